This is an optimization exercise on Yosys and OpenROAD, whose aim is small area and a short achievable clock period, not a production implementation.
Function was checked by simulation only, so behaviour that the tests miss may differ from the original.
Order is by start time. A run may have started before the one above it ended, and the first run may already hold edits.
Some runs may be left out. An edit can pass the tests and still lose a function that they never use.
Power is estimated from default activity; no workload was simulated.

`flow/config.mk`:
```
export PLATFORM = sky130hd
export DESIGN_NAME = trn_rx_tlp_buffer
export DESIGN_NICKNAME = trn_rx_tlp_buffer
export VERILOG_FILES = /design/flow/design.v
export SDC_FILE = /design/flow/constraint.sdc
export NUM_CORES = 4
export LEC_CHECK = 0
export CAP_MARGIN = 20
export CORE_MARGIN = 2
export CORE_UTILIZATION = 45
export PLACE_DENSITY = 0.6
export SLEW_MARGIN = 20
```
`flow/design.v`:
```
package trn_rx_tlp_buffer_pkg;
  localparam int BEAT_W = 74;
  typedef struct packed {
    logic [6:0]  bar_hit_n;
    logic        errfwd;
    logic        eof;
    logic        rem_n;
    logic [63:0] data;
  } beat_t;
  typedef enum logic [1:0] {
    ST_IDLE = 2'd0,
    ST_PKT  = 2'd1,
    ST_DROP = 2'd2
  } rx_state_e;
endpackage
module trn_rx_tlp_buffer_ram #(
  parameter int DEPTH_LOG2 = 5,
  parameter int WIDTH      = 74
) (
  input  logic                  clk,
  input  logic                  wr_en,
  input  logic [DEPTH_LOG2-1:0] wr_addr,
  input  logic [WIDTH-1:0]      wr_dat,
  input  logic                  rd_en,
  input  logic [DEPTH_LOG2-1:0] rd_addr,
  output logic [WIDTH-1:0]      rd_dat
);
  logic [WIDTH-1:0] mem_q [2**DEPTH_LOG2];
  logic [WIDTH-1:0] rd_dat_q;
  always_ff @(posedge clk) begin
    if (wr_en) mem_q[wr_addr] <= wr_dat;
    if (rd_en) rd_dat_q <= mem_q[rd_addr];
  end
  assign rd_dat = rd_dat_q;
endmodule
module trn_rx_tlp_buffer #(
  parameter int DEPTH_LOG2 = 5
) (
  input  logic                 trn_clk,
  input  logic                 trn_reset_n,
  input  logic                 trn_lnk_up_n,
  input  logic [63:0]          trn_rd,
  input  logic                 trn_rrem_n,
  input  logic                 trn_rsof_n,
  input  logic                 trn_reof_n,
  input  logic                 trn_rsrc_rdy_n,
  input  logic                 trn_rsrc_dsc_n,
  input  logic                 trn_rerrfwd_n,
  input  logic [6:0]           trn_rbar_hit_n,
  output logic                 trn_rdst_rdy_n,
  output logic [63:0]          tlp_data,
  output logic                 tlp_sof,
  output logic                 tlp_eof,
  output logic                 tlp_rem_n,
  output logic                 tlp_errfwd,
  output logic [6:0]           tlp_bar_hit_n,
  output logic                 tlp_valid,
  input  logic                 tlp_ready,
  output logic                 err_pulse
);
  localparam int PW = DEPTH_LOG2 + 1;
  localparam logic [PW-1:0] DEPTH_V  = {1'b1, {DEPTH_LOG2{1'b0}}};
  localparam logic [PW-1:0] LEN_LAST = DEPTH_V - PW'(1);
  trn_rx_tlp_buffer_pkg::rx_state_e       state_q, state_d;
  logic [PW-1:0]   wr_ptr_q, wr_ptr_d;
  logic [PW-1:0]   commit_ptr_q, commit_ptr_d;
  logic [PW-1:0]   rd_ptr_q, rd_ptr_d;        
  logic [PW-1:0]   fetch_ptr_q, fetch_ptr_d;  
  logic            rdst_rdy_n_q, rdst_rdy_n_d;
  logic            err_q, err_d;
  logic [6:0]      bar_q, bar_d;
  logic            s1_vld_q, s1_vld_d;        
  logic            out_first_q, out_first_d;  
  logic            tlp_valid_q, tlp_valid_d;
  logic            tlp_sof_q, tlp_sof_d;
  trn_rx_tlp_buffer_pkg::beat_t           tlp_beat_q, tlp_beat_d;
  logic            beat, sof, eof, dsc, len_hit;
  logic [PW-1:0]   pkt_len, used_next;
  logic            wr_en, rd_en, s2_take, xfer;
  logic [DEPTH_LOG2-1:0] wr_addr;
  trn_rx_tlp_buffer_pkg::beat_t           wr_beat, ram_beat;
  assign beat    = ~trn_rsrc_rdy_n & ~rdst_rdy_n_q & ~trn_lnk_up_n;
  assign sof     = ~trn_rsof_n;
  assign eof     = ~trn_reof_n;
  assign dsc     = ~trn_rsrc_dsc_n;
  assign pkt_len = wr_ptr_q - commit_ptr_q;
  assign len_hit = (pkt_len == LEN_LAST);
  always_comb begin
    wr_beat           = '0;
    wr_beat.data      = trn_rd;
    wr_beat.rem_n     = trn_rrem_n;
    wr_beat.eof       = eof;
    wr_beat.errfwd    = ~trn_rerrfwd_n;
    wr_beat.bar_hit_n = sof ? trn_rbar_hit_n : bar_q;
  end
  always_ff @(posedge trn_clk) begin
    if (!trn_reset_n) state_q <= trn_rx_tlp_buffer_pkg::ST_IDLE;
    else              state_q <= state_d;
  end
  always_comb begin
    state_d = state_q;
    if (trn_lnk_up_n) begin
      state_d = trn_rx_tlp_buffer_pkg::ST_IDLE;
    end else begin
      case (state_q)
        trn_rx_tlp_buffer_pkg::ST_IDLE: if (beat && sof && !eof) state_d = trn_rx_tlp_buffer_pkg::ST_PKT;
        trn_rx_tlp_buffer_pkg::ST_PKT: begin
          if (dsc) begin
            state_d = trn_rx_tlp_buffer_pkg::ST_IDLE;
          end else if (beat) begin
            if (eof)                 state_d = trn_rx_tlp_buffer_pkg::ST_IDLE;
            else if (!sof && len_hit) state_d = trn_rx_tlp_buffer_pkg::ST_DROP;
          end
        end
        trn_rx_tlp_buffer_pkg::ST_DROP: if (dsc || (beat && eof)) state_d = trn_rx_tlp_buffer_pkg::ST_IDLE;
        default: state_d = trn_rx_tlp_buffer_pkg::ST_IDLE;
      endcase
    end
  end
  always_comb begin
    wr_en        = 1'b0;
    wr_addr      = wr_ptr_q[DEPTH_LOG2-1:0];
    wr_ptr_d     = wr_ptr_q;
    commit_ptr_d = commit_ptr_q;
    err_d        = 1'b0;
    bar_d        = (beat && sof) ? trn_rbar_hit_n : bar_q;
    if (trn_lnk_up_n) begin
      wr_ptr_d = commit_ptr_q;
      err_d    = (state_q == trn_rx_tlp_buffer_pkg::ST_PKT);
    end else begin
      case (state_q)
        trn_rx_tlp_buffer_pkg::ST_IDLE: begin
          if (beat) begin
            if (sof) begin
              wr_en    = 1'b1;
              wr_ptr_d = wr_ptr_q + PW'(1);
              if (eof) commit_ptr_d = wr_ptr_q + PW'(1);
            end else begin
              err_d = 1'b1;
            end
          end
        end
        trn_rx_tlp_buffer_pkg::ST_PKT: begin
          if (dsc) begin
            wr_ptr_d = commit_ptr_q;
            err_d    = 1'b1;
          end else if (beat) begin
            if (sof) begin
              err_d    = 1'b1;
              wr_en    = 1'b1;
              wr_addr  = commit_ptr_q[DEPTH_LOG2-1:0];
              wr_ptr_d = commit_ptr_q + PW'(1);
              if (eof) commit_ptr_d = commit_ptr_q + PW'(1);
            end else if (eof) begin
              wr_en        = 1'b1;
              wr_ptr_d     = wr_ptr_q + PW'(1);
              commit_ptr_d = wr_ptr_q + PW'(1);
            end else if (len_hit) begin
              wr_ptr_d = commit_ptr_q;
              err_d    = 1'b1;
            end else begin
              wr_en    = 1'b1;
              wr_ptr_d = wr_ptr_q + PW'(1);
            end
          end
        end
        trn_rx_tlp_buffer_pkg::ST_DROP: if (dsc) err_d = 1'b1;
        default: ;
      endcase
    end
  end
  assign s2_take = s1_vld_q & (~tlp_valid_q | tlp_ready);
  assign xfer    = tlp_valid_q & tlp_ready;
  assign rd_en   = (fetch_ptr_q != commit_ptr_q) & (~s1_vld_q | s2_take);
  always_comb begin
    fetch_ptr_d = fetch_ptr_q;
    s1_vld_d    = s1_vld_q;
    rd_ptr_d    = rd_ptr_q;
    tlp_valid_d = tlp_valid_q;
    tlp_beat_d  = tlp_beat_q;
    tlp_sof_d   = tlp_sof_q;
    out_first_d = out_first_q;
    if (xfer) rd_ptr_d = rd_ptr_q + PW'(1);
    if (s2_take) begin
      s1_vld_d    = 1'b0;
      tlp_valid_d = 1'b1;
      tlp_beat_d  = ram_beat;
      tlp_sof_d   = out_first_q;
      out_first_d = ram_beat.eof;
    end else if (xfer) begin
      tlp_valid_d = 1'b0;
    end
    if (rd_en) begin
      fetch_ptr_d = fetch_ptr_q + PW'(1);
      s1_vld_d    = 1'b1;
    end
  end
  assign used_next    = wr_ptr_d - rd_ptr_d;
  assign rdst_rdy_n_d = (used_next == DEPTH_V) | trn_lnk_up_n;
  always_ff @(posedge trn_clk) begin
    if (!trn_reset_n) begin
      wr_ptr_q     <= '0;
      commit_ptr_q <= '0;
      rd_ptr_q     <= '0;
      fetch_ptr_q  <= '0;
      rdst_rdy_n_q <= 1'b1;
      err_q        <= 1'b0;
      bar_q        <= '0;
      s1_vld_q     <= 1'b0;
      out_first_q  <= 1'b1;
      tlp_valid_q  <= 1'b0;
      tlp_sof_q    <= 1'b0;
      tlp_beat_q   <= '0;
    end else begin
      wr_ptr_q     <= wr_ptr_d;
      commit_ptr_q <= commit_ptr_d;
      rd_ptr_q     <= rd_ptr_d;
      fetch_ptr_q  <= fetch_ptr_d;
      rdst_rdy_n_q <= rdst_rdy_n_d;
      err_q        <= err_d;
      bar_q        <= bar_d;
      s1_vld_q     <= s1_vld_d;
      out_first_q  <= out_first_d;
      tlp_valid_q  <= tlp_valid_d;
      tlp_sof_q    <= tlp_sof_d;
      tlp_beat_q   <= tlp_beat_d;
    end
  end
  trn_rx_tlp_buffer_ram #(
    .DEPTH_LOG2 (DEPTH_LOG2),
    .WIDTH      (trn_rx_tlp_buffer_pkg::BEAT_W)
  ) u_ram (
    .clk     (trn_clk),
    .wr_en   (wr_en),
    .wr_addr (wr_addr),
    .wr_dat  (wr_beat),
    .rd_en   (rd_en),
    .rd_addr (fetch_ptr_q[DEPTH_LOG2-1:0]),
    .rd_dat  (ram_beat)
  );
  assign trn_rdst_rdy_n = rdst_rdy_n_q;
  assign tlp_data       = tlp_beat_q.data;
  assign tlp_sof        = tlp_sof_q;
  assign tlp_eof        = tlp_beat_q.eof;
  assign tlp_rem_n      = tlp_beat_q.rem_n;
  assign tlp_errfwd     = tlp_beat_q.errfwd;
  assign tlp_bar_hit_n  = tlp_beat_q.bar_hit_n;
  assign tlp_valid      = tlp_valid_q;
  assign err_pulse             = err_q;
endmodule
```
`flow/run.sh`:
```
#!/bin/bash
# synth_recipe.tcl (not shown) runs the flow's synth.tcl, then flattens the netlist and writes it again
# the make line also repeats each setting of config.mk as NAME=value (left out here)
make -C /OpenROAD-flow-scripts/flow DESIGN_CONFIG=/design/flow/config.mk WORK_HOME=/design/flow/orfs CLKGATE_MAP_FILE= SYNTH_SCRIPT=/design/flow/synth_recipe.tcl finish
```
`flow/constraint.sdc`:
```
create_clock -name core_clock -period 4.0 [get_ports {trn_clk}]
set_input_delay 0.8000 -clock core_clock [delete_from_list [all_inputs] [get_ports {trn_clk}]]
set_output_delay 0.8000 -clock core_clock [all_outputs]
set_load 0.01 [all_outputs]
```
==> results.py, run 1 <==
metrics = {
    "min_path": {
        "hold_class": "input port to flop",
        "min_path_cells": 1,
        "min_from": "trn_rd[5]",
        "hold_end": "u_ram.mem_q[11][5]",
    },
    "timing": {
        "drv_slew": 0,
        "hold_viol": 0,
        "finalCriticalPeriod_ps": 3810,
        "max_freq_ghz": 0.262,
        "maxSlewHeadroom_pct": 28.1,
        "min_period_over_period_pct": 95.3,
        "worst_pin_slew_ps": 1080,
        "fin_worst_skew_ps": 53.0,
        "tns_ps": 0,
        "setup_viol": 0,
    },
    "final_layout": {
        "design_area_um2": 115000,
        "areaGrowthSynthToFinish_pct": 17.8,
        "fillers": 16300,
        "nets": 4801,
        "final_layout_size_suffix_gt1_share_pct": 32.8,
    },
    "yosys": {
        "syn-instance-count": 4191,
        "synth_common_cells": "2442 x edfxtp_1, 740 x mux4_2, 193 x nand2_1",
        "avgSynthCellArea_um2": 23.2,
        "synth_area_um2": 97300,
        "ys_types": 67,
        "synth-seq-area-share_pct": 77.7,
        "synth_top_area_share_pct": 75.4,
        "synth_top_cells_by_area": "edfxtp_1 75%, mux4_2 17%, dfxtp_1 2.3%",
        "ys_ff_latch": 2555,
        "synth-main-ff-cell": "edfxtp_1",
        "synthArstFlopShare_pct": 0,
        "yosys.area.top_type": "edfxtp_1",
        "synth_edf_count": 2442,
        "ys_warn_count": 2,
        "yosysMostFrequentCell": "edfxtp_1",
    },
    "floorplanning": {
        "io_pins": 159,
        "die_area_um2": 220000,
        "coreArea_um2": 215000,
        "row_count": 170,
        "die_h_um": 469,
        "initial_utilization_pct": 45.3,
        "fp.dieW_um": 469,
    },
    "clock_network": {
        "clkTransAtPathRegs_ps": 60,
        "clockBufferDepth": 4,
        "htreeDepth": 5,
        "clock_latency_ps": 920,
        "cts.sinks": 2555,
        "cts_buffers": 288,
        "cts-root-buf": "clkbuf_16",
        "cts_tree": "built",
        "ctsHoldBuffers": 0,
    },
    "routing": {
        "vias_per_cell": 5.96,
        "ant_nets": 0,
        "first_pass_iters": 5,
        "drt_drc_violations_left": 0,
        "routed_wl_um": 241000,
        "avgRoutedWirePerCell_um": 31.1,
        "drt_iter0_markers": 5040,
        "vias": 46200,
    },
    "global_routing": {
        "grt_pass1_wl_um": 348000,
        "antenna_found_initial": 13,
        "grt_use_total_pct": 22.1,
        "overflow": 0,
        "grt_max_degree": 76,
        "first_global_vias": 47300,
    },
    "critical_path": {
        "critical_path.max_fanout": 4,
        "slowest_stage": "or3_1",
        "cp_slowest_stage_delay_ps": 370,
        "endpoint_kind": "flop",
        "r2r_end": "rdst_rdy_n_q",
        "reg2reg_slack_ps": 190,
        "crit-reg2reg-launch": "wr_ptr_q[0]",
        "worstSetupStartpointType": "flop",
        "r2r_cells": 15,
        "critical_path_buf_inv_count": 1,
        "cpMostUsedCell": "ha_1",
        "crit_family": "compound AO/OA/AOI/OAI gates",
        "path_cells": "inv_1 > ha_1 > fa_2 > xor2_2 > and4bb_2 > a41oi_4 > a211o_1 > a221oi_4 > ha_1 > nor2b_1 > o21ai_1 > a21oi_2 > or3_1 > a21bo_2 > o2111ai_1",
        "path_class": "flop to flop",
        "worstPathRequired_ps": 4840,
        "arrival_ps": 4650,
    },
    "power_and_ir_drop": {
        "p_sw_uw": 15000,
        "vdd_drop_max_mv": 0.536,
        "clkPwrFrac_pct": 38.6,
        "pwr-share-comb_pct": 14.3,
        "p_int_uw": 49400,
        "p_seq_share_pct": 47.2,
        "leakage_uw": 0.0350,
        "p_per_area_nw_per_um2": 561,
        "sw_frac_of_total_pct": 23.2,
    },
    "place": {
        "post_dp_cell_area_um2": 106000,
        "routabilityCongestion": 0.823,
        "io_buffers": 158,
        "dp_hpwl_um": 137000,
    },
    "outcome": {
        "run_status": "complete, no violations",
    },
    "run": {
        "maxCapViolations": 0,
    },
}
placed cells by master, fill, tap and decap left out, types with 5 or more instances in the layout:
cell	Yosys	layout
a211oi_1	5	5
a21oi_1	103	102
a31oi_1	10	6
and3_1	6	6
buf_12	0	167
buf_2	67	56
buf_4	2	124
bufinv_16	0	21
clkbuf_1	136	50
clkbuf_16	0	293
clkbuf_8	0	6
clkdlybuf4s50_1	0	102
clkinv_1	1	58
clkinv_2	0	44
dfxtp_1	113	108
dfxtp_4	0	5
diode_2	0	6
edfxtp_1	2442	2442
ha_1	14	14
inv_1	17	17
inv_6	0	7
mux2_2	82	82
mux2i_1	7	7
mux4_2	740	740
nand2_1	193	193
nand3_1	21	21
nor2_1	64	32
nor2_4	0	32
nor3_1	11	11
o2111ai_1	5	5
o21ai_0	21	20
or3_1	6	6
xnor2_1	17	17
xor2_1	9	8
through the flow:
stage          power (uW)  cells  utilization (%)  hold WS, ps  setup slack (ps)
6_report            64300   7742             53.4          397               189
5_1_grt             66600   7737             53.4          390             -11.3
3_3_place_gp        40300   7249             49.4          439              -307
3_5_place_dp        40300   7249             49.3          445              -256
4_1_cts             65100   7732             53.4          374              21.4
2_1_floorplan       36800   4191                -          427              -769
cells by family after synthesis:
family          count (synthesis)  share of synthesized area, %
xor+xnor                       27                         0.258
flops                        2555                          77.7
mux                           829                          18.1
compound gates                186                          1.16
simple gates                  335                          1.49
buf+inv                       244                          1.05
fa+ha+maj                      15                         0.201
timing repair:
| item | CTS | global route |
|---|---|---|
| setup endpoints to repair | 1 | 1 |
| resized for setup | 1 | 9 |
| pin swaps | 0 | 6 |
| setup buffers | 0 | 3 |
worst register-to-register path: cells and delay by family (launching register included):
kind            cells  cell delay, ps
xor+xnor            1             170
flops               1             320
simple gates        3             860
compound gates      7            1460
fa+ha+maj           3             870
buf+inv             1              60
area by class of cell:
class | count | area, um2 | share of cell area, %
inverters | 18 | 72.6 | 0.0633
multi-input cells | 1392 | 21000 | 18.3
flip-flops and latches | 2555 | 75600 | 66.0
well taps | 2838 | 3550 | 3.10
repair buffers | 450 | 5590 | 4.88
clock buffers | 349 | 7600 | 6.63
clock inverters | 134 | 1170 | 1.02
diodes | 6 | 15.0 | 0.0131
worst max path at each step:
stage / from / slack [ps] / cells after the start / endpoint
6_report: wr_ptr_q[0] / 190 / 15 / rdst_rdy_n_q
3_3_place_gp: trn_rsrc_rdy_n / -310 / 13 / rdst_rdy_n_q
4_1_cts: wr_ptr_q[0] / 20 / 15 / rdst_rdy_n_q
2_1_floorplan: wr_ptr_q[0] / -770 / 10 / u_ram.mem_q[24][0]
3_5_place_dp: trn_rsrc_rdy_n / -260 / 13 / rdst_rdy_n_q
5_1_grt: wr_ptr_q[0] / -10 / 15 / rdst_rdy_n_q
layer usage:
metal  vias up  track usage, %  wire [um]
met5         -               0         57
met4        10            5.33       5200
met3       354            3.47      14100
met2      1627            36.0     119000
met1     25300            31.6     102000
li1      18900               -          -
state kept, by name, summed over array words and instances (netlist names), 2 cells and up:
name and count:
u_ram.mem_q 2368, tlp_beat_q 74, commit_ptr_q 6, rd_ptr_q 6, wr_ptr_q 6, state_q 2, u_ram.rd_dat_q 74, fetch_ptr_q 6
bar_q 7
power groups by stage:
stage	clock network, uW	registers, uW	logic, uW
after global routing	26400	30400	9840
final	24800	30300	9180
after global placement	0	30900	9400
after floorplan	0	30800	6040
after CTS	25300	30400	9450
after detailed placement	0	30900	9420
==> run 2, diff against run 1 <==
==> flow/design.v (replaced) <==
package trn_rx_tlp_buffer_pkg;
  localparam int BEAT_W = 74;
  typedef struct packed {
    logic [6:0]  bar_hit_n;
    logic        errfwd;
    logic        eof;
    logic        rem_n;
    logic [63:0] data;
  } beat_t;
  typedef enum logic [1:0] {
    ST_IDLE = 2'd0,
    ST_PKT  = 2'd1,
    ST_DROP = 2'd2
  } rx_state_e;
endpackage
module trn_rx_tlp_buffer_ram #(
  parameter int DEPTH_LOG2 = 5,
  parameter int WIDTH      = 74
) (
  input  logic                      clk,
  input  logic [2**DEPTH_LOG2-1:0]  wr_sel,
  input  logic [WIDTH-1:0]          wr_dat,
  input  logic [2**DEPTH_LOG2-1:0]  rd_sel,
  output logic [WIDTH-1:0]          rd_dat
);
  localparam int DEPTH = 2**DEPTH_LOG2;
  localparam int N3    = DEPTH / 3;          
  localparam int R     = DEPTH % 3;          
  localparam int NGRP  = N3 + (R != 0);
  logic [WIDTH-1:0] mem_q [DEPTH];
  always_ff @(posedge clk) begin
    for (int i = 0; i < DEPTH; i++)
      if (wr_sel[i]) mem_q[i] <= wr_dat;
  end
  for (genvar b = 0; b < WIDTH; b++) begin : g_bit
    logic [NGRP-1:0] grp_n;
    for (genvar g = 0; g < N3; g++) begin : g_grp
      trn_rx_tlp_buffer_aoi3 u_aoi (
        .a0 (mem_q[3*g][b]),   .s0 (rd_sel[3*g]),
        .a1 (mem_q[3*g+1][b]), .s1 (rd_sel[3*g+1]),
        .a2 (mem_q[3*g+2][b]), .s2 (rd_sel[3*g+2]),
        .y_n(grp_n[g])
      );
    end
    if (R != 0) begin : g_rem
      logic [2:0] a, s;
      for (genvar j = 0; j < 3; j++) begin : g_j
        if (j < R) begin : g_use
          assign a[j] = mem_q[3*N3+j][b];
          assign s[j] = rd_sel[3*N3+j];
        end else begin : g_pad
          assign a[j] = 1'b0;
          assign s[j] = 1'b0;
        end
      end
      trn_rx_tlp_buffer_aoi3 u_aoi (
        .a0 (a[0]), .s0 (s[0]), .a1 (a[1]), .s1 (s[1]), .a2 (a[2]), .s2 (s[2]),
        .y_n(grp_n[N3])
      );
    end
    trn_rx_tlp_buffer_or_n #(.N(NGRP)) u_or (.a_n(grp_n), .y(rd_dat[b]));
  end
endmodule
module trn_rx_tlp_buffer_aoi3 (
  input  logic a0, s0, a1, s1, a2, s2,
  output logic y_n
);
  assign y_n = ~((a0 & s0) | (a1 & s1) | (a2 & s2));
endmodule
module trn_rx_tlp_buffer_or_n #(
  parameter int N = 11
) (
  input  logic [N-1:0] a_n,
  output logic         y
);
  if (N == 11) begin : g_11
    logic h0, h1, h2_n, h01_n;
    trn_rx_tlp_buffer_nand4 u_h0 (.a(a_n[3:0]), .y(h0));
    trn_rx_tlp_buffer_nand4 u_h1 (.a(a_n[7:4]), .y(h1));
    trn_rx_tlp_buffer_and3  u_h2 (.a(a_n[10:8]), .y(h2_n));
    trn_rx_tlp_buffer_nor2  u_h01 (.a(h0), .b(h1), .y(h01_n));
    trn_rx_tlp_buffer_nand2 u_y (.a(h01_n), .b(h2_n), .y(y));
  end else begin : g_any
    assign y = ~&a_n;
  end
endmodule
module trn_rx_tlp_buffer_nand4 (
  input  logic [3:0] a,
  output logic       y
);
  assign y = ~&a;
endmodule
module trn_rx_tlp_buffer_and3 (
  input  logic [2:0] a,
  output logic       y
);
  assign y = &a;
endmodule
module trn_rx_tlp_buffer_nor2 (
  input  logic a, b,
  output logic y
);
  assign y = ~(a | b);
endmodule
module trn_rx_tlp_buffer_nand2 (
  input  logic a, b,
  output logic y
);
  assign y = ~(a & b);
endmodule
module trn_rx_tlp_buffer #(
  parameter int DEPTH_LOG2 = 5
) (
  input  logic                 trn_clk,
  input  logic                 trn_reset_n,
  input  logic                 trn_lnk_up_n,
  input  logic [63:0]          trn_rd,
  input  logic                 trn_rrem_n,
  input  logic                 trn_rsof_n,
  input  logic                 trn_reof_n,
  input  logic                 trn_rsrc_rdy_n,
  input  logic                 trn_rsrc_dsc_n,
  input  logic                 trn_rerrfwd_n,
  input  logic [6:0]           trn_rbar_hit_n,
  output logic                 trn_rdst_rdy_n,
  output logic [63:0]          tlp_data,
  output logic                 tlp_sof,
  output logic                 tlp_eof,
  output logic                 tlp_rem_n,
  output logic                 tlp_errfwd,
  output logic [6:0]           tlp_bar_hit_n,
  output logic                 tlp_valid,
  input  logic                 tlp_ready,
  output logic                 err_pulse
);
  localparam int AW = DEPTH_LOG2;
  localparam int PW = DEPTH_LOG2 + 1;
  localparam logic [PW-1:0] DEPTH_V  = {1'b1, {DEPTH_LOG2{1'b0}}};
  localparam logic [PW-1:0] LEN_LAST = DEPTH_V - PW'(1);
  logic            pkt_q, drop_q;            
  logic [PW-1:0]   wr_ptr_q, commit_ptr_q, rd_ptr_q, fetch_ptr_q;
  logic            rdst_rdy_n_q, err_q;
  logic [6:0]      bar_q;
  logic            s1_vld_q;
  logic [2**AW-1:0] s1_sel_q;                
  logic            tlp_valid_q, tlp_sof_q;
  logic            tlp_eof_q;                
  logic [63:0]     tlp_dat_q;
  logic            tlp_rem_n_q, tlp_errfwd_q;
  logic [6:0]      tlp_bar_q;
  logic beat, sof, eof, dsc, lnk_dn;
  assign lnk_dn = trn_lnk_up_n;
  assign beat   = ~trn_rsrc_rdy_n & ~rdst_rdy_n_q & ~trn_lnk_up_n;
  assign sof    = ~trn_rsof_n;
  assign eof    = ~trn_reof_n;
  assign dsc    = ~trn_rsrc_dsc_n;
  logic [PW-1:0] wr_inc, cm_inc, rd_wrap, cm_wrap;
  logic          len_hit, dw31, dw32, dc31;
  assign wr_inc  = wr_ptr_q + PW'(1);
  assign cm_inc  = commit_ptr_q + PW'(1);
  assign rd_wrap = rd_ptr_q ^ DEPTH_V;
  assign cm_wrap = commit_ptr_q ^ DEPTH_V;
  assign len_hit = (wr_inc == cm_wrap);       
  assign dw32    = (wr_ptr_q == rd_wrap);     
  assign dw31    = (wr_inc == rd_wrap);       
  assign dc31    = (cm_inc == rd_wrap);       
  logic i_start, p_restart, p_eof, p_drop, p_dsc, p_cont, d_exit;
  assign i_start   = ~pkt_q & ~drop_q & beat & sof;
  assign p_dsc     = pkt_q & dsc & ~lnk_dn;
  assign p_restart = pkt_q & ~dsc & beat & sof;
  assign p_eof     = pkt_q & ~dsc & beat & ~sof & eof;
  assign p_drop    = pkt_q & ~dsc & beat & ~sof & ~eof & len_hit;
  assign p_cont    = pkt_q & ~dsc & beat & ~sof & ~eof & ~len_hit;
  assign d_exit    = drop_q & ~lnk_dn & (dsc | (beat & eof));
  logic sel_w1, sel_c1, sel_c;
  assign sel_w1 = i_start | p_eof | p_cont;
  assign sel_c1 = p_restart;
  assign sel_c  = lnk_dn | p_dsc | p_drop;
  logic [PW-1:0] wr_ptr_d, commit_ptr_d;
  always_comb begin
    wr_ptr_d = wr_ptr_q;
    if (sel_c)       wr_ptr_d = commit_ptr_q;
    else if (sel_c1) wr_ptr_d = cm_inc;
    else if (sel_w1) wr_ptr_d = wr_inc;
    commit_ptr_d = commit_ptr_q;
    if ((i_start & eof) | p_eof) commit_ptr_d = wr_inc;
    else if (p_restart & eof)    commit_ptr_d = cm_inc;
  end
  logic pkt_d, drop_d, err_d;
  assign pkt_d  = ~lnk_dn & ((i_start & ~eof) | (pkt_q & ~p_dsc & ~p_eof & ~p_drop & ~(p_restart & eof)));
  assign drop_d = ~lnk_dn & ((drop_q & ~d_exit) | p_drop);
  assign err_d  = (lnk_dn & pkt_q)
                | (~pkt_q & ~drop_q & beat & ~sof)
                | p_dsc | p_restart | p_drop
                | (drop_q & dsc & ~lnk_dn);
  logic xfer, s2_take, rd_en;
  assign xfer    = tlp_valid_q & tlp_ready;
  assign s2_take = s1_vld_q & (~tlp_valid_q | tlp_ready);
  assign rd_en   = (fetch_ptr_q != commit_ptr_q) & (~s1_vld_q | s2_take);
  logic rdst_rdy_n_d;
  assign rdst_rdy_n_d = lnk_dn | (~xfer & ((~sel_c & ~sel_c1 & ~sel_w1 & dw32)
                                         | (sel_w1 & ~sel_c & ~sel_c1 & dw31)
                                         | (sel_c1 & ~sel_c & dc31)));
  trn_rx_tlp_buffer_pkg::beat_t ram_beat;
  logic [2**AW-1:0] fetch_sel, wr_sel;
  always_comb begin
    fetch_sel = '0;
    fetch_sel[fetch_ptr_q[AW-1:0]] = 1'b1;
  end
  trn_rx_tlp_buffer_wsel #(.AW(AW)) u_wsel (
    .wr_ptr (wr_ptr_q[AW-1:0]),
    .cm_ptr (commit_ptr_q[AW-1:0]),
    .at_cm  (pkt_q & ~trn_rsrc_rdy_n & sof),
    .blk    (rdst_rdy_n_q),
    .wr_sel (wr_sel)
  );
  trn_rx_tlp_buffer_pkg::beat_t wr_beat;
  always_comb begin
    wr_beat           = '0;
    wr_beat.data      = trn_rd;
    wr_beat.rem_n     = trn_rrem_n;
    wr_beat.eof       = eof;
    wr_beat.errfwd    = ~trn_rerrfwd_n;
    wr_beat.bar_hit_n = sof ? trn_rbar_hit_n : bar_q;
  end
  always_ff @(posedge trn_clk) begin
    if (!trn_reset_n) begin
      pkt_q        <= 1'b0;
      drop_q       <= 1'b0;
      wr_ptr_q     <= '0;
      commit_ptr_q <= '0;
      rd_ptr_q     <= '0;
      fetch_ptr_q  <= '0;
      rdst_rdy_n_q <= 1'b1;
      err_q        <= 1'b0;
      s1_vld_q     <= 1'b0;
      tlp_valid_q  <= 1'b0;
    end else begin
      pkt_q        <= pkt_d;
      drop_q       <= drop_d;
      wr_ptr_q     <= wr_ptr_d;
      commit_ptr_q <= commit_ptr_d;
      if (xfer)  rd_ptr_q    <= rd_ptr_q + PW'(1);
      if (rd_en) fetch_ptr_q <= fetch_ptr_q + PW'(1);
      rdst_rdy_n_q <= rdst_rdy_n_d;
      err_q        <= err_d;
      s1_vld_q     <= rd_en | (s1_vld_q & ~s2_take);
      tlp_valid_q  <= s2_take | (tlp_valid_q & ~xfer);
    end
  end
  always_ff @(posedge trn_clk) begin
    if (!trn_reset_n)  tlp_eof_q <= 1'b1;
    else if (s2_take)  tlp_eof_q <= ram_beat.eof;
  end
  always_ff @(posedge trn_clk) begin
    if (beat & sof) bar_q <= trn_rbar_hit_n;
    if (rd_en)      s1_sel_q <= fetch_sel;
    if (s2_take) begin
      tlp_sof_q    <= tlp_eof_q;
      tlp_dat_q    <= ram_beat.data;
      tlp_rem_n_q  <= ram_beat.rem_n;
      tlp_errfwd_q <= ram_beat.errfwd;
      tlp_bar_q    <= ram_beat.bar_hit_n;
    end
  end
  trn_rx_tlp_buffer_ram #(
    .DEPTH_LOG2 (DEPTH_LOG2),
    .WIDTH      (trn_rx_tlp_buffer_pkg::BEAT_W)
  ) u_ram (
    .clk     (trn_clk),
    .wr_sel  (wr_sel),
    .wr_dat  (wr_beat),
    .rd_sel  (s1_sel_q),
    .rd_dat  (ram_beat)
  );
  assign trn_rdst_rdy_n = rdst_rdy_n_q;
  assign tlp_data       = tlp_dat_q;
  assign tlp_sof        = tlp_sof_q;
  assign tlp_eof        = tlp_eof_q;
  assign tlp_rem_n      = tlp_rem_n_q;
  assign tlp_errfwd     = tlp_errfwd_q;
  assign tlp_bar_hit_n  = tlp_bar_q;
  assign tlp_valid      = tlp_valid_q;
  assign err_pulse      = err_q;
endmodule
module trn_rx_tlp_buffer_wsel #(
  parameter int AW = 5
) (
  input  logic [AW-1:0]    wr_ptr,
  input  logic [AW-1:0]    cm_ptr,
  input  logic             at_cm,
  input  logic             blk,
  output logic [2**AW-1:0] wr_sel
);
  logic at_cm_ok;
  assign at_cm_ok = at_cm & ~blk;
  always_comb begin
    for (int i = 0; i < 2**AW; i++)
      wr_sel[i] = (~blk & (wr_ptr == AW'(i))) | (at_cm_ok & (cm_ptr == AW'(i)));
  end
endmodule
==> flow/flow/run.sh (new file) <==
#!/bin/bash
# Layout flow: the standard ORFS flow (standard.sh) with two changes:
#  - plain buffers, rather than the delay cells the resizer picks by default, on the ports;
#  - clock tree sinks clustered in bigger groups, without dummy loads (fewer clock buffers).
set -euo pipefail
bash standard.sh synth > synth.log 2>&1
bash standard.sh \
  "BUFFER_PORTS_ARGS=-buffer_cell sky130_fd_sc_hd__buf_2" \
  "CTS_ARGS=-sink_clustering_enable -repair_clock_nets -dont_use_dummy_load -sink_clustering_size 35 -sink_clustering_max_diameter 70" \
  finish > layout.log 2>&1
==> flow/standard.sh (new file) <==
#!/bin/bash
# synth_recipe.tcl (not shown) runs the flow's synth.tcl, then flattens the netlist and writes it again
# the make line also repeats each setting of config.mk as NAME=value (left out here)
make -C /OpenROAD-flow-scripts/flow DESIGN_CONFIG=/design/flow/config.mk WORK_HOME=/design/flow/orfs CLKGATE_MAP_FILE= SYNTH_SCRIPT=/design/flow/synth_recipe.tcl "${@:-finish}"
--- a/flow/config.mk
+++ b/flow/config.mk
@@ -7,6 +7,8 @@
 export LEC_CHECK = 0
 export CAP_MARGIN = 20
 export CORE_MARGIN = 2
-export CORE_UTILIZATION = 45
-export PLACE_DENSITY = 0.6
+export CORE_UTILIZATION = 50
+export PLACE_DENSITY = 0.65
+export SETUP_SLACK_MARGIN = 1.6
 export SLEW_MARGIN = 20
+export SYNTH_HIERARCHICAL = 1
removed: flow/run.sh
==> results.py, run 2 <==
metrics = {
    "timing": {
        "tns_ps": 0,
        "finalCriticalPeriod_ps": 2520,
        "max_freq_ghz": 0.397,
        "worst_pin_slew_ps": 1120,
        "drv_slew": 0,
        "min_period_over_period_pct": 63.0,
        "setup_viol": 0,
        "hold_viol": 0,
        "fin_worst_skew_ps": 125,
        "rsz0062_at_grt": "yes",
        "maxSlewHeadroom_pct": 25.5,
    },
    "routing": {
        "routed_wl_um": 245000,
        "avgRoutedWirePerCell_um": 34.7,
        "vias": 49100,
        "drt_iter0_markers": 10900,
        "ant_nets": 0,
        "vias_per_cell": 6.96,
        "first_pass_iters": 14,
        "drt_drc_violations_left": 0,
    },
    "final_layout": {
        "largest_reg_flops": 2368,
        "nets": 4822,
        "layout.cells.most_common": "edfxtp_1",
        "areaGrowthSynthToFinish_pct": 12.4,
        "final_layout_size_suffix_gt1_share_pct": 12.7,
        "largest-register": "u_ram.mem_q",
        "mostFrequentLayoutCells": "2481 x edfxtp_1, 814 x a222oi_1, 158 x buf_2, 152 x nand4_1, 148 x conb_1",
    },
    "floorplanning": {
        "die_h_um": 423,
        "row_count": 153,
        "fp.dieW_um": 423,
        "coreArea_um2": 174000,
        "die_area_um2": 179000,
        "io_pins": 159,
        "initial_utilization_pct": 50.4,
    },
    "power_and_ir_drop": {
        "leakage_uw": 0.0297,
        "p_per_area_nw_per_um2": 496,
        "power_uw": 49000,
        "vdd_drop_max_mv": 0.425,
    },
    "yosys": {
        "synth_area_um2": 87900,
        "synth-seq-area-share_pct": 85.5,
        "synthArstFlopShare_pct": 0,
        "ys_warn_count": 11,
        "synthXorXnorAreaFrac_pct": 0.453,
        "ys_types": 67,
        "synth-simple-area-share_pct": 3.38,
        "yosysMostFrequentCell": "edfxtp_1",
        "syn-instance-count": 4112,
        "synth-compound-area-share_pct": 10.1,
        "avgSynthCellArea_um2": 21.4,
        "synth_common_cells": "2481 x edfxtp_1, 814 x a222oi_1, 152 x nand4_1",
        "yosys.area.top_type": "edfxtp_1",
        "ys_ff_latch": 2512,
        "synth_top_cells_by_area": "edfxtp_1 85%, a222oi_1 9.3%, nand4_1 1.1%",
        "synth_comb_area_leader": "compound AO/OA/AOI/OAI gates",
        "synth_edf_count": 2481,
        "synth_top_area_share_pct": 84.8,
        "synth-main-ff-cell": "edfxtp_1",
        "synth_mux_area_share_pct": 0.124,
        "yosys.area_share.adder_pct": 0.114,
    },
    "clock_network": {
        "cts_tree": "built",
        "clockBufferDepth": 3,
        "clkTransAtPathRegs_ps": 100,
        "cts.sinks": 2512,
        "htreeDepth": 3,
        "cts_buffers": 118,
        "clock_latency_ps": 820,
        "cts-root-buf": "clkbuf_16",
    },
    "place": {
        "routabilityCongestion": 0.834,
        "io_buffers": 158,
        "dp_hpwl_um": 126000,
    },
    "critical_path": {
        "endpoint_kind": "flop",
        "worstPathRequired_ps": 4500,
        "critical_path.max_fanout": 9,
        "worstSetupStartpointType": "flop",
        "arrival_ps": 3010,
        "path_class": "flop to flop",
    },
    "run": {
        "maxCapViolations": 0,
    },
    "global_routing": {
        "grt_max_degree": 76,
        "grt_pass1_wl_um": 329000,
        "antenna_found_initial": 7,
        "overflow": 0,
        "grt_use_total_pct": 25.5,
        "first_global_vias": 46200,
    },
    "outcome": {
        "run_status": "complete, no violations",
    },
    "min_path": {
        "hold_class": "input port to flop",
    },
}
==> run 2: cell types whose count changed after synthesis, sizes merged, moves of 82 or more <==
cell	delta
a21oi	-82
a222oi	+814
clkbuf	-114
dfxtp	-82
mux4	-740
nand2	-87
nand4	+149
==> run 2: repair_timing <==
| item | CTS | global route |
|---|---|---|
| pin swaps | 13 | 38 |
| gates resized for setup | 57 | 69 |
| cloned | 11 | 18 |
| hold buffers | 0 | 0 |
| setup buffers | 38 | 35 |
| endpoints found under the setup margin | 2413 | 753 |
==> run 2: worst max-delay path: stages, from the launching register on <==
cell and delay (ps):
edfxtp_1 510, buf_12 190, buf_12 150, a222oi_1 790, nand4_1 250, nor2_1 200, nand2_1 90
==> run 2: final cells by class <==
class / instances / area (um2)
flip-flops and latches: 2512 / 75200
diodes: 5 / 12.5
repair buffers: 391 / 4010
multi-input cells: 1695 / 13600
well taps: 2325 / 2910
clock buffers: 118 / 2950
inverters: 15 / 58.8
fillers: 12800 / 75500
==> run 2: layer usage <==
layer	wire length, um	part of all wire, %	up-vias	track usage [%]
met3	31800	13	305	5.83
met4	6650	2.7	4	7.49
met5	27	0.011	-	0
met1	91700	37	25600	35.9
met2	115000	47	3326	40.1
li1	-	-	19900	-
==> run 2: final timing paths <==
check	from	to	slack [ps]	cells after the start
hold reg to reg	s1_vld_q	tlp_valid_q	530	2
hold / removal	trn_rbar_hit_n[0]	bar_q[0]	200	1
setup reg to reg	s1_sel_q[3]	tlp_dat_q[54]	1480	6
setup / recovery	s1_sel_q[3]	tlp_dat_q[54]	1480	6
==> run 2: report_power, final <==
group	switching (uW)	total, uW	leakage [uW]	internal (uW)
clock network	7420	12600	0.00145	5230
registers	139	29300	0.0224	29100
logic	5060	7040	0.00587	1980
total	12600	49000	0.0297	36400
==> run 2: modules after synthesis, one instance, submodules excluded, excerpt <==
| module | times used | cell area (um2) |
|---|---|---|
| trn_rx_tlp_buffer | 1 | 6070 |
| trn_rx_tlp_buffer_aoi3 | 814 | 10.0 |
| trn_rx_tlp_buffer_and3 | 74 | 6.26 |
| trn_rx_tlp_buffer_nand4 | 148 | 6.26 |
| trn_rx_tlp_buffer_nand2 | 74 | 3.75 |
| trn_rx_tlp_buffer_nor2 | 74 | 3.75 |
==> run 2: through the flow <==
| stage | worst slack (ps) | instance area, um2 | cells | utilization [%] | hold slack, ps |
|---|---|---|---|---|---|
| 5_1_grt | 1500 | 98700 | 7057 | 56.7 | 192 |
| 2_1_floorplan | 87.5 | 88900 | 4259 | - | 454 |
| 3_3_place_gp | 742 | 94100 | 6836 | 54.0 | 499 |
| 4_1_cts | 1590 | 97900 | 7003 | 56.2 | 152 |
| 3_5_place_dp | 741 | 94100 | 6836 | 54.0 | 507 |
| 6_report | 1480 | 98700 | 7061 | 56.7 | 201 |
==> run 2: cells by family (layout without fill, tap and decap cells) <==
kind of cell / count (synthesis) / in the layout
other cells: 1 / 153
simple gates: 560 / 560
fa+ha+maj: 8 / 8
xor+xnor: 43 / 43
buf+inv: 52 / 524
compound gates: 926 / 926
mux: 10 / 10
flops: 2512 / 2512
==> run 3, diff against run 2 <==
--- a/flow/design.v
+++ b/flow/design.v
@@ -24,77 +24,41 @@
   output logic [WIDTH-1:0]          rd_dat
 );
   localparam int DEPTH = 2**DEPTH_LOG2;
-  localparam int N3    = DEPTH / 3;          
-  localparam int R     = DEPTH % 3;          
-  localparam int NGRP  = N3 + (R != 0);
   logic [WIDTH-1:0] mem_q [DEPTH];
   always_ff @(posedge clk) begin
     for (int i = 0; i < DEPTH; i++)
       if (wr_sel[i]) mem_q[i] <= wr_dat;
   end
-  for (genvar b = 0; b < WIDTH; b++) begin : g_bit
-    logic [NGRP-1:0] grp_n;
-    for (genvar g = 0; g < N3; g++) begin : g_grp
-      trn_rx_tlp_buffer_aoi3 u_aoi (
-        .a0 (mem_q[3*g][b]),   .s0 (rd_sel[3*g]),
-        .a1 (mem_q[3*g+1][b]), .s1 (rd_sel[3*g+1]),
-        .a2 (mem_q[3*g+2][b]), .s2 (rd_sel[3*g+2]),
-        .y_n(grp_n[g])
-      );
-    end
-    if (R != 0) begin : g_rem
-      logic [2:0] a, s;
-      for (genvar j = 0; j < 3; j++) begin : g_j
-        if (j < R) begin : g_use
-          assign a[j] = mem_q[3*N3+j][b];
-          assign s[j] = rd_sel[3*N3+j];
-        end else begin : g_pad
-          assign a[j] = 1'b0;
-          assign s[j] = 1'b0;
-        end
+  if (DEPTH == 32) begin : g_d32
+    for (genvar b = 0; b < WIDTH; b++) begin : g_bit
+      logic [3:0]  q;      
+      logic [1:0]  r_n;    
+      for (genvar g = 0; g < 4; g++) begin : g_oct
+        trn_rx_tlp_buffer_ao8 u_ao (
+          .a ({mem_q[8*g+7][b], mem_q[8*g+6][b], mem_q[8*g+5][b], mem_q[8*g+4][b],
+               mem_q[8*g+3][b], mem_q[8*g+2][b], mem_q[8*g+1][b], mem_q[8*g][b]}),
+          .s (rd_sel[8*g+7:8*g]),
+          .y (q[g])
+        );
       end
-      trn_rx_tlp_buffer_aoi3 u_aoi (
-        .a0 (a[0]), .s0 (s[0]), .a1 (a[1]), .s1 (s[1]), .a2 (a[2]), .s2 (s[2]),
-        .y_n(grp_n[N3])
-      );
+      trn_rx_tlp_buffer_nor2  u_nor0 (.a(q[0]), .b(q[1]), .y(r_n[0]));
+      trn_rx_tlp_buffer_nor2  u_nor1 (.a(q[2]), .b(q[3]), .y(r_n[1]));
+      trn_rx_tlp_buffer_nand2 u_out  (.a(r_n[0]), .b(r_n[1]), .y(rd_dat[b]));
     end
-    trn_rx_tlp_buffer_or_n #(.N(NGRP)) u_or (.a_n(grp_n), .y(rd_dat[b]));
-  end
-endmodule
-module trn_rx_tlp_buffer_aoi3 (
-  input  logic a0, s0, a1, s1, a2, s2,
-  output logic y_n
-);
-  assign y_n = ~((a0 & s0) | (a1 & s1) | (a2 & s2));
-endmodule
-module trn_rx_tlp_buffer_or_n #(
-  parameter int N = 11
-) (
-  input  logic [N-1:0] a_n,
-  output logic         y
-);
-  if (N == 11) begin : g_11
-    logic h0, h1, h2_n, h01_n;
-    trn_rx_tlp_buffer_nand4 u_h0 (.a(a_n[3:0]), .y(h0));
-    trn_rx_tlp_buffer_nand4 u_h1 (.a(a_n[7:4]), .y(h1));
-    trn_rx_tlp_buffer_and3  u_h2 (.a(a_n[10:8]), .y(h2_n));
-    trn_rx_tlp_buffer_nor2  u_h01 (.a(h0), .b(h1), .y(h01_n));
-    trn_rx_tlp_buffer_nand2 u_y (.a(h01_n), .b(h2_n), .y(y));
   end else begin : g_any
-    assign y = ~&a_n;
+    always_comb begin
+      rd_dat = '0;
+      for (int i = 0; i < DEPTH; i++)
+        rd_dat = rd_dat | (mem_q[i] & {WIDTH{rd_sel[i]}});
+    end
   end
 endmodule
-module trn_rx_tlp_buffer_nand4 (
-  input  logic [3:0] a,
+module trn_rx_tlp_buffer_ao8 (
+  input  logic [7:0] a,
+  input  logic [7:0] s,
   output logic       y
 );
-  assign y = ~&a;
-endmodule
-module trn_rx_tlp_buffer_and3 (
-  input  logic [2:0] a,
-  output logic       y
-);
-  assign y = &a;
+  assign y = |(a & s);
 endmodule
 module trn_rx_tlp_buffer_nor2 (
   input  logic a, b,
@@ -202,18 +166,41 @@
                                          | (sel_w1 & ~sel_c & ~sel_c1 & dw31)
                                          | (sel_c1 & ~sel_c & dc31)));
   trn_rx_tlp_buffer_pkg::beat_t ram_beat;
+  logic [74:0] out_beat_d, out_beat_q, out_beat_new;
+  assign out_beat_q   = {tlp_eof_q, tlp_sof_q, tlp_bar_q, tlp_errfwd_q, tlp_rem_n_q, tlp_dat_q};
+  assign out_beat_new = {ram_beat.eof, tlp_eof_q, ram_beat.bar_hit_n, ram_beat.errfwd,
+                         ram_beat.rem_n, ram_beat.data};
+  for (genvar i = 0; i < 75; i++) begin : g_out_hold
+    trn_rx_tlp_buffer_hold u_hold (
+      .en (s2_take), .d (out_beat_new[i]), .q (out_beat_q[i]), .y (out_beat_d[i])
+    );
+  end
+  logic [2**AW-1:0] s1_sel_d;
   logic [2**AW-1:0] fetch_sel, wr_sel;
   always_comb begin
     fetch_sel = '0;
     fetch_sel[fetch_ptr_q[AW-1:0]] = 1'b1;
   end
-  trn_rx_tlp_buffer_wsel #(.AW(AW)) u_wsel (
+  logic [2**AW-1:0] wr_blk_dec, cm_blk_dec;
+  logic             at_cm;
+  for (genvar i = 0; i < 2**AW; i++) begin : g_s1_hold
+    trn_rx_tlp_buffer_hold u_hold (
+      .en (rd_en), .d (fetch_sel[i]), .q (s1_sel_q[i]), .y (s1_sel_d[i])
+    );
+  end
+  trn_rx_tlp_buffer_wdec #(.AW(AW)) u_wdec (
     .wr_ptr (wr_ptr_q[AW-1:0]),
     .cm_ptr (commit_ptr_q[AW-1:0]),
-    .at_cm  (pkt_q & ~trn_rsrc_rdy_n & sof),
     .blk    (rdst_rdy_n_q),
-    .wr_sel (wr_sel)
+    .wr_dec (wr_blk_dec),
+    .cm_dec (cm_blk_dec)
   );
+  assign at_cm = pkt_q & ~trn_rsrc_rdy_n & sof;
+  for (genvar i = 0; i < 2**AW; i++) begin : g_rowen
+    trn_rx_tlp_buffer_rowen u_rowen (
+      .w (wr_blk_dec[i]), .c (cm_blk_dec[i]), .a (at_cm), .y (wr_sel[i])
+    );
+  end
   trn_rx_tlp_buffer_pkg::beat_t wr_beat;
   always_comb begin
     wr_beat           = '0;
@@ -250,18 +237,12 @@
   end
   always_ff @(posedge trn_clk) begin
     if (!trn_reset_n)  tlp_eof_q <= 1'b1;
-    else if (s2_take)  tlp_eof_q <= ram_beat.eof;
+    else               tlp_eof_q <= out_beat_d[74];
   end
   always_ff @(posedge trn_clk) begin
     if (beat & sof) bar_q <= trn_rbar_hit_n;
-    if (rd_en)      s1_sel_q <= fetch_sel;
-    if (s2_take) begin
-      tlp_sof_q    <= tlp_eof_q;
-      tlp_dat_q    <= ram_beat.data;
-      tlp_rem_n_q  <= ram_beat.rem_n;
-      tlp_errfwd_q <= ram_beat.errfwd;
-      tlp_bar_q    <= ram_beat.bar_hit_n;
-    end
+    s1_sel_q <= s1_sel_d;
+    {tlp_sof_q, tlp_bar_q, tlp_errfwd_q, tlp_rem_n_q, tlp_dat_q} <= out_beat_d[73:0];
   end
   trn_rx_tlp_buffer_ram #(
     .DEPTH_LOG2 (DEPTH_LOG2),
@@ -273,29 +254,56 @@
     .rd_sel  (s1_sel_q),
     .rd_dat  (ram_beat)
   );
-  assign trn_rdst_rdy_n = rdst_rdy_n_q;
+  trn_rx_tlp_buffer_oreg #(.RST(1'b1)) u_rdst_out (
+    .clk (trn_clk), .rst_n (trn_reset_n), .d (rdst_rdy_n_d), .q (trn_rdst_rdy_n)
+  );
+  trn_rx_tlp_buffer_oreg #(.RST(1'b0)) u_valid_out (
+    .clk (trn_clk), .rst_n (trn_reset_n), .d (s2_take | (tlp_valid_q & ~xfer)), .q (tlp_valid)
+  );
   assign tlp_data       = tlp_dat_q;
   assign tlp_sof        = tlp_sof_q;
   assign tlp_eof        = tlp_eof_q;
   assign tlp_rem_n      = tlp_rem_n_q;
   assign tlp_errfwd     = tlp_errfwd_q;
   assign tlp_bar_hit_n  = tlp_bar_q;
-  assign tlp_valid      = tlp_valid_q;
   assign err_pulse      = err_q;
 endmodule
-module trn_rx_tlp_buffer_wsel #(
+module trn_rx_tlp_buffer_wdec #(
   parameter int AW = 5
 ) (
   input  logic [AW-1:0]    wr_ptr,
   input  logic [AW-1:0]    cm_ptr,
-  input  logic             at_cm,
   input  logic             blk,
-  output logic [2**AW-1:0] wr_sel
+  output logic [2**AW-1:0] wr_dec,
+  output logic [2**AW-1:0] cm_dec
 );
-  logic at_cm_ok;
-  assign at_cm_ok = at_cm & ~blk;
   always_comb begin
-    for (int i = 0; i < 2**AW; i++)
-      wr_sel[i] = (~blk & (wr_ptr == AW'(i))) | (at_cm_ok & (cm_ptr == AW'(i)));
+    for (int i = 0; i < 2**AW; i++) begin
+      wr_dec[i] = ~blk & (wr_ptr == AW'(i));
+      cm_dec[i] = ~blk & (cm_ptr == AW'(i));
+    end
+  end
+endmodule
+module trn_rx_tlp_buffer_rowen (
+  input  logic w, c, a,
+  output logic y
+);
+  assign y = w | (a & c);
+endmodule
+module trn_rx_tlp_buffer_hold (
+  input  logic en, d, q,
+  output logic y
+);
+  assign y = en ? d : q;
+endmodule
+module trn_rx_tlp_buffer_oreg #(
+  parameter logic RST = 1'b0
+) (
+  input  logic clk, rst_n, d,
+  output logic q
+);
+  always_ff @(posedge clk) begin
+    if (!rst_n) q <= RST;
+    else        q <= d;
   end
 endmodule
--- a/flow/config.mk
+++ b/flow/config.mk
@@ -9,6 +9,6 @@
 export CORE_MARGIN = 2
 export CORE_UTILIZATION = 50
 export PLACE_DENSITY = 0.65
-export SETUP_SLACK_MARGIN = 1.6
+export SETUP_SLACK_MARGIN = 1.7
 export SLEW_MARGIN = 20
 export SYNTH_HIERARCHICAL = 1
==> results.py, run 3 <==
metrics = {
    "outcome": {
        "run_status": "complete, no violations",
    },
    "floorplanning": {
        "row_count": 155,
        "die_area_um2": 184000,
        "fp.dieW_um": 428,
        "die_h_um": 428,
        "initial_utilization_pct": 50.4,
        "coreArea_um2": 179000,
        "io_pins": 159,
    },
    "routing": {
        "drt_iter0_markers": 7658,
        "vias_per_cell": 6.75,
        "vias": 51600,
        "routed_wl_um": 266000,
        "first_pass_iters": 7,
        "ant_nets": 0,
        "avgRoutedWirePerCell_um": 34.8,
        "drt_drc_violations_left": 0,
    },
    "clock_network": {
        "htreeDepth": 3,
        "cts_tree": "built",
        "clockBufferDepth": 3,
        "clock_latency_ps": 820,
        "cts-root-buf": "clkbuf_16",
        "clkTransAtPathRegs_ps": 100,
        "cts.sinks": 2514,
        "cts_buffers": 118,
    },
    "critical_path": {
        "crit_family": "simple AND/OR/NAND/NOR gates",
        "path_class": "flop to flop",
        "path_depth": 5,
        "slowest_stage": "or4b_4",
        "r2r_cells": 5,
        "reg2reg_slack_ps": 1600,
        "cp-endpoint": "u_ram.mem_q[5][23]",
        "path_cells": "or4b_4 > nor2_1 > a21o_4 > buf_12 > buf_12",
        "worstSetupStartpointType": "flop",
        "setup.worst_path.start": "commit_ptr_q[0]",
        "cp_slowest_stage_delay_ps": 550,
        "worstPathRequired_ps": 4460,
        "critical_path.max_fanout": 26,
        "r2r_end": "u_ram.mem_q[5][23]",
        "critical_path_buf_inv_count": 2,
        "crit-reg2reg-launch": "commit_ptr_q[0]",
        "endpoint_kind": "flop",
        "arrival_ps": 2860,
        "cpMostUsedCell": "buf_12",
    },
    "yosys": {
        "synth_edf_count": 2375,
        "synth-main-ff-cell": "edfxtp_1",
        "synth-seq-area-share_pct": 82.3,
        "synth_area_um2": 90100,
        "ys_types": 62,
        "yosys.area.top_type": "edfxtp_1",
        "synth_top_cells_by_area": "edfxtp_1 79%, a22oi_1 9.9%, dfxtp_1 3.1%",
        "synth_top_area_share_pct": 79.2,
        "yosysMostFrequentCell": "edfxtp_1",
        "ys_warn_count": 12,
        "synthArstFlopShare_pct": 0,
        "syn-instance-count": 4770,
        "synth_common_cells": "2375 x edfxtp_1, 1184 x a22oi_1, 301 x nand4_1",
        "avgSynthCellArea_um2": 18.9,
        "ys_ff_latch": 2514,
    },
    "power_and_ir_drop": {
        "p_per_area_nw_per_um2": 474,
        "power_uw": 47700,
        "vdd_drop_max_mv": 0.449,
        "leakage_uw": 0.0311,
    },
    "final_layout": {
        "fillers": 13400,
        "final_layout_size_suffix_gt1_share_pct": 15.2,
        "seqCellArea_um2": 74300,
        "largest-register": "u_ram.mem_q",
        "nets": 5379,
        "areaGrowthSynthToFinish_pct": 11.5,
        "largest_reg_flops": 2368,
        "multiInputGateArea_um2": 16400,
        "layout.cells.most_common": "edfxtp_1",
        "mostFrequentLayoutCells": "2375 x edfxtp_1, 1184 x a22oi_1, 301 x nand4_1, 225 x nor2_1, 168 x buf_4",
    },
    "timing": {
        "rsz0062_at_grt": "yes",
        "max_freq_ghz": 0.417,
        "worst_pin_slew_ps": 1110,
        "tns_ps": 0,
        "maxSlewHeadroom_pct": 25.6,
        "finalCriticalPeriod_ps": 2400,
        "drv_slew": 0,
        "hold_viol": 0,
        "setup_viol": 0,
        "fin_worst_skew_ps": 109,
        "min_period_over_period_pct": 60.0,
    },
    "global_routing": {
        "grt_use_total_pct": 27.9,
        "antenna_found_initial": 12,
        "grt_max_degree": 62,
        "grt_pass1_wl_um": 367000,
        "first_global_vias": 49100,
        "overflow": 0,
    },
    "place": {
        "routabilityCongestion": 0.865,
        "dp_hpwl_um": 148000,
        "io_buffers": 158,
    },
    "min_path": {
        "hold_class": "input port to flop",
    },
    "run": {
        "maxCapViolations": 0,
    },
}
-- run 3: area by class of cell --
| class | instances | area share [%] |
|---|---|---|
| Antenna cell | 2 | 0.00498 |
| Clock buffer | 118 | 2.94 |
| Inverter | 16 | 0.0598 |
| Multi-Input combinational cell | 2224 | 16.3 |
| Sequential cell | 2514 | 73.9 |
| Tap cell | 2355 | 2.93 |
| Timing Repair Buffer | 417 | 3.83 |
-- run 3: what timing repair did --
action / in CTS / in global routing
pin swaps: 9 / 7
hold buffers: 0 / 0
resized for setup: 56 / 30
endpoints found under the setup margin: 1848 / 324
gates cloned: 14 / 3
setup buffers: 48 / 39
-- run 3: Yosys stat by module (local to each module, per instance), a selection --
module / cells / times used / area, um2
trn_rx_tlp_buffer_hold: 1 / 107 / 15.0
trn_rx_tlp_buffer: 459 / 1 / 4960
trn_rx_tlp_buffer_ao8: 5 / 296 / 36.3
trn_rx_tlp_buffer_rowen: 1 / 32 / 7.51
trn_rx_tlp_buffer_nor2: 1 / 148 / 3.75
trn_rx_tlp_buffer_nand2: 1 / 74 / 3.75
-- run 3: logic make-up after synthesis --
group / Yosys count / synth area share (%)
flip-flops: 2514 / 82.3
AO/OA/AOI/OAI: 1278 / 10.6
AND/OR/NAND/NOR: 753 / 4.35
multiplexers: 121 / 1.95
XOR/XNOR: 50 / 0.517
buffers and inverters: 47 / 0.219
adder cells (fa/ha/maj): 7 / 0.0972
-- run 3: how the worst min path moves through the flow --
stage	start	end	slack [ps]	cells after the start
detailed placement	tlp_dat_q[39]	tlp_dat_q[39]	470	1
floorplan	s1_vld_q	s1_vld_q	490	2
CTS	trn_rbar_hit_n[0]	bar_q[0]	200	1
global placement	tlp_dat_q[3]	tlp_dat_q[3]	470	1
global route	trn_rbar_hit_n[6]	bar_q[6]	220	1
finish	trn_rbar_hit_n[0]	bar_q[0]	260	1
-- run 3: report_power, final --
| part | leakage [uW] | internal, uW | total, uW | switching, uW |
|---|---|---|---|---|
| Combinational | 0.00713 | 1840 | 5080 | 3230 |
| Clock | 0.00145 | 5230 | 12800 | 7590 |
| Sequential | 0.0225 | 29200 | 29800 | 570 |
-- run 3: metal layers --
metal | vias to the layer above | global-route usage, % | part of all wire [%]
met5 | - | 0.208 | 0.040
met4 | 10 | 8.85 | 3.9
met3 | 432 | 5.37 | 11
met2 | 3236 | 44.0 | 47
met1 | 26800 | 39.5 | 38
li1 | 21200 | - | -
-- run 3: through the flow --
| stage | instance area [um2] | hold WS, ps | std cells | util [%] | setup slack (ps) |
|---|---|---|---|---|---|
| after floorplan | 90200 | 493 | 4770 | - | 647 |
| after global placement | 96000 | 465 | 7422 | 53.7 | 1130 |
| after detailed placement | 96000 | 465 | 7422 | 53.7 | 1100 |
| after CTS | 99900 | 199 | 7602 | 55.9 | 1700 |
| after global routing | 100000 | 223 | 7644 | 56.2 | 1660 |
| final | 100000 | 261 | 7646 | 56.2 | 1600 |
==> run 4, diff against run 3 <==
--- a/flow/design.v
+++ b/flow/design.v
@@ -104,6 +104,7 @@
   logic            pkt_q, drop_q;            
   logic [PW-1:0]   wr_ptr_q, commit_ptr_q, rd_ptr_q, fetch_ptr_q;
   logic            rdst_rdy_n_q, err_q;
+  logic [AW-1:0]   plen_q;                   
   logic [6:0]      bar_q;
   logic            s1_vld_q;
   logic [2**AW-1:0] s1_sel_q;                
@@ -118,13 +119,12 @@
   assign sof    = ~trn_rsof_n;
   assign eof    = ~trn_reof_n;
   assign dsc    = ~trn_rsrc_dsc_n;
-  logic [PW-1:0] wr_inc, cm_inc, rd_wrap, cm_wrap;
+  logic [PW-1:0] wr_inc, cm_inc, rd_wrap;
   logic          len_hit, dw31, dw32, dc31;
   assign wr_inc  = wr_ptr_q + PW'(1);
   assign cm_inc  = commit_ptr_q + PW'(1);
   assign rd_wrap = rd_ptr_q ^ DEPTH_V;
-  assign cm_wrap = commit_ptr_q ^ DEPTH_V;
-  assign len_hit = (wr_inc == cm_wrap);       
+  assign len_hit = &plen_q;                   
   assign dw32    = (wr_ptr_q == rd_wrap);     
   assign dw31    = (wr_inc == rd_wrap);       
   assign dc31    = (cm_inc == rd_wrap);       
@@ -150,6 +150,15 @@
     if ((i_start & eof) | p_eof) commit_ptr_d = wr_inc;
     else if (p_restart & eof)    commit_ptr_d = cm_inc;
   end
+  logic          commit_evt;
+  logic [AW-1:0] plen_d;
+  assign commit_evt = ((i_start | p_restart) & eof) | p_eof;
+  always_comb begin
+    plen_d = plen_q;
+    if (sel_c | commit_evt) plen_d = '0;
+    else if (sel_c1)        plen_d = AW'(1);
+    else if (sel_w1)        plen_d = plen_q + AW'(1);
+  end
   logic pkt_d, drop_d, err_d;
   assign pkt_d  = ~lnk_dn & ((i_start & ~eof) | (pkt_q & ~p_dsc & ~p_eof & ~p_drop & ~(p_restart & eof)));
   assign drop_d = ~lnk_dn & ((drop_q & ~d_exit) | p_drop);
@@ -172,7 +181,7 @@
                          ram_beat.rem_n, ram_beat.data};
   for (genvar i = 0; i < 75; i++) begin : g_out_hold
     trn_rx_tlp_buffer_hold u_hold (
-      .en (s2_take), .d (out_beat_new[i]), .q (out_beat_q[i]), .y (out_beat_d[i])
+      .en (s2_take), .en_n (~s2_take), .d (out_beat_new[i]), .q (out_beat_q[i]), .y (out_beat_d[i])
     );
   end
   logic [2**AW-1:0] s1_sel_d;
@@ -185,7 +194,7 @@
   logic             at_cm;
   for (genvar i = 0; i < 2**AW; i++) begin : g_s1_hold
     trn_rx_tlp_buffer_hold u_hold (
-      .en (rd_en), .d (fetch_sel[i]), .q (s1_sel_q[i]), .y (s1_sel_d[i])
+      .en (rd_en), .en_n (~rd_en), .d (fetch_sel[i]), .q (s1_sel_q[i]), .y (s1_sel_d[i])
     );
   end
   trn_rx_tlp_buffer_wdec #(.AW(AW)) u_wdec (
@@ -216,6 +225,7 @@
       drop_q       <= 1'b0;
       wr_ptr_q     <= '0;
       commit_ptr_q <= '0;
+      plen_q       <= '0;
       rd_ptr_q     <= '0;
       fetch_ptr_q  <= '0;
       rdst_rdy_n_q <= 1'b1;
@@ -227,6 +237,7 @@
       drop_q       <= drop_d;
       wr_ptr_q     <= wr_ptr_d;
       commit_ptr_q <= commit_ptr_d;
+      plen_q       <= plen_d;
       if (xfer)  rd_ptr_q    <= rd_ptr_q + PW'(1);
       if (rd_en) fetch_ptr_q <= fetch_ptr_q + PW'(1);
       rdst_rdy_n_q <= rdst_rdy_n_d;
@@ -277,11 +288,41 @@
   output logic [2**AW-1:0] wr_dec,
   output logic [2**AW-1:0] cm_dec
 );
-  always_comb begin
-    for (int i = 0; i < 2**AW; i++) begin
-      wr_dec[i] = ~blk & (wr_ptr == AW'(i));
-      cm_dec[i] = ~blk & (cm_ptr == AW'(i));
+  if (AW == 5) begin : g_aw5
+    logic [3:0] wr_lo_n, cm_lo_n;
+    logic [7:0] wr_hi_n, cm_hi_n;
+    trn_rx_tlp_buffer_predec2 u_wr_lo (.a(wr_ptr[1:0]), .blk(blk), .y_n(wr_lo_n));
+    trn_rx_tlp_buffer_predec2 u_cm_lo (.a(cm_ptr[1:0]), .blk(blk), .y_n(cm_lo_n));
+    trn_rx_tlp_buffer_predec3 u_wr_hi (.a(wr_ptr[4:2]), .y_n(wr_hi_n));
+    trn_rx_tlp_buffer_predec3 u_cm_hi (.a(cm_ptr[4:2]), .y_n(cm_hi_n));
+    for (genvar i = 0; i < 32; i++) begin : g_row
+      trn_rx_tlp_buffer_nor2 u_wr (.a(wr_lo_n[i%4]), .b(wr_hi_n[i/4]), .y(wr_dec[i]));
+      trn_rx_tlp_buffer_nor2 u_cm (.a(cm_lo_n[i%4]), .b(cm_hi_n[i/4]), .y(cm_dec[i]));
     end
+  end else begin : g_any
+    always_comb begin
+      for (int i = 0; i < 2**AW; i++) begin
+        wr_dec[i] = ~blk & (wr_ptr == AW'(i));
+        cm_dec[i] = ~blk & (cm_ptr == AW'(i));
+      end
+    end
+  end
+endmodule
+module trn_rx_tlp_buffer_predec2 (
+  input  logic [1:0] a,
+  input  logic       blk,
+  output logic [3:0] y_n
+);
+  always_comb begin
+    for (int k = 0; k < 4; k++) y_n[k] = blk | (a != 2'(k));
+  end
+endmodule
+module trn_rx_tlp_buffer_predec3 (
+  input  logic [2:0] a,
+  output logic [7:0] y_n
+);
+  always_comb begin
+    for (int k = 0; k < 8; k++) y_n[k] = (a != 3'(k));
   end
 endmodule
 module trn_rx_tlp_buffer_rowen (
@@ -291,10 +332,10 @@
   assign y = w | (a & c);
 endmodule
 module trn_rx_tlp_buffer_hold (
-  input  logic en, d, q,
+  input  logic en, en_n, d, q,
   output logic y
 );
-  assign y = en ? d : q;
+  assign y = (en & d) | (en_n & q);
 endmodule
 module trn_rx_tlp_buffer_oreg #(
   parameter logic RST = 1'b0
==> results.py, run 4 <==
metrics = {
    "outcome": {
        "run_status": "complete, no violations",
    },
    "critical_path": {
        "worstPathRequired_ps": 4460,
        "r2r_cells": 4,
        "endpoint_kind": "flop",
        "worstSetupStartpointType": "flop",
        "critical_path.max_fanout": 14,
        "arrival_ps": 2780,
        "path_class": "flop to flop",
    },
    "yosys": {
        "synth_top_area_share_pct": 79.8,
        "yosys.area.top_type": "edfxtp_1",
        "synth-seq-area-share_pct": 83.0,
        "avgSynthCellArea_um2": 18.7,
        "ys_ff_latch": 2519,
        "synthArstFlopShare_pct": 0,
        "ys_types": 56,
        "synth_common_cells": "2375 x edfxtp_1, 1186 x a22oi_1, 301 x nand4_1",
        "synth-main-ff-cell": "edfxtp_1",
        "ys_warn_count": 13,
        "yosysMostFrequentCell": "edfxtp_1",
        "syn-instance-count": 4776,
        "synth_top_cells_by_area": "edfxtp_1 80%, a22oi_1 10%, dfxtp_1 3.2%",
        "synth_area_um2": 89400,
        "synth_edf_count": 2375,
    },
    "final_layout": {
        "final_layout_size_suffix_gt1_share_pct": 11.5,
        "mostFrequentLayoutCells": "2375 x edfxtp_1, 1186 x a22oi_1, 301 x nand4_1, 250 x nor2_1, 158 x buf_2",
        "nets": 5292,
        "layout.cells.most_common": "edfxtp_1",
        "areaGrowthSynthToFinish_pct": 10.6,
        "largest_reg_flops": 2368,
        "largest-register": "u_ram.mem_q",
    },
    "floorplanning": {
        "fp.dieW_um": 427,
        "die_area_um2": 182000,
        "row_count": 155,
        "coreArea_um2": 178000,
        "io_pins": 159,
        "initial_utilization_pct": 50.2,
        "die_h_um": 427,
    },
    "timing": {
        "fin_worst_skew_ps": 94.5,
        "min_period_over_period_pct": 58.0,
        "drv_slew": 0,
        "fin_ws_ps": 1680,
        "worst_pin_slew_ps": 1030,
        "setup_viol": 0,
        "rsz0062_at_grt": "yes",
        "max_freq_ghz": 0.431,
        "maxSlewHeadroom_pct": 31.4,
        "finalCriticalPeriod_ps": 2320,
        "hold_viol": 0,
        "tns_ps": 0,
    },
    "clock_network": {
        "cts.sinks": 2519,
        "clockBufferDepth": 3,
        "cts-root-buf": "clkbuf_16",
        "cts_buffers": 115,
        "clkTransAtPathRegs_ps": 80,
        "cts_tree": "built",
        "clock_latency_ps": 820,
        "ctsHoldBuffers": 0,
        "htreeDepth": 3,
    },
    "place": {
        "routabilityCongestion": 0.848,
        "io_buffers": 158,
        "dp_hpwl_um": 144000,
        "dpl_worst_slack_ps": 1090,
    },
    "run": {
        "maxCapViolations": 0,
    },
    "routing": {
        "routed_wl_um": 258000,
        "avgRoutedWirePerCell_um": 34.2,
        "vias_per_cell": 6.74,
        "ant_nets": 0,
        "first_pass_iters": 9,
        "drt_iter0_markers": 7462,
        "vias": 51000,
        "drt_drc_violations_left": 0,
    },
    "min_path": {
        "min_path_cells": 1,
        "hold_class": "input port to flop",
    },
    "global_routing": {
        "first_global_vias": 47800,
        "grt_max_degree": 75,
        "overflow": 0,
        "grt_use_total_pct": 27.0,
        "antenna_found_initial": 16,
        "grt_pass1_wl_um": 351000,
    },
    "power_and_ir_drop": {
        "vdd_drop_max_mv": 0.355,
        "p_per_area_nw_per_um2": 492,
        "leakage_uw": 0.0302,
    },
}
[run 4: cell types whose count changed after synthesis, moves of 10 or more]
cell and delta:
or3b_1 +10, a22o_1 +107, mux2_4 -107, nor2_1 +27, nand3b_1 +10, and2_1 -11
[run 4: cell families after synthesis]
family / Yosys count / share of synthesized area, %
AOI/OAI and AO/OA: 1383 / 11.7
xor gates and xnor gates: 51 / 0.515
adders and majority gates: 9 / 0.126
buffers and inverters: 40 / 0.193
DFF: 2519 / 83.0
muxes: 11 / 0.133
and+or+nand+nor: 763 / 4.32
[run 4: layout make-up]
cell class	count	area [um2]
Clock buffer	115	2880
Sequential cell	2519	74400
Timing Repair Buffer	326	3050
Multi-Input combinational cell	2224	15600
Timing Repair inverter	1	7.51
Inverter	15	62.6
Tap cell	2355	2950
Fill cell	13500	79200
Antenna cell	3	7.51
[run 4: through the flow]
stage / utilization [%] / hold WS (ps) / std cells / power [uW] / instance area [um2]
floorplan: - / 467 / 4776 / 33000 / 89500
global placement: 53.3 / 447 / 7391 / 36200 / 94900
detailed placement: 53.3 / 447 / 7391 / 36300 / 94900
CTS: 55.2 / 208 / 7527 / 48500 / 98200
global route: 55.5 / 241 / 7556 / 50000 / 98900
finish: 55.5 / 252 / 7558 / 48700 / 98900
[run 4: final timing paths]
check / start / slack [ps] / to
hold reg to reg: tlp_dat_q[49] / 460 / tlp_dat_q[49]
hold / removal: trn_rbar_hit_n[0] / 250 / bar_q[0]
setup reg to reg: commit_ptr_q[0] / 1680 / u_ram.mem_q[11][62]
setup / recovery: commit_ptr_q[0] / 1680 / u_ram.mem_q[11][62]
[run 4: modules after synthesis (local to each module, per instance), a selection]
module                     flip-flops and latches  times used  cells inside
trn_rx_tlp_buffer                             149           1           475
trn_rx_tlp_buffer_nand2                         0          74             1
trn_rx_tlp_buffer_hold                          0         107             1
trn_rx_tlp_buffer_predec2                       0           2             4
trn_rx_tlp_buffer_nor2                          0         212             1
trn_rx_tlp_buffer_predec3                       0           2             8
trn_rx_tlp_buffer_ao8                           0         296             5
trn_rx_tlp_buffer_rowen                         0          32             1
[run 4: routing by layer]
layer | wire length [um] | vias to the layer above | GRT usage, %
li1 | - | 21100 | -
met1 | 101000 | 26400 | 39.0
met2 | 119000 | 3099 | 41.5
met3 | 30200 | 377 | 5.73
met4 | 8500 | 6 | 8.05
met5 | 47 | - | 0
[run 4: power breakdown]
group	switching (uW)	total, uW	internal [uW]
combinational	4140	6000	1860
sequential	734	30000	29300
clock	7540	12700	5110
total	12400	48700	36200
[run 4: critical path: stages (launching register included)]
cell and delay [ps]:
dfxtp_2 550, nand3b_1 400, nor2_2 500, a21o_4 330
buf_4 250
[run 4: repair_timing]
| action | in CTS | in global routing |
|---|---|---|
| gates resized for setup | 37 | 61 |
| setup buffers | 16 | 23 |
| setup endpoints to repair | 1144 | 512 |
| pin swaps | 4 | 9 |
| gates cloned | 5 | 5 |
==> run 5, diff against run 4 <==
--- a/flow/flow/run.sh
+++ b/flow/flow/run.sh
@@ -6,5 +6,5 @@
 bash standard.sh synth > synth.log 2>&1
 bash standard.sh \
   "BUFFER_PORTS_ARGS=-buffer_cell sky130_fd_sc_hd__buf_2" \
-  "CTS_ARGS=-sink_clustering_enable -repair_clock_nets -dont_use_dummy_load -sink_clustering_size 35 -sink_clustering_max_diameter 70" \
+  "CTS_ARGS=-sink_clustering_enable -repair_clock_nets -dont_use_dummy_load -sink_clustering_size 30 -sink_clustering_max_diameter 60" \
   finish > layout.log 2>&1
==> results.py, run 5 <==
metrics = {
    "outcome": {
        "run_status": "complete, no violations",
    },
    "yosys": {
        "synthArstFlopShare_pct": 0,
        "yosysMostFrequentCell": "edfxtp_1",
        "ys_ff_latch": 2519,
        "synth_top_area_share_pct": 79.8,
        "synth_common_cells": "2375 x edfxtp_1, 1186 x a22oi_1, 301 x nand4_1",
        "ys_types": 56,
        "avgSynthCellArea_um2": 18.7,
        "synth-main-ff-cell": "edfxtp_1",
        "synth-seq-area-share_pct": 83.0,
        "syn-instance-count": 4776,
        "synth_edf_count": 2375,
        "synth_top_cells_by_area": "edfxtp_1 80%, a22oi_1 10%, dfxtp_1 3.2%",
        "yosys.area.top_type": "edfxtp_1",
        "ys_warn_count": 13,
        "synth_area_um2": 89400,
    },
    "final_layout": {
        "largest_reg_flops": 2368,
        "layout.cells.most_common": "edfxtp_1",
        "largest-register": "u_ram.mem_q",
        "final_layout_size_suffix_gt1_share_pct": 12.2,
        "mostFrequentLayoutCells": "2375 x edfxtp_1, 1186 x a22oi_1, 301 x nand4_1, 247 x nor2_1, 158 x buf_2",
        "areaGrowthSynthToFinish_pct": 11.5,
        "nets": 5329,
        "diodes": 0,
        "fillers": 13400,
    },
    "run": {
        "maxCapViolations": 0,
    },
    "clock_network": {
        "cts_tree": "built",
        "ctsHoldBuffers": 0,
        "clockBufferDepth": 3,
        "htreeDepth": 4,
        "cts_buffers": 144,
        "cts.sinks": 2519,
        "clkTransAtPathRegs_ps": 70,
        "clock_latency_ps": 860,
        "cts-root-buf": "clkbuf_16",
    },
    "timing": {
        "hold_viol": 0,
        "maxSlewHeadroom_pct": 27.7,
        "fin_worst_skew_ps": 114,
        "min_period_over_period_pct": 58.0,
        "whs_ps": 191,
        "rsz0062_at_grt": "no",
        "max_freq_ghz": 0.431,
        "setup_viol": 0,
        "drv_slew": 0,
        "finalCriticalPeriod_ps": 2320,
        "worst_pin_slew_ps": 1080,
        "tns_ps": 0,
    },
    "routing": {
        "met3WireLength_um": 30200,
        "drt_drc_violations_left": 0,
        "met2_length_um": 120000,
        "first_pass_iters": 7,
        "avgRoutedWirePerCell_um": 34.3,
        "vias_per_cell": 6.76,
        "drt_iter0_markers": 7657,
        "drt-met1-wl_um": 101000,
        "routed_wl_um": 260000,
        "top_layer": "met5",
        "vias": 51300,
        "ant_nets": 0,
    },
    "critical_path": {
        "arrival_ps": 2990,
        "endpoint_kind": "flop",
        "setup.worst_path.start": "s1_sel_q[28]",
        "crit-reg2reg-launch": "s1_sel_q[28]",
        "worstSetupStartpointType": "flop",
        "path_class": "flop to flop",
        "critical_path.max_fanout": 19,
        "worstPathRequired_ps": 4670,
    },
    "floorplanning": {
        "io_pins": 159,
        "coreArea_um2": 178000,
        "initial_utilization_pct": 50.2,
        "die_h_um": 427,
        "fp.dieW_um": 427,
        "die_area_um2": 182000,
        "row_count": 155,
    },
    "power_and_ir_drop": {
        "leakage_uw": 0.0307,
        "vdd_drop_max_mv": 0.474,
        "p_per_area_nw_per_um2": 504,
    },
    "global_routing": {
        "first_global_vias": 48400,
        "antenna_found_initial": 15,
        "grt_use_total_pct": 27.6,
        "grt_pass1_wl_um": 357000,
        "overflow": 0,
        "grt_max_degree": 75,
    },
    "place": {
        "dp_hpwl_um": 144000,
        "io_buffers": 158,
        "routabilityCongestion": 0.848,
    },
    "min_path": {
        "min_from": "trn_rbar_hit_n[0]",
        "hold_class": "input port to flop",
    },
}
[run 5: cell counts after synthesis]
No cell type changed its count.
[run 5: where the power goes]
group          leakage, uW  switching [uW]  internal [uW]
sequential          0.0226             782          29300
combinational      0.00630            4080           1850
clock              0.00177            7810           6390
[run 5: area by class of cell]
class | instances | area (um2) | area share (%)
Inverter | 15 | 62.6 | 0.0628
Tap cell | 2355 | 2950 | 2.96
Multi-Input combinational cell | 2225 | 15600 | 15.6
Clock buffer | 144 | 3600 | 3.61
Timing Repair Buffer | 333 | 3110 | 3.12
Timing Repair inverter | 1 | 7.51 | 0.00753
Sequential cell | 2519 | 74400 | 74.6
[run 5: logic make-up after synthesis]
logic type      after synthesis  share of synthesized area (%)
compound gates             1383                           11.7
xor+xnor                     51                          0.515
fa+ha+maj                     9                          0.126
buf+inv                      40                          0.193
flops                      2519                           83.0
mux                          11                          0.133
simple gates                763                           4.32
[run 5: per-stage QoR]
| step | std cells | setup WS [ps] | util [%] | area, um2 | power (uW) |
|---|---|---|---|---|---|
| 2_1_floorplan | 4776 | 653 | - | 89500 | 33000 |
| 3_3_place_gp | 7391 | 1140 | 53.3 | 94900 | 36200 |
| 3_5_place_dp | 7391 | 1090 | 53.3 | 94900 | 36300 |
| 4_1_cts | 7569 | 1660 | 55.7 | 99200 | 50200 |
| 5_1_grt | 7592 | 1700 | 56.0 | 99700 | 51600 |
| 6_report | 7592 | 1680 | 56.0 | 99700 | 50200 |
[run 5: path summary, 6_finish.rpt]
path | slack [ps] | cells past startpoint | end
worst min register to register | 460 | 1 | tlp_dat_q[33]
worst max-delay path | 1680 | 7 | tlp_eof_q
worst min-delay path | 190 | 1 | bar_q[0]
worst max register to register | 1680 | 7 | tlp_eof_q
[run 5: worst max-delay path, cell delays in order (launching register included)]
cell	delay, ps
dfxtp_4	540
buf_4	320
a22oi_1	200
nand4_1	360
nor2_1	270
nand2_1	100
a22o_1	220
nand2b_1	130
[run 5: Yosys stat by module (local to each module, per instance), excerpt]
module                     cell area (um2)  cells inside  copies in the design  flops+latches
trn_rx_tlp_buffer_predec2             31.3             4                     2              0
trn_rx_tlp_buffer_rowen               7.51             1                    32              0
trn_rx_tlp_buffer_hold                8.76             1                   107              0
trn_rx_tlp_buffer_nor2                3.75             1                   212              0
trn_rx_tlp_buffer_ao8                 36.3             5                   296              0
trn_rx_tlp_buffer_predec3             60.1             8                     2              0
trn_rx_tlp_buffer                     5050           475                     1            149
trn_rx_tlp_buffer_nand2               3.75             1                    74              0
[run 5: repair_timing]
| action | in CTS | in global routing |
|---|---|---|
| resized for setup | 56 | 55 |
| gates cloned | 8 | 2 |
| pin swaps | 7 | 11 |
| setup buffers | 26 | 21 |
| hold endpoints to repair | 0 | 0 |
| endpoints found under the setup margin | 1427 | 963 |
[run 5: per-layer routing]
layer	vias to the layer above	global-route usage [%]
li1	21100	-
met1	26700	39.8
met2	3078	42.3
met3	419	5.91
met4	2	8.69
met5	-	0
==> run 6, diff against run 5 <==
--- a/flow/design.v
+++ b/flow/design.v
@@ -15,10 +15,11 @@
 endpackage
 module trn_rx_tlp_buffer_ram #(
   parameter int DEPTH_LOG2 = 5,
-  parameter int WIDTH      = 74
+  parameter int WIDTH      = 74,
+  parameter int NWG        = 1        
 ) (
   input  logic                      clk,
-  input  logic [2**DEPTH_LOG2-1:0]  wr_sel,
+  input  logic [NWG-1:0][2**DEPTH_LOG2-1:0] wr_sel,
   input  logic [WIDTH-1:0]          wr_dat,
   input  logic [2**DEPTH_LOG2-1:0]  rd_sel,
   output logic [WIDTH-1:0]          rd_dat
@@ -27,7 +28,8 @@
   logic [WIDTH-1:0] mem_q [DEPTH];
   always_ff @(posedge clk) begin
     for (int i = 0; i < DEPTH; i++)
-      if (wr_sel[i]) mem_q[i] <= wr_dat;
+      for (int b = 0; b < WIDTH; b++)
+        if (wr_sel[b*NWG/WIDTH][i]) mem_q[i][b] <= wr_dat[b];
   end
   if (DEPTH == 32) begin : g_d32
     for (genvar b = 0; b < WIDTH; b++) begin : g_bit
@@ -185,30 +187,45 @@
     );
   end
   logic [2**AW-1:0] s1_sel_d;
-  logic [2**AW-1:0] fetch_sel, wr_sel;
+  localparam int NWG = 4;                    
+  logic [2**AW-1:0] fetch_sel;
+  logic [NWG-1:0][2**AW-1:0] wr_sel;
   always_comb begin
     fetch_sel = '0;
     fetch_sel[fetch_ptr_q[AW-1:0]] = 1'b1;
   end
-  logic [2**AW-1:0] wr_blk_dec, cm_blk_dec;
-  logic             at_cm;
+  logic [2**AW-1:0] wr_dec_n, cm_dec_n;
+  logic             at_cm_n;
   for (genvar i = 0; i < 2**AW; i++) begin : g_s1_hold
     trn_rx_tlp_buffer_hold u_hold (
       .en (rd_en), .en_n (~rd_en), .d (fetch_sel[i]), .q (s1_sel_q[i]), .y (s1_sel_d[i])
     );
   end
+  logic [AW-1:0] wr_ptr_dec_q, cm_ptr_dec_q;
+  logic          blk_dec_q;
+  trn_rx_tlp_buffer_creg #(.W(AW), .RST('0)) u_wr_copy (
+    .clk (trn_clk), .rst_n (trn_reset_n), .d (wr_ptr_d[AW-1:0]), .q (wr_ptr_dec_q)
+  );
+  trn_rx_tlp_buffer_creg #(.W(AW), .RST('0)) u_cm_copy (
+    .clk (trn_clk), .rst_n (trn_reset_n), .d (commit_ptr_d[AW-1:0]), .q (cm_ptr_dec_q)
+  );
+  trn_rx_tlp_buffer_creg #(.W(1), .RST(1'b1)) u_blk_copy (
+    .clk (trn_clk), .rst_n (trn_reset_n), .d (rdst_rdy_n_d), .q (blk_dec_q)
+  );
   trn_rx_tlp_buffer_wdec #(.AW(AW)) u_wdec (
-    .wr_ptr (wr_ptr_q[AW-1:0]),
-    .cm_ptr (commit_ptr_q[AW-1:0]),
-    .blk    (rdst_rdy_n_q),
-    .wr_dec (wr_blk_dec),
-    .cm_dec (cm_blk_dec)
+    .wr_ptr (wr_ptr_dec_q),
+    .cm_ptr (cm_ptr_dec_q),
+    .blk    (blk_dec_q),
+    .wr_dec_n (wr_dec_n),
+    .cm_dec_n (cm_dec_n)
   );
-  assign at_cm = pkt_q & ~trn_rsrc_rdy_n & sof;
-  for (genvar i = 0; i < 2**AW; i++) begin : g_rowen
-    trn_rx_tlp_buffer_rowen u_rowen (
-      .w (wr_blk_dec[i]), .c (cm_blk_dec[i]), .a (at_cm), .y (wr_sel[i])
-    );
+  assign at_cm_n = ~(pkt_q & ~trn_rsrc_rdy_n & sof);
+  for (genvar g = 0; g < NWG; g++) begin : g_wgrp
+    for (genvar i = 0; i < 2**AW; i++) begin : g_rowen
+      trn_rx_tlp_buffer_rowen u_rowen (
+        .w_n (wr_dec_n[i]), .c_n (cm_dec_n[i]), .a_n (at_cm_n), .y (wr_sel[g][i])
+      );
+    end
   end
   trn_rx_tlp_buffer_pkg::beat_t wr_beat;
   always_comb begin
@@ -257,6 +274,7 @@
   end
   trn_rx_tlp_buffer_ram #(
     .DEPTH_LOG2 (DEPTH_LOG2),
+    .NWG        (NWG),
     .WIDTH      (trn_rx_tlp_buffer_pkg::BEAT_W)
   ) u_ram (
     .clk     (trn_clk),
@@ -285,25 +303,25 @@
   input  logic [AW-1:0]    wr_ptr,
   input  logic [AW-1:0]    cm_ptr,
   input  logic             blk,
-  output logic [2**AW-1:0] wr_dec,
-  output logic [2**AW-1:0] cm_dec
+  output logic [2**AW-1:0] wr_dec_n,
+  output logic [2**AW-1:0] cm_dec_n
 );
   if (AW == 5) begin : g_aw5
-    logic [3:0] wr_lo_n, cm_lo_n;
-    logic [7:0] wr_hi_n, cm_hi_n;
-    trn_rx_tlp_buffer_predec2 u_wr_lo (.a(wr_ptr[1:0]), .blk(blk), .y_n(wr_lo_n));
-    trn_rx_tlp_buffer_predec2 u_cm_lo (.a(cm_ptr[1:0]), .blk(blk), .y_n(cm_lo_n));
-    trn_rx_tlp_buffer_predec3 u_wr_hi (.a(wr_ptr[4:2]), .y_n(wr_hi_n));
-    trn_rx_tlp_buffer_predec3 u_cm_hi (.a(cm_ptr[4:2]), .y_n(cm_hi_n));
+    logic [3:0] wr_lo, cm_lo;
+    logic [7:0] wr_hi, cm_hi;
+    trn_rx_tlp_buffer_predec2 u_wr_lo (.a(wr_ptr[1:0]), .blk(blk), .y(wr_lo));
+    trn_rx_tlp_buffer_predec2 u_cm_lo (.a(cm_ptr[1:0]), .blk(blk), .y(cm_lo));
+    trn_rx_tlp_buffer_predec3 u_wr_hi (.a(wr_ptr[4:2]), .y(wr_hi));
+    trn_rx_tlp_buffer_predec3 u_cm_hi (.a(cm_ptr[4:2]), .y(cm_hi));
     for (genvar i = 0; i < 32; i++) begin : g_row
-      trn_rx_tlp_buffer_nor2 u_wr (.a(wr_lo_n[i%4]), .b(wr_hi_n[i/4]), .y(wr_dec[i]));
-      trn_rx_tlp_buffer_nor2 u_cm (.a(cm_lo_n[i%4]), .b(cm_hi_n[i/4]), .y(cm_dec[i]));
+      trn_rx_tlp_buffer_nand2 u_wr (.a(wr_lo[i%4]), .b(wr_hi[i/4]), .y(wr_dec_n[i]));
+      trn_rx_tlp_buffer_nand2 u_cm (.a(cm_lo[i%4]), .b(cm_hi[i/4]), .y(cm_dec_n[i]));
     end
   end else begin : g_any
     always_comb begin
       for (int i = 0; i < 2**AW; i++) begin
-        wr_dec[i] = ~blk & (wr_ptr == AW'(i));
-        cm_dec[i] = ~blk & (cm_ptr == AW'(i));
+        wr_dec_n[i] = ~(~blk & (wr_ptr == AW'(i)));
+        cm_dec_n[i] = ~(~blk & (cm_ptr == AW'(i)));
       end
     end
   end
@@ -311,25 +329,25 @@
 module trn_rx_tlp_buffer_predec2 (
   input  logic [1:0] a,
   input  logic       blk,
-  output logic [3:0] y_n
+  output logic [3:0] y
 );
   always_comb begin
-    for (int k = 0; k < 4; k++) y_n[k] = blk | (a != 2'(k));
+    for (int k = 0; k < 4; k++) y[k] = ~blk & (a == 2'(k));
   end
 endmodule
 module trn_rx_tlp_buffer_predec3 (
   input  logic [2:0] a,
-  output logic [7:0] y_n
+  output logic [7:0] y
 );
   always_comb begin
-    for (int k = 0; k < 8; k++) y_n[k] = (a != 3'(k));
+    for (int k = 0; k < 8; k++) y[k] = (a == 3'(k));
   end
 endmodule
 module trn_rx_tlp_buffer_rowen (
-  input  logic w, c, a,
+  input  logic w_n, c_n, a_n,
   output logic y
 );
-  assign y = w | (a & c);
+  assign y = ~((a_n | c_n) & w_n);
 endmodule
 module trn_rx_tlp_buffer_hold (
   input  logic en, en_n, d, q,
@@ -345,6 +363,19 @@
 );
   always_ff @(posedge clk) begin
     if (!rst_n) q <= RST;
+    else        q <= d;
+  end
+endmodule
+module trn_rx_tlp_buffer_creg #(
+  parameter int          W   = 1,
+  parameter logic [W-1:0] RST = '0
+) (
+  input  logic         clk, rst_n,
+  input  logic [W-1:0] d,
+  output logic [W-1:0] q
+);
+  always_ff @(posedge clk) begin
+    if (!rst_n) q <= RST;
     else        q <= d;
   end
 endmodule
--- a/flow/config.mk
+++ b/flow/config.mk
@@ -9,6 +9,6 @@
 export CORE_MARGIN = 2
 export CORE_UTILIZATION = 50
 export PLACE_DENSITY = 0.65
-export SETUP_SLACK_MARGIN = 1.7
+export SETUP_SLACK_MARGIN = 1.8
 export SLEW_MARGIN = 20
 export SYNTH_HIERARCHICAL = 1
==> results.py, run 6 <==
metrics = {
    "outcome": {
        "run_status": "complete, no violations",
    },
    "min_path": {
        "hold_end": "bar_q[5]",
        "hold_class": "input port to flop",
        "min_path_cells": 1,
        "min_from": "trn_rbar_hit_n[5]",
    },
    "clock_network": {
        "ctsHoldBuffers": 0,
        "clock_latency_ps": 870,
        "clockBufferDepth": 3,
        "cts-root-buf": "clkbuf_16",
        "cts.sinks": 2530,
        "clkTransAtPathRegs_ps": 90,
        "htreeDepth": 4,
        "cts_tree": "built",
        "cts_buffers": 144,
    },
    "final_layout": {
        "nets": 5529,
        "final_core_util_pct": 56.7,
        "design_area_um2": 101000,
        "layout.cells.most_common": "edfxtp_1",
        "instances_no_fill": 7797,
        "largest_reg_flops": 2368,
        "areaGrowthSynthToFinish_pct": 12.4,
        "final_layout_size_suffix_gt1_share_pct": 16.6,
        "largest-register": "u_ram.mem_q",
        "mostFrequentLayoutCells": "2375 x edfxtp_1, 1176 x a22oi_1, 302 x nand4_1, 190 x nor2_1, 186 x buf_4",
    },
    "timing": {
        "finalCriticalPeriod_ps": 2260,
        "maxSlewHeadroom_pct": 24.4,
        "fin_ws_ps": 1740,
        "fin_worst_skew_ps": 91.2,
        "min_period_over_period_pct": 56.5,
        "tns_ps": 0,
        "max_freq_ghz": 0.442,
        "setup_viol": 0,
        "worst_pin_slew_ps": 1130,
        "rsz0062_at_grt": "yes",
        "drv_slew": 0,
        "hold_viol": 0,
    },
    "yosys": {
        "syn-instance-count": 4913,
        "yosys.area.top_type": "edfxtp_1",
        "synth-main-ff-cell": "edfxtp_1",
        "synth_top_area_share_pct": 79.0,
        "ys_types": 62,
        "synth_common_cells": "2375 x edfxtp_1, 1186 x a22oi_1, 302 x nand4_1",
        "yosysMostFrequentCell": "edfxtp_1",
        "synth_top_cells_by_area": "edfxtp_1 79%, a22oi_1 9.9%, dfxtp_1 3.4%",
        "synth_edf_count": 2375,
        "ys_ff_latch": 2530,
        "synthArstFlopShare_pct": 0,
        "synth_area_um2": 90300,
        "avgSynthCellArea_um2": 18.4,
        "ys_warn_count": 15,
        "synth-seq-area-share_pct": 82.5,
    },
    "run": {
        "maxCapViolations": 0,
    },
    "power_and_ir_drop": {
        "p_per_area_nw_per_um2": 482,
        "p_int_uw": 37200,
        "clkPwrFrac_pct": 29.3,
        "sw_frac_of_total_pct": 23.8,
        "leakage_uw": 0.0316,
        "p_sw_uw": 11600,
        "pwr-share-comb_pct": 9.6,
        "p_seq_share_pct": 61.1,
        "vdd_drop_max_mv": 0.433,
    },
    "floorplanning": {
        "row_count": 155,
        "initial_utilization_pct": 50.5,
        "die_h_um": 429,
        "die_area_um2": 184000,
        "fp.dieW_um": 429,
        "io_pins": 159,
        "coreArea_um2": 179000,
    },
    "critical_path": {
        "r2r_end": "tlp_bar_q[6]",
        "critical_path.max_fanout": 39,
        "worstPathRequired_ps": 4690,
        "crit-reg2reg-launch": "s1_sel_q[31]",
        "arrival_ps": 2950,
        "endpoint_kind": "flop",
        "r2r_cells": 5,
        "worstSetupStartpointType": "flop",
        "setup.worst_path.start": "s1_sel_q[31]",
        "path_class": "flop to flop",
        "reg2reg_slack_ps": 1740,
    },
    "routing": {
        "drt_drc_violations_left": 0,
        "routed_wl_um": 284000,
        "vias": 53000,
        "avgRoutedWirePerCell_um": 36.4,
        "drt_iter0_markers": 9038,
        "first_pass_iters": 8,
        "ant_nets": 0,
        "vias_per_cell": 6.80,
    },
    "global_routing": {
        "first_global_vias": 49500,
        "overflow": 0,
        "grt_max_degree": 76,
        "grt_use_total_pct": 29.7,
        "grt_pass1_wl_um": 381000,
        "antenna_found_initial": 9,
    },
    "place": {
        "routabilityCongestion": 0.882,
        "io_buffers": 158,
        "dp_hpwl_um": 157000,
        "dpl_worst_slack_ps": 838,
        "dp_cells": 7567,
        "post_dp_cell_area_um2": 95800,
    },
}
-- run 6: worst max path at each step --
stage | to | cells after the start
finish | tlp_bar_q[6] | 5
global route | rdst_rdy_n_q | 11
CTS | u_ram.mem_q[19][40] | 5
detailed placement | u_ram.mem_q[19][31] | 5
global placement | wr_ptr_q[5] | 7
floorplan | u_ram.mem_q[0][37] | 2
-- run 6: cell type report --
type / count / area, um2
antenna: 5 / 12.5
inverter: 9 / 41.3
timing repair inverter: 1 / 7.51
clock buffer: 144 / 3600
sequential: 2530 / 74600
fill: 13400 / 77400
tap: 2355 / 2950
timing repair buffer: 400 / 3370
multi-input combinational: 2353 / 16900
-- run 6: power groups by stage --
stage          clock, uW  combinational (uW)  sequential, uW
4_1_cts            14400                4630           29900
2_1_floorplan          0                1730           30600
3_5_place_dp           0                4230           30600
3_3_place_gp           0                4190           30600
5_1_grt            15200                4920           29900
6_report           14300                4710           29900
-- run 6: critical path, stage by stage (launching register included) --
cell and delay, ps:
dfxtp_4 570, a22oi_1 500, nand4_1 220, nor2_1 410
nand2_1 140, a22o_1 230
-- run 6: per-layer routing --
layer / GRT usage [%] / vias up / share of wire, %
li1: - / 21800 / -
met1: 38.6 / 27100 / 35
met2: 47.2 / 3524 / 47
met3: 6.40 / 623 / 11
met4: 15.8 / 2 / 6.0
met5: 0 / - / 0.0053
-- run 6: kinds of logic after synthesis --
kind of cell               synth area share, %
AOI/OAI and AO/OA                         12.0
xor gates and xnor gates                 0.466
adders and majority gates                0.125
buffers and inverters                    0.147
DFF                                       82.5
muxes                                    0.187
and+or+nand+nor                           4.60
-- run 6: stage by stage --
stage / total power (uW) / hold slack (ps)
floorplan: 32300 / 460
global placement: 34800 / 447
detailed placement: 34800 / 448
CTS: 48900 / 151
global route: 50100 / 163
finish: 48900 / 186
-- run 6: modules after synthesis, one instance, submodules excluded, a selection --
module | cells inside | cell area [um2]
trn_rx_tlp_buffer | 494 | 5230
trn_rx_tlp_buffer_ao8 | 5 | 36.3
trn_rx_tlp_buffer_hold | 1 | 8.76
trn_rx_tlp_buffer_nand2 | 1 | 3.75
trn_rx_tlp_buffer_nor2 | 1 | 3.75
trn_rx_tlp_buffer_predec2 | 4 | 30.0
trn_rx_tlp_buffer_predec3 | 8 | 65.1
trn_rx_tlp_buffer_rowen | 1 | 5.00
-- run 6: what timing repair did --
item / CTS / global route
gates resized for setup: 152 / 64
setup buffers: 52 / 27
setup endpoints to repair: 2478 / 1402
cloned: 2 / 0
pin swaps: 14 / 16
==> run 7, diff against run 6 <==
--- a/flow/config.mk
+++ b/flow/config.mk
@@ -12,3 +12,4 @@
 export SETUP_SLACK_MARGIN = 1.8
 export SLEW_MARGIN = 20
 export SYNTH_HIERARCHICAL = 1
+export TNS_END_PERCENT = 10
==> results.py, run 7 <==
metrics = {
    "outcome": {
        "run_status": "complete, no violations",
    },
    "final_layout": {
        "largest_reg_flops": 2368,
        "seqCellArea_um2": 74600,
        "nets": 5495,
        "layout.cells.most_common": "edfxtp_1",
        "multiInputGateArea_um2": 16700,
        "mostFrequentLayoutCells": "2375 x edfxtp_1, 1185 x a22oi_1, 302 x nand4_1, 210 x nor2_1, 173 x buf_4",
        "final_layout_size_suffix_gt1_share_pct": 14.7,
        "largest-register": "u_ram.mem_q",
        "fillers": 13600,
        "areaGrowthSynthToFinish_pct": 11.5,
    },
    "yosys": {
        "synth_area_um2": 90300,
        "ys_warn_count": 15,
        "synth_edf_count": 2375,
        "syn-instance-count": 4913,
        "synth_top_area_share_pct": 79.0,
        "avgSynthCellArea_um2": 18.4,
        "yosysMostFrequentCell": "edfxtp_1",
        "synth_common_cells": "2375 x edfxtp_1, 1186 x a22oi_1, 302 x nand4_1",
        "synth-seq-area-share_pct": 82.5,
        "synth_top_cells_by_area": "edfxtp_1 79%, a22oi_1 9.9%, dfxtp_1 3.4%",
        "synthArstFlopShare_pct": 0,
        "yosys.area.top_type": "edfxtp_1",
        "ys_ff_latch": 2530,
        "synth-main-ff-cell": "edfxtp_1",
        "ys_types": 62,
    },
    "timing": {
        "maxSlewHeadroom_pct": 27.0,
        "setup_viol": 0,
        "drv_slew": 0,
        "fin_worst_skew_ps": 92.7,
        "min_period_over_period_pct": 61.3,
        "finalCriticalPeriod_ps": 2450,
        "tns_ps": 0,
        "rsz0062_at_grt": "yes",
        "hold_viol": 0,
        "max_freq_ghz": 0.408,
        "worst_pin_slew_ps": 1090,
    },
    "power_and_ir_drop": {
        "clkPwrFrac_pct": 29.6,
        "p_per_area_nw_per_um2": 484,
        "leakage_uw": 0.0311,
        "p_sw_uw": 11500,
        "power_uw": 48700,
        "pwr-share-comb_pct": 9.0,
        "p_int_uw": 37300,
        "p_seq_share_pct": 61.4,
        "sw_frac_of_total_pct": 23.5,
        "vdd_drop_max_mv": 0.393,
    },
    "clock_network": {
        "cts.sinks": 2530,
        "clkTransAtPathRegs_ps": 80,
        "clockBufferDepth": 3,
        "clock_latency_ps": 850,
        "cts-root-buf": "clkbuf_16",
        "htreeDepth": 4,
        "cts_tree": "built",
        "ctsHoldBuffers": 0,
        "cts_buffers": 147,
    },
    "floorplanning": {
        "row_count": 155,
        "die_area_um2": 184000,
        "fp.dieW_um": 429,
        "io_pins": 159,
        "initial_utilization_pct": 50.5,
        "die_h_um": 429,
        "coreArea_um2": 179000,
    },
    "routing": {
        "drt_iter0_markers": 8227,
        "vias": 52000,
        "first_pass_iters": 8,
        "drt_drc_violations_left": 0,
        "vias_per_cell": 6.70,
        "routed_wl_um": 265000,
        "avgRoutedWirePerCell_um": 34.2,
        "ant_nets": 0,
    },
    "critical_path": {
        "critical_path_buf_inv_count": 1,
        "worstSetupStartpointType": "flop",
        "reg2reg_slack_ps": 1550,
        "cp_slowest_stage_delay_ps": 780,
        "arrival_ps": 2910,
        "slowest_stage": "dfxtp_1",
        "worstPathRequired_ps": 4460,
        "endpoint_kind": "flop",
        "critical_path.max_fanout": 18,
        "path_class": "flop to flop",
        "crit_family": "simple AND/OR/NAND/NOR gates",
        "path_cells": "and3b_2 > nand2_1 > o21ai_2 > buf_4",
    },
    "global_routing": {
        "antenna_found_initial": 6,
        "first_global_vias": 48500,
        "grt_use_total_pct": 27.4,
        "grt_pass1_wl_um": 358000,
        "overflow": 0,
        "grt_max_degree": 81,
    },
    "min_path": {
        "hold_class": "input port to flop",
    },
    "place": {
        "routabilityCongestion": 0.912,
        "io_buffers": 158,
        "dp_hpwl_um": 158000,
    },
    "run": {
        "maxCapViolations": 0,
    },
}
## run 7: cell count changes in the layout (fill, tap and decap cells not counted), moves of 14 or more
cell,delta
nand2_1,+21
nor2_1,+20
nor2_2,-19
dfxtp_1,+17
buf_16,-14
dfxtp_2,-14
## run 7: final timing paths
check	from	to	depth (start not counted)
worst max-delay path	u_wr_copy.q[3]	u_ram.mem_q[15][70]	4
worst min-delay path	trn_rbar_hit_n[1]	bar_q[1]	1
worst min register to register	tlp_dat_q[16]	tlp_dat_q[16]	1
worst max register to register	u_wr_copy.q[3]	u_ram.mem_q[15][70]	4
## run 7: through the flow
stage / util (%) / cells / hold WS [ps] / worst slack [ps] / cell area, um2
final: 56.3 / 7759 / 193 / 1550 / 101000
after global routing: 56.3 / 7758 / 170 / 1560 / 101000
after CTS: 55.8 / 7720 / 137 / 1570 / 99900
after detailed placement: 53.5 / 7562 / 450 / 826 / 95700
after global placement: 53.5 / 7562 / 447 / 866 / 95700
after floorplan: - / 4913 / 460 / 1000 / 90300
## run 7: routing by layer
metal,global-route usage (%),part of all wire (%)
met2,43.6,47
met1,37.6,37
met4,11.0,4.6
met5,0,0.0045
met3,5.34,11
## run 7: modules after synthesis, one instance, submodules excluded, excerpt
module / copies in the design / cells
trn_rx_tlp_buffer_predec2: 2 / 4
trn_rx_tlp_buffer_nand2: 138 / 1
trn_rx_tlp_buffer_nor2: 148 / 1
trn_rx_tlp_buffer_predec3: 2 / 8
trn_rx_tlp_buffer: 1 / 494
trn_rx_tlp_buffer_rowen: 128 / 1
trn_rx_tlp_buffer_ao8: 296 / 5
trn_rx_tlp_buffer_hold: 107 / 1
## run 7: final cells by class
cell class,count,share of cell area [%]
multi-input combinational,2352,16.6
tap,2355,2.93
inverter,9,0.0373
clock buffer,147,3.66
timing repair buffer,365,2.72
sequential,2530,74.1
antenna,1,0.00249
## run 7: power groups by stage
stage               Combinational, uW  Sequential [uW]  Clock [uW]
floorplan                        1730            30600           0
global placement                 4190            30600           0
detailed placement               4240            30600           0
CTS                              4250            30000       14600
global route                     4650            30000       15400
finish                           4400            29900       14400
## run 7: timing repair
item | in CTS | in global routing
endpoints found under the setup margin | 2344 | 2228
pin swaps | 7 | 14
resized for setup | 68 | 54
setup buffers | 11 | 38
## run 7: cell families after synthesis
logic type	Yosys count	synth area share (%)
flops	2530	82.5
xor+xnor	48	0.466
compound gates	1472	12.0
mux	16	0.187
simple gates	807	4.60
buf+inv	31	0.147
fa+ha+maj	9	0.125
==> run 8, diff against run 7 <==
--- a/flow/config.mk
+++ b/flow/config.mk
@@ -9,7 +9,7 @@
 export CORE_MARGIN = 2
 export CORE_UTILIZATION = 50
 export PLACE_DENSITY = 0.65
-export SETUP_SLACK_MARGIN = 1.8
+export SETUP_SLACK_MARGIN = 2.0
 export SLEW_MARGIN = 20
 export SYNTH_HIERARCHICAL = 1
 export TNS_END_PERCENT = 10
==> results.py, run 8 <==
metrics = {
    "global_routing": {
        "grt_max_degree": 76,
        "grt_use_total_pct": 27.6,
        "grt_pass1_wl_um": 361000,
        "antenna_found_initial": 6,
        "overflow": 0,
        "first_global_vias": 48700,
    },
    "critical_path": {
        "worstSetupStartpointType": "flop",
        "crit-reg2reg-launch": "u_wr_copy.q[4]",
        "arrival_ps": 2870,
        "path_cells": "nor3b_2 > nand2_1 > o21ai_2 > buf_4",
        "cp_slowest_stage_delay_ps": 520,
        "r2r_cells": 4,
        "endpoint_kind": "flop",
        "slowest_stage": "dfxtp_2",
        "worstPathRequired_ps": 4490,
        "critical_path.max_fanout": 18,
        "path_class": "flop to flop",
        "setup.worst_path.start": "u_wr_copy.q[4]",
    },
    "yosys": {
        "avgSynthCellArea_um2": 18.4,
        "synth_area_um2": 90300,
        "ys_ff_latch": 2530,
        "synth-seq-area-share_pct": 82.5,
        "synth_edf_count": 2375,
        "synth_common_cells": "2375 x edfxtp_1, 1186 x a22oi_1, 302 x nand4_1",
        "synth_top_cells_by_area": "edfxtp_1 79%, a22oi_1 9.9%, dfxtp_1 3.4%",
        "synth-main-ff-cell": "edfxtp_1",
        "yosys.area.top_type": "edfxtp_1",
        "ys_types": 62,
        "yosysMostFrequentCell": "edfxtp_1",
        "synthArstFlopShare_pct": 0,
        "syn-instance-count": 4913,
        "synth_top_area_share_pct": 79.0,
        "ys_warn_count": 15,
    },
    "outcome": {
        "run_status": "complete, no violations",
    },
    "clock_network": {
        "clkTransAtPathRegs_ps": 80,
        "cts-root-buf": "clkbuf_16",
        "htreeDepth": 4,
        "clock_latency_ps": 860,
        "clockBufferDepth": 3,
        "cts_tree": "built",
        "cts.sinks": 2530,
        "ctsHoldBuffers": 0,
        "cts_buffers": 147,
    },
    "timing": {
        "fin_worst_skew_ps": 99.7,
        "worst_pin_slew_ps": 959,
        "tns_ps": 0,
        "max_freq_ghz": 0.420,
        "rsz0062_at_grt": "yes",
        "min_period_over_period_pct": 59.5,
        "setup_viol": 0,
        "hold_viol": 0,
        "drv_slew": 0,
        "maxSlewHeadroom_pct": 35.8,
        "fin_ws_ps": 1620,
        "finalCriticalPeriod_ps": 2380,
    },
    "min_path": {
        "min_path_cells": 1,
        "min_from": "trn_rbar_hit_n[1]",
        "hold_class": "input port to flop",
    },
    "power_and_ir_drop": {
        "vdd_drop_max_mv": 0.400,
        "pwr-share-comb_pct": 9.8,
        "p_sw_uw": 11700,
        "p_per_area_nw_per_um2": 480,
        "p_seq_share_pct": 60.7,
        "clkPwrFrac_pct": 29.4,
        "p_int_uw": 37400,
        "leakage_uw": 0.0320,
        "sw_frac_of_total_pct": 23.9,
    },
    "floorplanning": {
        "die_h_um": 429,
        "die_area_um2": 184000,
        "row_count": 155,
        "io_pins": 159,
        "initial_utilization_pct": 50.5,
        "fp.dieW_um": 429,
        "coreArea_um2": 179000,
    },
    "final_layout": {
        "largest-register": "u_ram.mem_q",
        "largest_reg_flops": 2368,
        "fillers": 13300,
        "final_layout_size_suffix_gt1_share_pct": 16.6,
        "final_core_util_pct": 57.3,
        "instances_no_fill": 7842,
        "layout.cells.most_common": "edfxtp_1",
        "nets": 5577,
        "design_area_um2": 102000,
        "mostFrequentLayoutCells": "2375 x edfxtp_1, 1180 x a22oi_1, 302 x nand4_1, 203 x nor2_1, 170 x buf_4",
        "areaGrowthSynthToFinish_pct": 13.5,
    },
    "place": {
        "dpl_worst_slack_ps": 826,
        "post_dp_cell_area_um2": 95700,
        "io_buffers": 158,
        "dp_hpwl_um": 158000,
        "dp_cells": 7562,
        "routabilityCongestion": 0.912,
    },
    "routing": {
        "ant_nets": 0,
        "vias": 54000,
        "routed_wl_um": 290000,
        "avgRoutedWirePerCell_um": 37.0,
        "first_pass_iters": 9,
        "drt_iter0_markers": 9241,
        "vias_per_cell": 6.88,
        "drt_drc_violations_left": 0,
    },
    "run": {
        "maxCapViolations": 0,
    },
}
==> run 8: cell types whose count changed in the layout (fill, tap and decap cells not counted), sizes merged <==
cell	change
clkinvlp	+2
inv	-1
diode	+1
bufbuf	+4
buf	+77
==> run 8: per-layer routing <==
layer | wire length [um] | up-vias | GRT usage, %
li1 | - | 21900 | -
met1 | 104000 | 27500 | 37.7
met2 | 134000 | 3921 | 44.0
met3 | 36400 | 657 | 5.36
met4 | 16200 | 6 | 11.2
met5 | 117 | - | 0
==> run 8: area by class of cell <==
class	instances	area [um2]	share of cell area (%)
antenna	2	5.00	0.00489
clock buffer	147	3680	3.59
inverter	9	41.3	0.0403
multi-input combinational	2352	16800	16.4
sequential	2530	74600	72.8
tap	2355	2950	2.88
timing repair buffer	446	4370	4.27
timing repair inverter	1	7.51	0.00733
==> run 8: cell families (layout without fill, tap and decap cells) <==
group / count (synthesis) / in the layout / synth area share [%]
mux: 16 / 16 / 0.187
flops: 2530 / 2530 / 82.5
compound gates: 1472 / 1472 / 12.0
buf+inv: 31 / 603 / 0.147
xor+xnor: 48 / 48 / 0.466
simple gates: 807 / 807 / 4.60
fa+ha+maj: 9 / 9 / 0.125
other cells: 0 / 2 / 0
==> run 8: power groups by stage <==
stage                     clock, uW  sequential [uW]  combinational, uW
final                         14500            29800               4830
after global routing          15400            29900               5020
after CTS                     14600            30000               4260
after detailed placement          0            30600               4240
after global placement            0            30600               4190
after floorplan                   0            30600               1730
==> run 8: critical path: cells and delay by family, from the launching register on <==
kind | cells | cell delay (ps)
AND/OR/NAND/NOR | 2 | 920
buffers and inverters | 1 | 330
flip-flops | 1 | 520
AO/OA/AOI/OAI | 1 | 310
==> run 8: repair_timing <==
action                                   CTS  global route
gates cloned                               7             1
resized for setup                        105           102
setup buffers                             26            97
pin swaps                                 16            20
endpoints found under the setup margin  2586          2569
==> run 8: final timing paths <==
path / to / slack [ps]
worst max-delay path: u_ram.mem_q[18][36] / 1620
worst min register to register: tlp_dat_q[16] / 460
worst min-delay path: bar_q[1] / 190
worst max register to register: u_ram.mem_q[18][36] / 1620
==> run 8: stage by stage <==
| stage | hold WS (ps) | total power, uW |
|---|---|---|
| after floorplan | 460 | 32300 |
| after global placement | 447 | 34800 |
| after detailed placement | 450 | 34800 |
| after CTS | 137 | 48800 |
| after global routing | 170 | 50300 |
| final | 186 | 49100 |
==> run 8: per-module statistics from Yosys, one instance, submodules excluded, a selection <==
module,area (um2),flops+latches,times used
trn_rx_tlp_buffer,5230,149,1
trn_rx_tlp_buffer_predec3,65.1,0,2
trn_rx_tlp_buffer_ao8,36.3,0,296
trn_rx_tlp_buffer_predec2,30.0,0,2
trn_rx_tlp_buffer_hold,8.76,0,107
trn_rx_tlp_buffer_rowen,5.00,0,128
trn_rx_tlp_buffer_nand2,3.75,0,138
trn_rx_tlp_buffer_nor2,3.75,0,148
==> run 9, diff against run 8 <==
--- a/flow/config.mk
+++ b/flow/config.mk
@@ -8,8 +8,7 @@
 export CAP_MARGIN = 20
 export CORE_MARGIN = 2
 export CORE_UTILIZATION = 50
-export PLACE_DENSITY = 0.65
-export SETUP_SLACK_MARGIN = 2.0
+export PLACE_DENSITY = 0.72
+export SETUP_SLACK_MARGIN = 1.8
 export SLEW_MARGIN = 20
 export SYNTH_HIERARCHICAL = 1
-export TNS_END_PERCENT = 10
==> results.py, run 9 <==
metrics = {
    "place": {
        "dp_hpwl_um": 155000,
        "dp_cells": 7526,
        "io_buffers": 158,
        "routabilityCongestion": 0.917,
        "dpl_worst_slack_ps": 697,
    },
    "timing": {
        "whs_ps": 206,
        "hold_viol": 0,
        "min_period_over_period_pct": 59.0,
        "rsz0062_at_grt": "yes",
        "drv_slew": 0,
        "tns_ps": 0,
        "fin_ws_ps": 1640,
        "setup_viol": 0,
        "finalCriticalPeriod_ps": 2360,
        "maxSlewHeadroom_pct": 21.6,
        "worst_pin_slew_ps": 1180,
        "fin_worst_skew_ps": 116,
        "max_freq_ghz": 0.424,
    },
    "final_layout": {
        "final_core_util_pct": 57.2,
        "final_layout_size_suffix_gt1_share_pct": 16.2,
        "areaGrowthSynthToFinish_pct": 13.4,
        "nets": 5542,
        "seqCellArea_um2": 74600,
        "multiInputGateArea_um2": 17100,
        "largest-register": "u_ram.mem_q",
        "fillers": 12900,
        "mostFrequentLayoutCells": "2375 x edfxtp_1, 1181 x a22oi_1, 302 x nand4_1, 195 x nor2_1, 157 x buf_2",
        "largest_reg_flops": 2368,
        "layout.cells.most_common": "edfxtp_1",
        "instances_no_fill": 7807,
    },
    "critical_path": {
        "endpoint_kind": "flop",
        "critical_path.max_fanout": 8,
        "cp_slowest_stage_delay_ps": 470,
        "critical_path_buf_inv_count": 3,
        "path_class": "flop to flop",
        "path_cells": "and3b_2 > nand2_2 > buf_4 > o21ai_4 > buf_6 > buf_12",
        "crit_family": "simple AND/OR/NAND/NOR gates",
        "slowest_stage": "dfxtp_1",
        "worstSetupStartpointType": "flop",
        "arrival_ps": 2830,
        "worstPathRequired_ps": 4470,
    },
    "yosys": {
        "synth_top_cells_by_area": "edfxtp_1 79%, a22oi_1 9.9%, dfxtp_1 3.4%",
        "ys_warn_count": 15,
        "synth_edf_count": 2375,
        "ys_types": 62,
        "syn-instance-count": 4913,
        "synthArstFlopShare_pct": 0,
        "yosysMostFrequentCell": "edfxtp_1",
        "avgSynthCellArea_um2": 18.4,
        "synth-seq-area-share_pct": 82.5,
        "synth_top_area_share_pct": 79.0,
        "synth_area_um2": 90300,
        "synth-main-ff-cell": "edfxtp_1",
        "ys_ff_latch": 2530,
        "yosys.area.top_type": "edfxtp_1",
        "synth_common_cells": "2375 x edfxtp_1, 1186 x a22oi_1, 302 x nand4_1",
    },
    "clock_network": {
        "clockBufferDepth": 3,
        "clkTransAtPathRegs_ps": 70,
        "cts_buffers": 135,
        "cts-root-buf": "clkbuf_16",
        "cts.sinks": 2530,
        "clock_latency_ps": 860,
        "htreeDepth": 4,
        "cts_tree": "built",
    },
    "run": {
        "maxCapViolations": 0,
    },
    "routing": {
        "vias_per_cell": 6.91,
        "vias": 53900,
        "drt_iter0_markers": 10200,
        "avgRoutedWirePerCell_um": 35.2,
        "ant_nets": 0,
        "routed_wl_um": 275000,
        "first_pass_iters": 16,
        "drt_drc_violations_left": 0,
    },
    "global_routing": {
        "first_global_vias": 50400,
        "overflow": 0,
        "grt_use_total_pct": 28.5,
        "grt_pass1_wl_um": 372000,
        "grt_max_degree": 76,
        "antenna_found_initial": 3,
    },
    "floorplanning": {
        "die_h_um": 429,
        "coreArea_um2": 179000,
        "die_area_um2": 184000,
        "row_count": 155,
        "fp.dieW_um": 429,
        "io_pins": 159,
        "initial_utilization_pct": 50.5,
    },
    "power_and_ir_drop": {
        "vdd_drop_max_mv": 0.335,
        "p_per_area_nw_per_um2": 473,
        "leakage_uw": 0.0316,
    },
    "min_path": {
        "hold_class": "input port to flop",
    },
    "outcome": {
        "run_status": "complete, no violations",
    },
}
==> run 9: final cells by class <==
cell class / count / share of cell area, %
Multi-Input combinational cell: 2353 / 16.7
Timing Repair inverter: 1 / 0.00734
Timing Repair Buffer: 422 / 4.19
Inverter: 9 / 0.0404
Sequential cell: 2530 / 72.9
Clock buffer: 135 / 3.30
Antenna cell: 2 / 0.00489
Tap cell: 2355 / 2.88
==> run 9: per-layer routing <==
| layer | part of all wire [%] | vias up | global-route usage (%) | wire, um |
|---|---|---|---|---|
| met1 | 34 | 27200 | 37.6 | 94400 |
| met5 | 0.029 | - | 0 | 81 |
| li1 | - | 21800 | - | - |
| met4 | 5.8 | 2 | 14.1 | 16000 |
| met3 | 13 | 716 | 7.15 | 37000 |
| met2 | 46 | 4208 | 44.4 | 127000 |
==> run 9: logic make-up (layout without fill, tap and decap cells) <==
kind of cell               count (synthesis)  in the layout  synth area share (%)
and+or+nand+nor                          807            808                  4.60
xor gates and xnor gates                  48             48                 0.466
adders and majority gates                  9              9                 0.125
other                                      0              2                     0
buffers and inverters                     31            567                 0.147
AOI/OAI and AO/OA                       1472           1472                  12.0
DFF                                     2530           2530                  82.5
muxes                                     16             16                 0.187
==> run 9: where the power goes <==
| group | total, uW | switching [uW] | internal (uW) |
|---|---|---|---|
| logic | 4680 | 3220 | 1460 |
| registers | 30000 | 619 | 29400 |
| clock network | 13700 | 7710 | 6020 |
| total | 48400 | 11500 | 36900 |
==> run 9: per-stage QoR <==
step           total power (uW)  instance area, um2
2_1_floorplan             32300               90300
3_3_place_gp              34800               95500
3_5_place_dp              34900               95500
4_1_cts                   48200              102000
5_1_grt                   49500              102000
6_report                  48400              102000
==> run 9: modules after synthesis (local to each module, per instance), a selection <==
module,cells inside,flops+latches,copies in the design
trn_rx_tlp_buffer_nor2,1,0,148
trn_rx_tlp_buffer,494,149,1
trn_rx_tlp_buffer_hold,1,0,107
trn_rx_tlp_buffer_rowen,1,0,128
trn_rx_tlp_buffer_ao8,5,0,296
trn_rx_tlp_buffer_predec3,8,0,2
==> run 9: path summary, 6_finish.rpt <==
check	cells after the start	startpoint	end	slack, ps
worst min register to register	1	tlp_dat_q[48]	tlp_dat_q[48]	470
worst max register to register	6	u_blk_copy.q	u_ram.mem_q[23][45]	1640
worst max-delay path	6	u_blk_copy.q	u_ram.mem_q[23][45]	1640
worst min-delay path	1	trn_rbar_hit_n[6]	bar_q[6]	210
==> run 9: timing repair <==
action,in CTS,in global routing
setup buffers,110,25
gates cloned,7,0
gates resized for setup,180,97
pin swaps,53,11
setup endpoints to repair,2323,1544
hold buffers,0,0
==> run 10, diff against run 9 <==
--- a/flow/config.mk
+++ b/flow/config.mk
@@ -8,7 +8,7 @@
 export CAP_MARGIN = 20
 export CORE_MARGIN = 2
 export CORE_UTILIZATION = 50
-export PLACE_DENSITY = 0.72
-export SETUP_SLACK_MARGIN = 1.8
+export PLACE_DENSITY = 0.65
+export SETUP_SLACK_MARGIN = 1.9
 export SLEW_MARGIN = 20
 export SYNTH_HIERARCHICAL = 1
==> results.py, run 10 <==
metrics = {
    "clock_network": {
        "cts_tree": "built",
        "clock_latency_ps": 850,
        "cts.sinks": 2530,
        "cts_buffers": 144,
        "htreeDepth": 4,
        "clockBufferDepth": 3,
        "cts-root-buf": "clkbuf_16",
        "ctsHoldBuffers": 0,
        "clkTransAtPathRegs_ps": 90,
    },
    "routing": {
        "drt_drc_violations_left": 0,
        "routed_wl_um": 296000,
        "vias": 54400,
        "avgRoutedWirePerCell_um": 37.7,
        "first_pass_iters": 6,
        "ant_nets": 0,
        "drt_iter0_markers": 9635,
        "vias_per_cell": 6.93,
    },
    "yosys": {
        "ys_warn_count": 15,
        "syn-instance-count": 4913,
        "synthArstFlopShare_pct": 0,
        "ys_ff_latch": 2530,
        "synth_top_cells_by_area": "edfxtp_1 79%, a22oi_1 9.9%, dfxtp_1 3.4%",
        "synth-seq-area-share_pct": 82.5,
        "synth_common_cells": "2375 x edfxtp_1, 1186 x a22oi_1, 302 x nand4_1",
        "synth_edf_count": 2375,
        "yosys.area.top_type": "edfxtp_1",
        "yosysMostFrequentCell": "edfxtp_1",
        "avgSynthCellArea_um2": 18.4,
        "synth_area_um2": 90300,
        "synth_top_area_share_pct": 79.0,
        "synth-main-ff-cell": "edfxtp_1",
        "ys_types": 62,
    },
    "critical_path": {
        "endpoint_kind": "flop",
        "r2r_cells": 11,
        "crit-reg2reg-launch": "plen_q[0]",
        "reg2reg_slack_ps": 1800,
        "arrival_ps": 2880,
        "worstPathRequired_ps": 4680,
        "path_class": "flop to flop",
        "r2r_end": "rdst_rdy_n_q",
        "worstSetupStartpointType": "flop",
        "critical_path.max_fanout": 4,
    },
    "timing": {
        "rsz0062_at_grt": "yes",
        "hold_viol": 0,
        "setup_viol": 0,
        "worst_pin_slew_ps": 974,
        "maxSlewHeadroom_pct": 35.0,
        "finalCriticalPeriod_ps": 2200,
        "max_freq_ghz": 0.454,
        "drv_slew": 0,
        "min_period_over_period_pct": 55.1,
        "tns_ps": 0,
        "fin_worst_skew_ps": 91.2,
    },
    "min_path": {
        "min_path_cells": 1,
        "min_from": "trn_rbar_hit_n[2]",
        "hold_end": "bar_q[2]",
        "hold_class": "input port to flop",
    },
    "floorplanning": {
        "io_pins": 159,
        "initial_utilization_pct": 50.5,
        "row_count": 155,
        "fp.dieW_um": 429,
        "die_area_um2": 184000,
        "coreArea_um2": 179000,
        "die_h_um": 429,
    },
    "global_routing": {
        "overflow": 0,
        "grt_use_total_pct": 30.8,
        "grt_pass1_wl_um": 392000,
        "antenna_found_initial": 7,
        "first_global_vias": 50100,
        "grt_max_degree": 76,
    },
    "final_layout": {
        "final_layout_size_suffix_gt1_share_pct": 18.8,
        "largest-register": "u_ram.mem_q",
        "fillers": 13200,
        "areaGrowthSynthToFinish_pct": 14.0,
        "mostFrequentLayoutCells": "2375 x edfxtp_1, 1175 x a22oi_1, 302 x nand4_1, 170 x nor2_1, 153 x buf_4",
        "largest_reg_flops": 2368,
        "nets": 5579,
        "layout.cells.most_common": "edfxtp_1",
    },
    "power_and_ir_drop": {
        "p_seq_share_pct": 60.5,
        "pwr-share-comb_pct": 10.5,
        "vdd_drop_max_mv": 0.426,
        "clkPwrFrac_pct": 29.0,
        "leakage_uw": 0.0323,
        "p_sw_uw": 11800,
        "p_int_uw": 37600,
        "sw_frac_of_total_pct": 23.9,
        "power_uw": 49400,
        "p_per_area_nw_per_um2": 480,
    },
    "place": {
        "dp_hpwl_um": 157000,
        "io_buffers": 158,
        "routabilityCongestion": 0.882,
    },
    "run": {
        "maxCapViolations": 0,
    },
    "outcome": {
        "run_status": "complete, no violations",
    },
}
[run 10: power groups by stage]
stage          combinational [uW]  sequential (uW)  clock [uW]
3_5_place_dp                 4230            30600           0
3_3_place_gp                 4190            30600           0
6_report                     5200            29900       14300
5_1_grt                      5400            30000       15200
2_1_floorplan                1730            30600           0
4_1_cts                      4900            30000       14400
[run 10: area by class of cell]
type | count | area, um2 | area share [%]
Tap cell | 2355 | 2950 | 2.86
Clock buffer | 144 | 3600 | 3.50
Sequential cell | 2530 | 74700 | 72.6
Timing Repair Buffer | 450 | 4550 | 4.42
Multi-Input combinational cell | 2353 | 17100 | 16.6
Timing Repair inverter | 1 | 7.51 | 0.00729
Antenna cell | 4 | 10.0 | 0.00972
Inverter | 9 | 41.3 | 0.0401
[run 10: logic make-up after synthesis]
logic type / Yosys count / synth area share [%]
adders and majority gates: 9 / 0.125
and+or+nand+nor: 807 / 4.60
DFF: 2530 / 82.5
xor gates and xnor gates: 48 / 0.466
AOI/OAI and AO/OA: 1472 / 12.0
buffers and inverters: 31 / 0.147
muxes: 16 / 0.187
[run 10: per-layer routing]
layer	up-vias	GRT usage, %	wire (um)
met5	-	0	8
met4	2	15.8	18500
met3	671	7.28	36000
met2	3849	48.7	138000
met1	28000	40.1	103000
li1	21900	-	-
[run 10: critical path, cell delays in order, from the launching register on]
cell and delay, ps:
dfxtp_2 350, ha_4 160, and3_4 180, ha_4 150
and2_4 150, nand4b_1 180, buf_6 170, buf_12 130
nand2_8 70, nor4_2 50, o21ai_1 150, or3b_1 350
[run 10: repair_timing]
item,4_1_cts,5_1_grt
endpoints found under the setup margin,2549,1950
gates cloned,3,0
resized for setup,311,118
setup buffers,93,35
pin swaps,31,23
[run 10: through the flow]
stage	cells	hold WS (ps)	utilization, %	cell area (um2)	setup WS, ps
2_1_floorplan	4913	460	-	90300	1000
3_3_place_gp	7567	447	53.6	95800	783
3_5_place_dp	7567	448	53.6	95800	838
4_1_cts	7807	151	57.0	102000	1720
5_1_grt	7842	166	57.6	103000	1670
6_report	7846	188	57.6	103000	1800
[run 10: per-module statistics from Yosys (local to each module, per instance), excerpt]
module / times used / cells / flops+latches / cell area (um2)
trn_rx_tlp_buffer_predec2: 2 / 4 / 0 / 30.0
trn_rx_tlp_buffer: 1 / 494 / 149 / 5230
trn_rx_tlp_buffer_hold: 107 / 1 / 0 / 8.76
trn_rx_tlp_buffer_predec3: 2 / 8 / 0 / 65.1
trn_rx_tlp_buffer_nand2: 138 / 1 / 0 / 3.75
trn_rx_tlp_buffer_nor2: 148 / 1 / 0 / 3.75
trn_rx_tlp_buffer_ao8: 296 / 5 / 0 / 36.3
trn_rx_tlp_buffer_rowen: 128 / 1 / 0 / 5.00
[run 10: worst max path at each step]
stage / startpoint / endpoint / slack (ps)
2_1_floorplan: trn_rsrc_rdy_n / u_ram.mem_q[0][37] / 1000
3_3_place_gp: trn_rsof_n / wr_ptr_q[5] / 780
3_5_place_dp: trn_rsof_n / u_ram.mem_q[19][31] / 840
4_1_cts: wr_ptr_q[0] / u_blk_copy.q / 1720
5_1_grt: plen_q[0] / rdst_rdy_n_q / 1670
6_report: plen_q[0] / rdst_rdy_n_q / 1800

## afterwards: timing with drivers on the ports
No port has a modelled driver above. Below, the same layouts with a new extraction and two added sets of constraints.
Step 1 sets driving cells, clkbuf_16 on the clock port and buf_2 on the other inputs (assumed; they add their load-dependent delay and slew).
Step 2 times the ports against the registers' clock, not the clock port: input delays grow and output delays shrink by t, the midpoint of the rising clock arrivals with the driver on.
Slacks: no drivers / after step 1 / after step 2; pairs: no drivers / after step 1.
run	t, ns	setup WS [ns]	hold WS [ns]
run 1	0.984	0.189 / 0.189 / -0.158	0.397 / 0.341 / 0.451
run 2	0.842	1.481 / 1.481 / 0.963	0.201 / 0.176 / 0.531
run 3	0.854	1.601 / 1.601 / 1.139	0.261 / 0.191 / 0.481
run 4	0.862	1.682 / 1.671 / 1.119	0.252 / 0.212 / 0.464
run 5	0.886	1.680 / 1.662 / 1.170	0.191 / 0.143 / 0.464
run 6	0.896	1.739 / 1.739 / 1.004	0.186 / 0.116 / 0.462
run 7	0.887	1.548 / 1.548 / 0.958	0.193 / 0.147 / 0.461
run 8	0.899	1.620 / 1.620 / 0.995	0.186 / 0.137 / 0.462
run 9	0.892	1.639 / 1.639 / 0.933	0.206 / 0.139 / 0.467
run 10	0.894	1.796 / 1.758 / 1.066	0.188 / 0.121 / 0.452
Met with ideal ports but missed after step 2: setup timing in run 1. For run 6, which loses most, drivers alone change the setup slack by 0.000 ns; drivers and shift together by -0.735 ns.
